Background: an optimization exercise with open tools, aiming at small area and a short achievable clock period. Do not read the settings as production practice.
RTL that was checked went through simulation tests only; none was proved equivalent to the original.
Runs are listed by start time; runs that overlapped did not see each other's results, and the first one shown may already differ from the original design.
Not every run is shown, and edits may drop behaviour that the tests do not exercise.
Only the layout flow was run in runs 2 and 3; the RTL was not checked for function there.
Power figures rest on the tool's default switching activity, not on a simulated workload.

## flow/run.sh

```bash
#!/bin/bash
# synth_recipe.tcl (not shown) runs the flow's synth.tcl, then flattens the netlist and writes it again
# the make line also repeats each setting of config.mk as NAME=value (left out here)
make -C /OpenROAD-flow-scripts/flow DESIGN_CONFIG=/design/flow/config.mk WORK_HOME=/design/flow/orfs CLKGATE_MAP_FILE= SYNTH_SCRIPT=/design/flow/synth_recipe.tcl finish
```

## flow/config.mk

```make
export PLATFORM = sky130hd
export DESIGN_NAME = gecko_reg_scoreboard
export DESIGN_NICKNAME = gecko_reg_scoreboard
export VERILOG_FILES = /design/flow/design.v
export SDC_FILE = /design/flow/constraint.sdc
export NUM_CORES = 4
export LEC_CHECK = 0
export CAP_MARGIN = 20
export CORE_MARGIN = 2
export CORE_UTILIZATION = 40
export SLEW_MARGIN = 20
```

## flow/constraint.sdc

```tcl
create_clock -name core_clock -period 5.0 [get_ports {clk}]
set_input_delay 1.0000 -clock core_clock [delete_from_list [all_inputs] [get_ports {clk}]]
set_output_delay 1.0000 -clock core_clock [all_outputs]
set_load 0.01 [all_outputs]
```

## flow/design.v

```verilog
package gecko_reg_scoreboard_pkg;
  localparam int unsigned STATUS_W = 2;
  typedef logic [STATUS_W-1:0] gecko_reg_status_t;
  localparam gecko_reg_status_t GECKO_REG_STATUS_VALID = '0;
  localparam gecko_reg_status_t GECKO_REG_STATUS_FULL  = '1;
  typedef gecko_reg_status_t gecko_reg_file_status_t [32];
endpackage
module gecko_reg_status_counter (
  input  logic              clk,
  input  logic              rst,
  input  logic              inc,
  input  logic              dec,
  output gecko_reg_scoreboard_pkg::gecko_reg_status_t count,
  output logic              underflow
);
  gecko_reg_scoreboard_pkg::gecko_reg_status_t count_q;
  gecko_reg_scoreboard_pkg::gecko_reg_status_t count_d;
  always_comb begin
    count_d   = count_q;
    underflow = 1'b0;
    case ({inc, dec})
      2'b10: begin
        if (count_q != gecko_reg_scoreboard_pkg::GECKO_REG_STATUS_FULL) count_d = count_q + 1'b1;
      end
      2'b01: begin
        if (count_q == gecko_reg_scoreboard_pkg::GECKO_REG_STATUS_VALID) underflow = 1'b1;
        else count_d = count_q - 1'b1;
      end
      default: count_d = count_q;
    endcase
  end
  always_ff @(posedge clk) begin
    if (!rst) count_q <= gecko_reg_scoreboard_pkg::GECKO_REG_STATUS_VALID;
    else      count_q <= count_d;
  end
  assign count = count_q;
endmodule
module gecko_reg_scoreboard #(
  parameter logic [31:0] REG_RESET_VALUE = 32'h0000_0000,
  parameter bit          ERROR_STICKY    = 1'b1
) (
  input  logic                    clk,
  input  logic                    rst,
  input  logic                    issue_valid,
  output logic                    issue_ready,
  input  logic [4:0]              issue_reg_addr,
  input  logic                    wb_valid,
  input  logic [4:0]              wb_reg_addr,
  input  logic [31:0]             wb_value,
  input  logic [4:0]              rs1_addr,
  input  logic [4:0]              rs2_addr,
  output logic [31:0]             rs1_value,
  output logic [31:0]             rs2_value,
  output logic [32*gecko_reg_scoreboard_pkg::STATUS_W-1:0]  reg_status,
  output logic                    underflow_error
);
  gecko_reg_scoreboard_pkg::gecko_reg_file_status_t counts;
  logic [31:0]            uf_vec;
  logic [31:0]            regs [1:31];
  logic                   issue_fire;
  logic                   wb_same;
  assign wb_same     = wb_valid && (wb_reg_addr == issue_reg_addr);
  assign issue_ready = (issue_reg_addr == 5'd0) ||
                       (counts[issue_reg_addr] != gecko_reg_scoreboard_pkg::GECKO_REG_STATUS_FULL) || wb_same;
  assign issue_fire  = issue_valid && issue_ready;
  assign counts[0] = gecko_reg_scoreboard_pkg::GECKO_REG_STATUS_VALID;
  assign uf_vec[0] = 1'b0;
  for (genvar i = 1; i < 32; i++) begin : g_cnt
    gecko_reg_status_counter u_cnt (
      .clk       (clk),
      .rst       (rst),
      .inc       (issue_fire && (issue_reg_addr == 5'(i))),
      .dec       (wb_valid && (wb_reg_addr == 5'(i))),
      .count     (counts[i]),
      .underflow (uf_vec[i])
    );
  end
  always_ff @(posedge clk) begin
    if (!rst) begin
      underflow_error <= 1'b0;
    end else if (ERROR_STICKY) begin
      underflow_error <= underflow_error || (uf_vec != '0);
    end else begin
      underflow_error <= (uf_vec != '0);
    end
  end
  always_ff @(posedge clk) begin
    if (!rst) begin
      for (int unsigned i = 1; i < 32; i++) regs[i] <= REG_RESET_VALUE;
    end else if (wb_valid && (wb_reg_addr != 5'd0)) begin
      regs[wb_reg_addr] <= wb_value;
    end
  end
  function automatic logic [31:0] read_port(input logic [4:0] addr);
    logic [31:0] v;
    v = '0;
    if (addr != 5'd0) begin
      v = regs[addr];
      if (wb_valid && (wb_reg_addr == addr)) v = wb_value;
    end
    read_port = v;
  endfunction
  assign rs1_value = read_port(rs1_addr);
  assign rs2_value = read_port(rs2_addr);
  always_comb begin
    reg_status = '0;
    for (int unsigned i = 0; i < 32; i++) begin
      if (wb_valid && (wb_reg_addr == 5'(i)) && (counts[i] != gecko_reg_scoreboard_pkg::GECKO_REG_STATUS_VALID))
        reg_status[i*gecko_reg_scoreboard_pkg::STATUS_W +: gecko_reg_scoreboard_pkg::STATUS_W] = counts[i] - 1'b1;
      else
        reg_status[i*gecko_reg_scoreboard_pkg::STATUS_W +: gecko_reg_scoreboard_pkg::STATUS_W] = counts[i];
    end
  end
endmodule
```

==> results of run 1 <==
flip-flops by register name, summed over array words and instances, names as in the netlist:
name,count
regs,1024
underflow_error,1
g_cnt.u_cnt.count_q,62
cells by family after synthesis:
kind of cell | count (synthesis) | synth area share [%]
and+or+nand+nor | 1505 | 13.9
adders and majority gates | 124 | 2.51
xor gates and xnor gates | 108 | 1.53
buffers and inverters | 521 | 3.62
DFF | 1087 | 51.7
other | 1 | 0.00606
AOI/OAI and AO/OA | 301 | 3.51
muxes | 678 | 23.1
worst paths after layout:
check	cells past startpoint	slack, ns	end	start
setup / recovery	8	0.06	rs2_value[22]	wb_reg_addr[3]
hold / removal	1	0.59	g_cnt[25].u_cnt.count_q[1]	g_cnt[25].u_cnt.count_q[1]
setup reg to reg	13	1.31	underflow_error	g_cnt[8].u_cnt.count_q[1]
hold reg to reg	1	0.59	g_cnt[25].u_cnt.count_q[1]	g_cnt[25].u_cnt.count_q[1]
critical path, cell delays in order:
cell	delay (ns)
clkdlybuf4s50_1	0.62
buf_4	0.25
xor2_1	0.16
nor3_1	0.07
buf_4	0.16
or2_2	0.47
o31ai_2	0.54
clkdlybuf4s50_1	0.65
cells in the final DEF (no fill, tap or decap), types with 42 or more instances in the layout:
master and instances:
nand2_1 161, ha_1 124, clkdlybuf4s50_1 168, clkbuf_16 121, dfxtp_1 63, a22oi_1 55
buf_4 240, a21oi_1 54, buf_12 91, nand3_1 49, and2_1 1026, inv_1 96
xnor2_1 100, edfxtp_1 1024, mux4_2 598, nor2_1 103, mux2_2 42
per-stage QoR:
| stage | hold WS [ns] | instances | power [mW] |
|---|---|---|---|
| after floorplan | 0.531 | 4358 | 12.6 |
| after global placement | 0.583 | 6484 | 14.2 |
| after detailed placement | 0.582 | 6484 | 14.2 |
| after CTS | 0.552 | 6709 | 22.9 |
| after global routing | 0.571 | 6711 | 23.4 |
| final | 0.590 | 6722 | 22.9 |
power by group through the flow:
stage	Clock, mW	Sequential [mW]	Combinational [mW]
floorplan	0	10.8	1.84
global placement	0	10.8	3.35
detailed placement	0	10.9	3.35
CTS	8.88	10.7	3.36
global route	9.20	10.7	3.51
finish	8.81	10.7	3.41
metal layers:
layer	up-vias	track usage, %	wire length, µm
met2	2844	44.8	104000
li1	16800	-	-
met1	21600	39.7	87300
met5	-	0	59
met4	8	11.9	11400
met3	530	7.99	28800
cell type report:
cell class / count / area (µm²)
diodes: 13 / 32.5
clock buffers: 143 / 3110
clock inverters: 82 / 728
fillers: 13300 / 81300
inverters: 98 / 368
multi-input cells: 2750 / 28300
flip-flops and latches: 1087 / 32000
well taps: 2044 / 2560
repair buffers: 505 / 5390
==> results.toml, run 1 <==
[layout]
nets = 4740
drive_gt1_share_pct = 26.4
stdcell_area_um2 = 72500
syn_to_final_growth_pct = 17.2
final_util_pct = 47.1

[pwr]
combPwrFrac_pct = 14.9
clkPwrFrac_pct = 38.5
switchingPower_mw = 6.01
power_frac_seq_pct = 46.7
leakage_nw = 25.2
p_int_mw = 16.9
powerDensity_nw_per_um2 = 316
vdd_ir_drop_max_uv = 279
p_sw_share_pct = 26.2

[die]
rows = 144
core_area_um2 = 154000
dieArea_um2 = 158000
die_w_um = 397
initial_core_util_pct = 40.2
die_y_um = 397
io_pins = 186

[sta]
tightestPinTransition_ns = 0.923
hold_viol = 0
setup_viol = 0
rsz0062_at_grt = "false"
finalSetupTns_ns = 0
setup_slack_ns = 0.0623
finalCriticalPeriod_ns = 4.94
drv_slew = 0
fmax_mhz = 203
timing.final.crit_share_pct = 98.8
fin_skew_ns = 0.0202
slew_headroom_pct = 38.3

[route]
drtPass1Iterations = 5
routed_wl_mm = 232
vias = 41800
wl_per_cell_um = 34.5
drtIter0Drc = 6074
ant_nets = 0
drc = 0
vias_per_cell = 6.22

[outcome]
outcome = "complete, no violations"

[synth]
ys_seq_elements = 1087
synth_edf_count = 1024
synth.distinct_cells = 63
netlist.area_leader.share_pct = 49.7
yosysMostFrequentCell = "and2_1"
synthArstFlopShare_pct = 0
yosys.area.top_type = "edfxtp_1"
synth_cells = 4325
synth_warnings = 4
synth_area_leaders = "edfxtp_1 (50%), mux4_2 (22%), and2_1 (10%)"
ys_top_cells_by_count = "and2_1 (1026), edfxtp_1 (1024), mux4_2 (598)"
avgSynthCellArea_um2 = 14.3
ys_seq_area_share_pct = 51.7
synth_top_flop_cell = "edfxtp_1"
syn_area_um2 = 61900

[cts]
htree_levels = 3
cts_root_buffer = "clkbuf_16"
cts_tree = "done"
cts_buffers = 118
clock-sinks = 1087
clk_path_buf_depth = 3
insertion_delay_ns = 0.74
clk_pin_slew_ns = 0.05
postCtsSetupRepairBufs = 0
cts_resized = 2
cts-hold-fix-buffers = 0

[placed_design]
io_buffer_count = 183
post_dp_cell_area_um2 = 68700
post-place-ws_ns = -0.0258
place.gp.congestion = 0.970
post-dp-hpwl_mm = 145

[global_route]
overflow = 0
grt_max_degree = 65
grt_first_pass_wirelength_mm = 323
grt_usage_pct = 29.3
grt_pass1_vias = 41600
antenna_found_initial = 28

[setup_path]
endpoint_kind = "output port"
criticalPathCategory = "input port to output port"
crit_required_ns = 4.00
arrival_ns = 3.94
cp_max_fo = 12
start_kind = "input port"

[job]
drv_cap = 0

[hold_path]
hold_path_class = "flop to flop"
==> run 2: changes to the inputs <==
==> flow/design.v (replaced) <==
package gecko_reg_scoreboard_pkg;
  localparam int unsigned STATUS_W = 2;
  typedef logic [STATUS_W-1:0] gecko_reg_status_t;
  localparam gecko_reg_status_t GECKO_REG_STATUS_VALID = '0;
  localparam gecko_reg_status_t GECKO_REG_STATUS_FULL  = '1;
  typedef gecko_reg_status_t gecko_reg_file_status_t [32];
endpackage
module gecko_reg_status_counter (
  input  logic              clk,
  input  logic              rst,
  input  logic              issue_hit,
  input  logic              dec,
  output gecko_reg_scoreboard_pkg::gecko_reg_status_t status,
  output logic              blocked,
  output logic              underflow
);
  logic [1:0] c;
  logic       up, dn;
  assign blocked = c[1] & c[0] & ~dec;
  assign status[0] = dec ? (c[1] & ~c[0]) : c[0];
  assign status[1] = c[1] & (c[0] | ~dec);
  assign underflow = dec & ~issue_hit & ~c[1] & ~c[0];
  assign up = issue_hit & ~dec & ~(c[1] & c[0]);
  assign dn = dec & ~issue_hit & (c[1] | c[0]);
  always_ff @(posedge clk) begin
    if (!rst) begin
      c <= 2'd0;
    end else begin
      c[0] <= c[0] ^ (up | dn);
      c[1] <= c[1] ^ ((up & c[0]) | (dn & ~c[0]));
    end
  end
endmodule
module gecko_reg_scoreboard #(
  parameter logic [31:0] REG_RESET_VALUE = 32'h0000_0000,
  parameter bit          ERROR_STICKY    = 1'b1
) (
  input  logic                    clk,
  input  logic                    rst,
  input  logic                    issue_valid,
  output logic                    issue_ready,
  input  logic [4:0]              issue_reg_addr,
  input  logic                    wb_valid,
  input  logic [4:0]              wb_reg_addr,
  input  logic [31:0]             wb_value,
  input  logic [4:0]              rs1_addr,
  input  logic [4:0]              rs2_addr,
  output logic [31:0]             rs1_value,
  output logic [31:0]             rs2_value,
  output logic [32*gecko_reg_scoreboard_pkg::STATUS_W-1:0]  reg_status,
  output logic                    underflow_error
);
  logic [31:1] wdec;       
  logic [31:1] idec;       
  logic [31:1] sel1;       
  logic [31:1] sel2;
  logic [31:1] blocked;
  logic [31:1] uf_vec;
  logic        byp1;       
  logic        byp2;
  logic [31:0] wdata;      
  logic [31:0] rdq [0:31];    
  logic [31:0] rsel1;         
  logic [31:0] rsel2;
  assign wdata = rst ? wb_value : REG_RESET_VALUE;
  assign byp1  = wb_valid && (wb_reg_addr == rs1_addr) && (rs1_addr != 5'd0);
  assign byp2  = wb_valid && (wb_reg_addr == rs2_addr) && (rs2_addr != 5'd0);
  assign reg_status[1:0] = 2'b00;
  for (genvar i = 1; i < 32; i++) begin : g_reg
    logic [31:0] q;
    assign wdec[i] = wb_valid && (wb_reg_addr == 5'(i));
    assign idec[i] = issue_valid && (issue_reg_addr == 5'(i));
    assign sel1[i] = (rs1_addr == 5'(i)) && !wdec[i];
    assign sel2[i] = (rs2_addr == 5'(i)) && !wdec[i];
    always_ff @(posedge clk) begin
      if (wdec[i] || !rst) q <= wdata;
    end
    assign rdq[i] = q;
    gecko_reg_status_counter u_cnt (
      .clk       (clk),
      .rst       (rst),
      .issue_hit (idec[i]),
      .dec       (wdec[i]),
      .status    (reg_status[2*i +: 2]),
      .blocked   (blocked[i]),
      .underflow (uf_vec[i])
    );
  end
  assign rdq[0] = wb_value;
  assign rsel1  = {sel1, byp1};
  assign rsel2  = {sel2, byp2};
  for (genvar b = 0; b < 32; b++) begin : g_rd
    logic [31:0] col1, col2;
    for (genvar i = 0; i < 32; i++) begin : g_col
      assign col1[i] = rdq[i][b];
    end
    gecko_reg_read_bit u_rd1 (.d(col1), .sel(rsel1), .y(rs1_value[b]));
    gecko_reg_read_bit u_rd2 (.d(col1), .sel(rsel2), .y(rs2_value[b]));
  end
  always_comb begin
    issue_ready = 1'b1;
    for (int i = 1; i < 32; i++)
      if (issue_reg_addr == 5'(i) && blocked[i]) issue_ready = 1'b0;
  end
  always_ff @(posedge clk) begin
    if (!rst) begin
      underflow_error <= 1'b0;
    end else if (ERROR_STICKY) begin
      underflow_error <= underflow_error || (uf_vec != '0);
    end else begin
      underflow_error <= (uf_vec != '0);
    end
  end
endmodule
module gecko_reg_read_bit (
  input  logic [31:0] d,
  input  logic [31:0] sel,
  output logic        y
);
  logic [10:0] grp_n;
  for (genvar g = 0; g < 10; g++) begin : g_grp
    gecko_reg_aoi3 u_aoi (.d(d[3*g +: 3]), .sel(sel[3*g +: 3]), .y_n(grp_n[g]));
  end
  assign grp_n[10] = ~((d[30] & sel[30]) | (d[31] & sel[31]));
  assign y = ~&grp_n;
endmodule
module gecko_reg_aoi3 (
  input  logic [2:0] d,
  input  logic [2:0] sel,
  output logic       y_n
);
  assign y_n = ~|(d & sel);
endmodule
--- a/flow/config.mk
+++ b/flow/config.mk
@@ -9,3 +9,4 @@
 export CORE_MARGIN = 2
 export CORE_UTILIZATION = 40
 export SLEW_MARGIN = 20
+export SYNTH_HIERARCHICAL = 1
==> run 2 against run 1 <==
The layout now fails its checks (negative setup slack). Register-to-register slack better by 2.1 ns. Final area down 21%. Clock power shrank 12%. Clock-buffer cell count shrank 9. Power decreased by 10%. Sequential share of layout area up 9.9 points. Largest power group unchanged. Highest routed layer unchanged.
==> results.toml, run 2 <==
[sta]
slew_headroom_pct = 23.1
hold_viol = 0
finalCriticalPeriod_ns = 5.01
finalSetupTns_ns = -0.0127
fin_skew_ns = 0.00855
setup_viol = 1
tightestPinTransition_ns = 1.15
whs_ns = 0.505
rsz0062_at_grt = "true"
setup_slack_ns = -0.0127
timing.final.crit_share_pct = 100
drv_slew = 0
fmax_mhz = 199

[global_route]
grt_usage_pct = 29.6
grt_first_pass_wirelength_mm = 246
overflow = 0
grt_pass1_vias = 34400
grt_max_degree = 62
antenna_found_initial = 5

[synth]
synth_warnings = 9
synth-simple-area-share_pct = 10.4
synth_edf_count = 992
synth_area_leaders = "edfxtp_1 (67%), a222oi_1 (14%), dfxtp_1 (2.8%)"
yosys.area.top_type = "edfxtp_1"
synth_cells = 2910
ys_top_cells_by_count = "edfxtp_1 (992), a222oi_1 (640), nand2_1 (149)"
synth_compound_area_share_pct = 19.3
syn_area_um2 = 44700
avgSynthCellArea_um2 = 15.4
synthArstFlopShare_pct = 0
post_synth_mux_area_share_pct = 0.0952
synthXorXnorAreaFrac_pct = 0.157
synthAdderAreaFrac_pct = 0
synth_top_flop_cell = "edfxtp_1"
synth_comb_area_leader = "compound AO/OA/AOI/OAI gates"
ys_seq_area_share_pct = 69.5
ys_seq_elements = 1055
yosysMostFrequentCell = "edfxtp_1"
synth.distinct_cells = 50
netlist.area_leader.share_pct = 66.7

[route]
routed_wl_mm = 177
vias = 36500
drtIter0Drc = 9062
vias_per_cell = 7.02
ant_nets = 0
wl_per_cell_um = 34.0
drtPass1Iterations = 13
drc = 0

[setup_path]
cp_slowest_cell = "or4_4"
r2r_start = "g_reg[9].u_cnt.c[1]"
reg2reg_slack_ns = 3.41
endpoint_kind = "output port"
cp_cell_sequence = "dlygate4sd2_1, nor2b_2, buf_4, nand3_4, nor2_4, buf_4, nor3_2, buf_12, a222oi_1, nand4_1, or4_4, dlygate4sd2_1"
r2r_cells = 4
criticalPathCategory = "input port to output port"
cp-startpoint = "wb_reg_addr[4]"
cp_max_fo = 30
start_kind = "input port"
arrival_ns = 4.01
r2r_end = "underflow_error"
crit_required_ns = 4.00
cpPeakStageDelay_ns = 0.62
endpoint = "rs1_value[19]"

[placed_design]
place_inst = 4986
post_dp_cell_area_um2 = 53800
io_buffer_count = 183
post-dp-hpwl_mm = 115
post-place-ws_ns = -0.705
place.gp.congestion = 0.971

[die]
dieArea_um2 = 114000
core_area_um2 = 111000
die_w_um = 338
io_pins = 186
initial_core_util_pct = 40.3
rows = 122
die_y_um = 338

[outcome]
outcome = "complete, but fails checks"
so_faults = "negative setup slack"

[cts]
clk_path_buf_depth = 3
cts_root_buffer = "clkbuf_16"
clk_pin_slew_ns = 0.06
cts_buffers = 105
htree_levels = 3
clock-sinks = 1055
cts_tree = "done"
insertion_delay_ns = 0.68

[layout]
final_cell_mix = "edfxtp_1 (992), a222oi_1 (640), buf_4 (335)"
drive_gt1_share_pct = 22.9
n_fill_cell = 9243
nets = 3681
top_regs = "g.q (992), g.u_cnt.c (62), underflow_error (1)"
fin_cells = 5200
mostFrequentLayoutCell = "edfxtp_1"
syn_to_final_growth_pct = 28.5
final_util_pct = 51.8
largest_reg_flops = 992
largest_register = "g.q"
stdcell_area_um2 = 57500

[pwr]
powerDensity_nw_per_um2 = 357
leakage_nw = 19.6
vdd_ir_drop_max_uv = 299
power_mw = 20.5

[hold_path]
hold_path_class = "flop to flop"

[job]
drv_cap = 0
-- run 2: logic make-up (layout without fill, tap and decap cells) --
| logic type | Yosys count | in the layout |
|---|---|---|
| multiplexers | 4 | 4 |
| other | 1 | 3 |
| buffers and inverters | 66 | 866 |
| AO/OA/AOI/OAI | 974 | 974 |
| AND/OR/NAND/NOR | 802 | 802 |
| XOR/XNOR | 8 | 8 |
| flip-flops | 1055 | 1055 |
-- run 2: modules after synthesis, one instance, submodules excluded --
module,copies in the design,flops+latches
gecko_reg_aoi3,640,0
gecko_reg_read_bit,64,0
gecko_reg_status_counter,31,2
gecko_reg_scoreboard,1,993
-- run 2: routing by layer --
layer  routed length [µm]  track usage [%]  share of wire [%]
met5                   13                0             0.0074
met4                 9990             14.8                5.7
met3                27200             8.41                 15
met2                75600             43.3                 43
met1                63700             40.3                 36
-- run 2: layout make-up --
cell class	count	area [µm²]	area share (%)
antenna	1	2.50	0.00436
inverter	31	116	0.203
multi-input combinational	1790	14500	25.2
tap	1488	1860	3.24
clock buffer	134	2780	4.84
clock inverter	59	536	0.932
sequential	1055	31000	54.0
timing repair buffer	642	6640	11.6
-- run 2: worst min path at each step --
stage	from	endpoint	cells past startpoint	slack [ns]
finish	g_reg[29].u_cnt.c[0]	g_reg[29].u_cnt.c[0]	1	0.50
global route	g_reg[29].u_cnt.c[0]	g_reg[29].u_cnt.c[0]	1	0.53
CTS	g_reg[29].u_cnt.c[0]	g_reg[29].u_cnt.c[0]	1	0.51
detailed placement	g_reg[29].u_cnt.c[0]	g_reg[29].u_cnt.c[0]	1	0.49
global placement	g_reg[18].u_cnt.c[0]	g_reg[18].u_cnt.c[0]	1	0.49
floorplan	g_reg[10].u_cnt.c[0]	g_reg[10].u_cnt.c[0]	1	0.47
-- run 2: worst max-delay path, delay by kind of cell --
family / cells / cell delay [ns]
AO/OA/AOI/OAI: 1 / 0.44
buffers and inverters: 5 / 1.03
AND/OR/NAND/NOR: 6 / 1.50
-- run 2: timing repair --
| action | CTS | global route |
|---|---|---|
| cloned | 0 | 0 |
| endpoints found under the setup margin | 65 | 55 |
| resized for setup | 147 | 59 |
| hold buffers | 0 | 0 |
| pin swaps | 66 | 77 |
| setup buffers | 12 | 7 |
-- run 2: report_power, final --
part | leakage (nW) | total, mW | internal [mW] | switching, mW
Sequential | 10.1 | 10.8 | 10.5 | 0.361
Clock | 1.61 | 7.71 | 4.30 | 3.41
Combinational | 7.90 | 1.99 | 0.695 | 1.30
==> run 3: changes to the inputs <==
--- a/flow/config.mk
+++ b/flow/config.mk
@@ -8,5 +8,8 @@
 export CAP_MARGIN = 20
 export CORE_MARGIN = 2
 export CORE_UTILIZATION = 40
+export CTS_BUF_LIST = sky130_fd_sc_hd__clkbuf_4 sky130_fd_sc_hd__clkbuf_8
+export PLACE_DENSITY = 0.45
+export SETUP_SLACK_MARGIN = 0.1
 export SLEW_MARGIN = 20
 export SYNTH_HIERARCHICAL = 1
==> run 3 against run 2 <==
The run now finishes clean. Sequential power about the same. Via count rose by 1.0%. Worst setup slack gained 0.077 ns. Clock-buffer cell count increased by 122. Hold slack better by 0.0069 ns. Register-to-register slack got worse by 0.19 ns. Critical endpoint is now rs1_value[30]. Largest power group unchanged.
==> results.toml, run 3 <==
[placed_design]
post-dp-hpwl_mm = 121
post_dp_cell_area_um2 = 53700
place_inst = 4977
place.gp.congestion = 0.952
io_buffer_count = 183

[layout]
fin_cells = 5355
top_regs = "g.q (992), g.u_cnt.c (62), underflow_error (1)"
n_fill_cell = 9472
final_cell_mix = "edfxtp_1 (992), a222oi_1 (640), buf_4 (343)"
syn_to_final_growth_pct = 29.5
nets = 3774
mostFrequentLayoutCell = "edfxtp_1"
drive_gt1_share_pct = 26.5
stdcell_area_um2 = 57900
largest_register = "g.q"
largest_reg_flops = 992

[sta]
hold_viol = 0
drv_slew = 0
finalCriticalPeriod_ns = 4.94
rsz0062_at_grt = "true"
timing.final.crit_share_pct = 98.7
fmax_mhz = 203
fin_skew_ns = 0.0449
tightestPinTransition_ns = 1.12
setup_viol = 0
slew_headroom_pct = 25.3

[route]
vias = 36900
wl_met1_mm = 73.7
routed_wl_mm = 190
drtPass1Iterations = 14
vias_per_cell = 6.88
drc = 0
met3_wirelength_mm = 19.4
dr_wl_met2_mm = 84.7
drtIter0Drc = 7090
wl_per_cell_um = 35.4
highest_layer = "met5"
ant_nets = 0

[setup_path]
crit_required_ns = 4.00
criticalPathCategory = "input port to output port"
reg2reg_slack_ns = 3.22
start_kind = "input port"
r2r_start = "g_reg[10].u_cnt.c[1]"
endpoint_kind = "output port"
r2r_cells = 4
endpoint = "rs1_value[30]"
arrival_ns = 3.94
cp-startpoint = "rs1_addr[2]"
r2r_end = "underflow_error"
cp_max_fo = 32

[hold_path]
hold_path_class = "flop to flop"

[synth]
synth.distinct_cells = 50
synth_top_flop_cell = "edfxtp_1"
ys_top_cells_by_count = "edfxtp_1 (992), a222oi_1 (640), nand2_1 (149)"
ys_seq_area_share_pct = 69.5
synth_edf_count = 992
ys_seq_elements = 1055
syn_area_um2 = 44700
synthArstFlopShare_pct = 0
synth_area_leaders = "edfxtp_1 (67%), a222oi_1 (14%), dfxtp_1 (2.8%)"
synth_cells = 2910
synth_warnings = 9
avgSynthCellArea_um2 = 15.4
netlist.area_leader.share_pct = 66.7
yosys.area.top_type = "edfxtp_1"
yosysMostFrequentCell = "edfxtp_1"

[job]
drv_cap = 0

[cts]
insertion_delay_ns = 0.87
cts_buffers = 183
cts-hold-fix-buffers = 0
htree_levels = 4
clock-sinks = 1055
cts_root_buffer = "clkbuf_8"
clk_pin_slew_ns = 0.06
clk_path_buf_depth = 3
cts_tree = "done"

[outcome]
outcome = "complete, no violations"

[global_route]
antenna_found_initial = 8
grt_max_degree = 65
grt_first_pass_wirelength_mm = 263
grt_usage_pct = 32.1
overflow = 0
grt_pass1_vias = 36300

[pwr]
leakage_nw = 20.0
power_mw = 20.8
vdd_ir_drop_max_uv = 222
powerDensity_nw_per_um2 = 359

[die]
io_pins = 186
core_area_um2 = 111000
die_w_um = 338
die_y_um = 338
rows = 122
initial_core_util_pct = 40.3
dieArea_um2 = 114000
==> run 3: cell counts after synthesis <==
Identical to the previous run, type by type.
==> run 3: modules after synthesis, one instance, submodules excluded <==
module | flops+latches | cell area (µm²)
gecko_reg_status_counter | 2 | 135
gecko_reg_scoreboard | 993 | 31800
gecko_reg_aoi3 | 0 | 10.0
gecko_reg_read_bit | 0 | 36.3
==> run 3: power breakdown <==
group | switching (mW) | leakage, nW | internal [mW] | total (mW)
sequential | 0.359 | 10.1 | 10.5 | 10.8
combinational | 1.34 | 7.98 | 0.727 | 2.06
clock | 3.64 | 1.91 | 4.22 | 7.85
total | 5.33 | 20.0 | 15.4 | 20.7
==> run 3: cell families after synthesis <==
logic type,Yosys count,share of synthesized area [%]
other cells,1,0.00839
buf+inv,66,0.610
xor+xnor,8,0.157
mux,4,0.0952
simple gates,802,10.4
compound gates,974,19.3
flops,1055,69.5
==> run 3: area by class of cell <==
cell class / instances / area, µm² / area share, %
Sequential cell: 1055 / 31000 / 53.7
Antenna cell: 2 / 5.00 / 0.00865
Timing Repair Buffer: 657 / 6730 / 11.6
Clock inverter: 76 / 489 / 0.846
Inverter: 31 / 116 / 0.201
Tap cell: 1488 / 1860 / 3.22
Multi-Input combinational cell: 1790 / 14500 / 25.1
Clock buffer: 256 / 3100 / 5.37
==> run 3: worst min path at each step <==
stage / cells after the start / start / slack, ns / end
finish: 1 / g_reg[16].u_cnt.c[0] / 0.51 / g_reg[16].u_cnt.c[0]
global placement: 1 / g_reg[19].u_cnt.c[0] / 0.48 / g_reg[19].u_cnt.c[0]
detailed placement: 1 / g_reg[16].u_cnt.c[0] / 0.49 / g_reg[16].u_cnt.c[0]
floorplan: 1 / g_reg[10].u_cnt.c[0] / 0.47 / g_reg[10].u_cnt.c[0]
global route: 1 / g_reg[12].u_cnt.c[0] / 0.54 / g_reg[12].u_cnt.c[0]
CTS: 1 / g_reg[16].u_cnt.c[0] / 0.51 / g_reg[16].u_cnt.c[0]
==> run 3: per-stage QoR <==
stage	hold slack, ns	TNS [ns]	util (%)	setup WS (ns)
floorplan	0.467	0	-	0.105
global placement	0.479	-63.00	48.3	-1.12
detailed placement	0.492	-60.19	48.4	-1.09
CTS	0.507	0	52.1	0.0576
global route	0.538	0	52.2	0.0593
finish	0.512	0	52.2	0.0641
==> run 3: metal layers <==
metal | track usage [%] | vias up
met4 | 18.7 | 8
met3 | 6.10 | 445
li1 | - | 15100
met5 | 0 | -
met1 | 42.7 | 18700
met2 | 49.1 | 2599
==> run 3: worst max-delay path, cell delays in order <==
cell and delay [ns]:
dlygate4sd2_1 0.36, buf_12 0.18, nand3b_1 0.27, nor3_2 0.11, buf_12 0.20, a222oi_1 0.46
nand4_1 0.33, or4_4 0.66, dlygate4sd2_1 0.32
==> run 3: repair_timing <==
action,4_1_cts,5_1_grt
pin swaps,104,62
setup buffers,27,14
endpoints found under the setup margin,65,65
resized for setup,201,55
cloned,2,0
==> run 4: changes to the inputs <==
--- a/flow/design.v
+++ b/flow/design.v
@@ -121,8 +121,12 @@
   for (genvar g = 0; g < 10; g++) begin : g_grp
     gecko_reg_aoi3 u_aoi (.d(d[3*g +: 3]), .sel(sel[3*g +: 3]), .y_n(grp_n[g]));
   end
+  logic [2:0]  part;
   assign grp_n[10] = ~((d[30] & sel[30]) | (d[31] & sel[31]));
-  assign y = ~&grp_n;
+  gecko_reg_nand4 u_p0 (.a(grp_n[3:0]), .y(part[0]));
+  gecko_reg_nand4 u_p1 (.a(grp_n[7:4]), .y(part[1]));
+  gecko_reg_nand3 u_p2 (.a(grp_n[10:8]), .y(part[2]));
+  assign y = |part;
 endmodule
 module gecko_reg_aoi3 (
   input  logic [2:0] d,
@@ -131,3 +135,15 @@
 );
   assign y_n = ~|(d & sel);
 endmodule
+module gecko_reg_nand4 (
+  input  logic [3:0] a,
+  output logic       y
+);
+  assign y = ~&a;
+endmodule
+module gecko_reg_nand3 (
+  input  logic [2:0] a,
+  output logic       y
+);
+  assign y = ~&a;
+endmodule
==> flow/flow/run.sh (new file) <==
#!/bin/bash
set -e
export BUFFER_PORTS_ARGS="-buffer_cell sky130_fd_sc_hd__buf_2"
export CTS_ARGS="-sink_clustering_enable -repair_clock_nets -dont_use_dummy_load -sink_clustering_size 24 -sink_clustering_max_diameter 80"
bash standard.sh > standard.log 2>&1
==> flow/standard.sh (new file) <==
#!/bin/bash
# synth_recipe.tcl (not shown) runs the flow's synth.tcl, then flattens the netlist and writes it again
# the make line also repeats each setting of config.mk as NAME=value (left out here)
make -C /OpenROAD-flow-scripts/flow DESIGN_CONFIG=/design/flow/config.mk WORK_HOME=/design/flow/orfs CLKGATE_MAP_FILE= SYNTH_SCRIPT=/design/flow/synth_recipe.tcl "${@:-finish}"
--- a/flow/config.mk
+++ b/flow/config.mk
@@ -8,7 +8,6 @@
 export CAP_MARGIN = 20
 export CORE_MARGIN = 2
 export CORE_UTILIZATION = 40
-export CTS_BUF_LIST = sky130_fd_sc_hd__clkbuf_4 sky130_fd_sc_hd__clkbuf_8
 export PLACE_DENSITY = 0.45
 export SETUP_SLACK_MARGIN = 0.1
 export SLEW_MARGIN = 20
removed: flow/run.sh
==> run 4 against run 3 <==
Cell count is 9.3% lower. Synthesized cell count stayed put. Die area is 0.71% lower. Utilization is 5.1 points lower. Worst setup slack better by 0.020 ns. Clock power is 39% lower. Critical path depth is 2 higher. First-iteration DRC count is 7.2% lower. Combinational power is 17% lower. Routed wire length is 3.2% lower. Global-route usage is 0.56 points lower. Critical path type unchanged. Largest power group unchanged. Highest routed layer unchanged.
==> results.toml, run 4 <==
[placed_design]
post-dp-hpwl_mm = 116
io_buffer_count = 183
place.gp.congestion = 0.940

[sta]
fin_skew_ns = 0.0367
rsz0062_at_grt = "true"
timing.final.crit_share_pct = 98.3
hold_viol = 0
setup_viol = 0
drv_slew = 0
slew_headroom_pct = 21.4
whs_ns = 0.507
fmax_mhz = 203
finalCriticalPeriod_ns = 4.92
tightestPinTransition_ns = 1.18

[cts]
cts_buffers = 56
clock-sinks = 1055
clk_path_buf_depth = 3
cts_root_buffer = "clkbuf_16"
cts-hold-fix-buffers = 0
cts_tree = "done"
insertion_delay_ns = 0.68
htree_levels = 2
clk_pin_slew_ns = 0.06

[setup_path]
arrival_ns = 3.92
r2r_cells = 4
cp_slowest_cell = "or3_1"
reg2reg_slack_ns = 3.24
cp_cell_sequence = "buf_2, nor2b_1, nand3_2, nor2_2, buf_4, nor3_2, buf_12, a222oi_1, nand4_1, or3_1, buf_2"
cp_max_fo = 32
crit_top_cell = "buf_2"
r2r_end = "underflow_error"
cpPeakStageDelay_ns = 0.58
crit_required_ns = 4.00
endpoint_kind = "output port"
r2r_start = "g_reg[18].u_cnt.c[1]"
endpoint = "rs2_value[13]"
cp-startpoint = "wb_reg_addr[2]"
start_kind = "input port"
criticalPathCategory = "input port to output port"

[route]
routed_wl_mm = 184
drtPass1Iterations = 13
vias_per_cell = 7.12
wl_per_cell_um = 37.8
vias = 34600
drc = 0
ant_nets = 0
drtIter0Drc = 6576

[die]
die_y_um = 337
io_pins = 186
core_area_um2 = 110000
initial_core_util_pct = 40.2
die_w_um = 337
rows = 122
dieArea_um2 = 114000

[pwr]
leakage_nw = 17.2
power_frac_seq_pct = 62.4
power_mw = 17.3
p_sw_share_pct = 25.6
p_int_mw = 12.9
powerDensity_nw_per_um2 = 333
switchingPower_mw = 4.43
combPwrFrac_pct = 9.9
clkPwrFrac_pct = 27.6
vdd_ir_drop_max_uv = 259

[synth]
synth_cells = 2910
synth_top_flop_cell = "edfxtp_1"
yosysMostFrequentCell = "edfxtp_1"
synth_area_leaders = "edfxtp_1 (67%), a222oi_1 (14%), dfxtp_1 (2.8%)"
avgSynthCellArea_um2 = 15.2
yosys.area.top_type = "edfxtp_1"
netlist.area_leader.share_pct = 67.1
ys_top_cells_by_count = "edfxtp_1 (992), a222oi_1 (640), nand4_1 (132)"
ys_seq_elements = 1055
synthArstFlopShare_pct = 0
synth.distinct_cells = 48
ys_seq_area_share_pct = 70.0
synth_warnings = 9
syn_area_um2 = 44400
synth_edf_count = 992

[layout]
final_util_pct = 47.1
mostFrequentLayoutCell = "edfxtp_1"
n_fill_cell = 9676
largest_register = "g.q"
drive_gt1_share_pct = 19.3
syn_to_final_growth_pct = 17.1
largest_reg_flops = 992
top_regs = "g.q (992), g.u_cnt.c (62), underflow_error (1)"
final_cell_mix = "edfxtp_1 (992), a222oi_1 (640), buf_4 (195)"
nets = 3422

[global_route]
grt_usage_pct = 31.5
grt_first_pass_wirelength_mm = 252
overflow = 0
grt_max_degree = 58
grt_pass1_vias = 33400
antenna_found_initial = 9

[outcome]
outcome = "complete, no violations"

[job]
drv_cap = 0

[hold_path]
hold_path_class = "flop to flop"
holdPathStages = 1
==> run 4: cell types whose count changed after synthesis, sizes merged <==
cell / change
or3: +64
nand2: -64
a22oi: +64
nand3: +64
a22o: -64
or4: -64
==> run 4: power groups by stage <==
stage	combinational (mW)	clock [mW]	sequential (mW)
final	1.72	4.79	10.8
after global routing	1.77	5.16	10.9
after CTS	1.69	4.87	10.8
after detailed placement	1.68	0	11.0
after global placement	1.66	0	11.0
after floorplan	0.682	0	10.9
==> run 4: per-module statistics from Yosys (local to each module, per instance) <==
module | flip-flops and latches | cells inside
gecko_reg_aoi3 | 0 | 1
gecko_reg_nand3 | 0 | 1
gecko_reg_nand4 | 0 | 1
gecko_reg_read_bit | 0 | 2
gecko_reg_scoreboard | 993 | 1361
gecko_reg_status_counter | 2 | 19
==> run 4: kinds of logic after synthesis <==
logic type	Yosys count	synth area share, %
AOI/OAI and AO/OA	974	19.2
xor gates and xnor gates	8	0.158
buffers and inverters	66	0.615
DFF	1055	70.0
muxes	4	0.0959
other	1	0.00845
and+or+nand+nor	802	9.93
==> run 4: worst max-delay path, delay by kind of cell <==
kind | cells | cell delay, ns
and+or+nand+nor | 6 | 1.77
buffers and inverters | 4 | 0.77
AOI/OAI and AO/OA | 1 | 0.35
==> run 4: timing repair <==
| item | in CTS | in global routing |
|---|---|---|
| pin swaps | 3 | 10 |
| setup buffers | 3 | 8 |
| setup endpoints to repair | 38 | 41 |
| gates resized for setup | 15 | 27 |
==> run 4: final cells by class <==
| class | count | area, µm² | area share [%] |
|---|---|---|---|
| Clock buffer | 56 | 1400 | 2.70 |
| Tap cell | 1488 | 1860 | 3.58 |
| Timing Repair Buffer | 432 | 3480 | 6.70 |
| Antenna cell | 3 | 7.51 | 0.0144 |
| Inverter | 31 | 116 | 0.224 |
| Sequential cell | 1055 | 31000 | 59.7 |
| Multi-Input combinational cell | 1790 | 14100 | 27.0 |
==> run 4: layer usage <==
layer,vias up,global-route usage [%],wire [µm]
met5,-,0,11
met3,323,5.35,17500
met2,2206,50.7,85700
met4,2,15.6,9690
li1,14300,-,-
met1,17700,41.3,70700
==> run 4: worst min-delay path by stage <==
stage	start	end
2_1_floorplan	g_reg[10].u_cnt.c[0]	g_reg[10].u_cnt.c[0]
3_3_place_gp	g_reg[25].u_cnt.c[0]	g_reg[25].u_cnt.c[0]
3_5_place_dp	g_reg[7].u_cnt.c[0]	g_reg[7].u_cnt.c[0]
4_1_cts	g_reg[7].u_cnt.c[0]	g_reg[7].u_cnt.c[0]
5_1_grt	g_reg[7].u_cnt.c[0]	g_reg[7].u_cnt.c[0]
6_report	g_reg[7].u_cnt.c[0]	g_reg[7].u_cnt.c[0]
==> run 4: stage by stage <==
step | std cells | cell area [µm²] | setup WS, ns | TNS (ns)
after floorplan | 2911 | 44500 | 0.0963 | 0
after global placement | 4781 | 50200 | -0.139 | -0.453
after detailed placement | 4783 | 50200 | -0.0921 | -0.287
after CTS | 4842 | 51700 | 0.108 | 0
after global routing | 4852 | 52000 | 0.0534 | 0
final | 4855 | 52000 | 0.0841 | 0
==> run 5: changes to the inputs <==
--- a/flow/design.v
+++ b/flow/design.v
@@ -59,9 +59,7 @@
   logic        byp1;       
   logic        byp2;
   logic [31:0] wdata;      
-  logic [31:0] rdq [0:31];    
-  logic [31:0] rsel1;         
-  logic [31:0] rsel2;
+  logic [31:0] rdq [1:31];    
   assign wdata = rst ? wb_value : REG_RESET_VALUE;
   assign byp1  = wb_valid && (wb_reg_addr == rs1_addr) && (rs1_addr != 5'd0);
   assign byp2  = wb_valid && (wb_reg_addr == rs2_addr) && (rs2_addr != 5'd0);
@@ -70,8 +68,8 @@
     logic [31:0] q;
     assign wdec[i] = wb_valid && (wb_reg_addr == 5'(i));
     assign idec[i] = issue_valid && (issue_reg_addr == 5'(i));
-    assign sel1[i] = (rs1_addr == 5'(i)) && !wdec[i];
-    assign sel2[i] = (rs2_addr == 5'(i)) && !wdec[i];
+    assign sel1[i] = (rs1_addr == 5'(i));
+    assign sel2[i] = (rs2_addr == 5'(i));
     always_ff @(posedge clk) begin
       if (wdec[i] || !rst) q <= wdata;
     end
@@ -86,16 +84,16 @@
       .underflow (uf_vec[i])
     );
   end
-  assign rdq[0] = wb_value;
-  assign rsel1  = {sel1, byp1};
-  assign rsel2  = {sel2, byp2};
   for (genvar b = 0; b < 32; b++) begin : g_rd
-    logic [31:0] col1, col2;
-    for (genvar i = 0; i < 32; i++) begin : g_col
+    logic [31:1] col1;
+    for (genvar i = 1; i < 32; i++) begin : g_col
       assign col1[i] = rdq[i][b];
     end
-    gecko_reg_read_bit u_rd1 (.d(col1), .sel(rsel1), .y(rs1_value[b]));
-    gecko_reg_read_bit u_rd2 (.d(col1), .sel(rsel2), .y(rs2_value[b]));
+    logic st1, st2;
+    gecko_reg_read_bit u_rd1 (.d(col1), .sel(sel1), .y(st1));
+    gecko_reg_read_bit u_rd2 (.d(col1), .sel(sel2), .y(st2));
+    assign rs1_value[b] = byp1 ? wb_value[b] : st1;
+    assign rs2_value[b] = byp2 ? wb_value[b] : st2;
   end
   always_comb begin
     issue_ready = 1'b1;
@@ -113,16 +111,16 @@
   end
 endmodule
 module gecko_reg_read_bit (
-  input  logic [31:0] d,
-  input  logic [31:0] sel,
+  input  logic [31:1] d,
+  input  logic [31:1] sel,
   output logic        y
 );
   logic [10:0] grp_n;
+  logic [2:0]  part;
   for (genvar g = 0; g < 10; g++) begin : g_grp
-    gecko_reg_aoi3 u_aoi (.d(d[3*g +: 3]), .sel(sel[3*g +: 3]), .y_n(grp_n[g]));
+    gecko_reg_aoi3 u_aoi (.d(d[3*g+1 +: 3]), .sel(sel[3*g+1 +: 3]), .y_n(grp_n[g]));
   end
-  logic [2:0]  part;
-  assign grp_n[10] = ~((d[30] & sel[30]) | (d[31] & sel[31]));
+  assign grp_n[10] = ~(d[31] & sel[31]);
   gecko_reg_nand4 u_p0 (.a(grp_n[3:0]), .y(part[0]));
   gecko_reg_nand4 u_p1 (.a(grp_n[7:4]), .y(part[1]));
   gecko_reg_nand3 u_p2 (.a(grp_n[10:8]), .y(part[2]));
--- a/flow/config.mk
+++ b/flow/config.mk
@@ -9,6 +9,6 @@
 export CORE_MARGIN = 2
 export CORE_UTILIZATION = 40
 export PLACE_DENSITY = 0.45
-export SETUP_SLACK_MARGIN = 0.1
+export SETUP_SLACK_MARGIN = 0.5
 export SLEW_MARGIN = 20
 export SYNTH_HIERARCHICAL = 1
==> run 5 against run 4 <==
Highest routed layer unchanged. Final area up 5.1%. Utilization up 1.7 points. Synthesized cell count grew 2.2%. Hold slack better by 0.0082 ns. Clock skew increased by 0.0017 ns. Area after synthesis grew 1.4%. Combinational power grew 21%. Clock power increased by 4%. Fmax is 7.1% higher. Worst setup slack gained 0.33 ns. Sequential share of layout area down 2.9 points. Critical endpoint is now rs2_value[31]. Still clean on timing, DRC and antenna.
==> results.toml, run 5 <==
[global_route]
grt_pass1_vias = 34200
grt_max_degree = 61
overflow = 0
grt_first_pass_wirelength_mm = 264
grt_usage_pct = 32.4
antenna_found_initial = 11

[setup_path]
crit_required_ns = 4.00
criticalPathCategory = "input port to output port"
arrival_ns = 3.59
cp_slowest_cell = "nor2_2"
cpPeakStageDelay_ns = 0.79
cp_max_fo = 10
cp_cell_sequence = "buf_6, or3b_4, buf_4, nor2_2, a222oi_1, nand4_1, or3_1, mux2_2, buf_2"
critical_path_buf_inv_count = 3
endpoint_kind = "output port"
crit_family = "simple AND/OR/NAND/NOR gates"
start_kind = "input port"

[sta]
rsz0062_at_grt = "true"
finalSetupTns_ns = 0
fmax_mhz = 218
timing.final.crit_share_pct = 91.8
finalCriticalPeriod_ns = 4.59
setup_slack_ns = 0.410
drv_slew = 0
setup_viol = 0
tightestPinTransition_ns = 1.18
hold_viol = 0
slew_headroom_pct = 21.0
fin_skew_ns = 0.0384

[layout]
nets = 3583
final_cell_mix = "edfxtp_1 (992), a222oi_1 (640), buf_4 (202)"
n_fill_cell = 9729
mostFrequentLayoutCell = "edfxtp_1"
largest_reg_flops = 992
drive_gt1_share_pct = 23.9
syn_to_final_growth_pct = 21.4
top_regs = "g.q (992), g.u_cnt.c (62), underflow_error (1)"
antennaDiodeCount = 0
stdcell_area_um2 = 54600
fin_cells = 5025
largest_register = "g.q"

[route]
wl_met1_mm = 74.1
met3_wirelength_mm = 24.5
vias = 35900
highest_layer = "met5"
routed_wl_mm = 198
dr_wl_met2_mm = 87.3
drc = 0
wl_per_cell_um = 39.3
drtPass1Iterations = 10
drtIter0Drc = 7762
vias_per_cell = 7.14
ant_nets = 0

[placed_design]
io_buffer_count = 183
post-dp-hpwl_mm = 110
post_dp_cell_area_um2 = 50300
place.gp.congestion = 0.938
place_inst = 4799
post-place-ws_ns = 0.0629

[synth]
synth_edf_count = 992
synth_warnings = 9
yosysMostFrequentCell = "edfxtp_1"
syn_area_um2 = 45000
ys_seq_elements = 1055
ys_top_cells_by_count = "edfxtp_1 (992), a222oi_1 (640), nor2_1 (164)"
synth.distinct_cells = 56
synth_area_leaders = "edfxtp_1 (66%), a222oi_1 (14%), dfxtp_1 (2.8%)"
yosys.area.top_type = "edfxtp_1"
avgSynthCellArea_um2 = 15.1
synth_cells = 2974
ys_seq_area_share_pct = 69.0
netlist.area_leader.share_pct = 66.2
synthArstFlopShare_pct = 0
synth_top_flop_cell = "edfxtp_1"

[die]
initial_core_util_pct = 40.2
dieArea_um2 = 115000
core_area_um2 = 112000
io_pins = 186
die_w_um = 339
die_y_um = 339
rows = 123

[cts]
clk_pin_slew_ns = 0.06
cts_buffers = 60
insertion_delay_ns = 0.72
htree_levels = 2
cts_tree = "done"
cts-hold-fix-buffers = 0
clock-sinks = 1055
clk_path_buf_depth = 3
cts_root_buffer = "clkbuf_16"

[pwr]
leakage_nw = 18.4
p_sw_share_pct = 25.7
powerDensity_nw_per_um2 = 327
switchingPower_mw = 4.60
vdd_ir_drop_max_uv = 311
combPwrFrac_pct = 11.6
power_frac_seq_pct = 60.5
clkPwrFrac_pct = 27.9
p_int_mw = 13.3
power_mw = 17.9

[job]
drv_cap = 0

[hold_path]
hold_path_class = "flop to flop"

[outcome]
outcome = "complete, no violations"
-- run 5: cell types whose count changed after synthesis, sizes merged, moves of 6 or more --
cell and delta:
nor3 -53, a22oi -65, nor4 -11, nor2 +63
mux2 +66, nand2 +58, buf +10, nand2b -6
-- run 5: modules after synthesis (local to each module, per instance) --
module | area [µm²] | times used
gecko_reg_aoi3 | 10.0 | 640
gecko_reg_nand3 | 5.00 | 64
gecko_reg_nand4 | 6.26 | 128
gecko_reg_read_bit | 10.0 | 64
gecko_reg_scoreboard | 32600 | 1
gecko_reg_status_counter | 135 | 31
-- run 5: final cells by class --
cell class / count / area (µm²) / share of cell area [%]
Multi-Input combinational cell: 1862 / 14900 / 27.3
Inverter: 34 / 128 / 0.234
Timing Repair Buffer: 514 / 5170 / 9.46
Sequential cell: 1055 / 31000 / 56.8
Tap cell: 1500 / 1880 / 3.44
Clock buffer: 60 / 1500 / 2.75
-- run 5: power groups by stage --
stage | combinational (mW) | clock, mW | sequential [mW]
3_3_place_gp | 1.76 | 0 | 11.0
2_1_floorplan | 0.793 | 0 | 10.9
4_1_cts | 1.93 | 5.05 | 10.8
3_5_place_dp | 1.78 | 0 | 11.0
6_report | 2.08 | 4.99 | 10.8
5_1_grt | 2.13 | 5.33 | 10.9
-- run 5: worst reg2reg max path: stages (launching register included) --
cell,delay (ns)
dfxtp_1,0.46
nor3_1,0.10
nor4_1,0.58
nand4_1,0.44
o21a_1,0.30
-- run 5: layer usage --
layer	track usage, %	vias up
met4	16.2	16
met1	43.9	18200
met2	49.8	2715
met5	0	-
li1	-	14600
met3	6.51	426
-- run 5: kinds of logic after synthesis --
family	Yosys count	synth area share (%)
flip-flops	1055	69.0
AO/OA/AOI/OAI	913	18.0
AND/OR/NAND/NOR	851	9.98
buffers and inverters	76	0.901
multiplexers	70	2.00
XOR/XNOR	8	0.156
other	1	0.00833
-- run 5: timing repair --
action	in CTS	in global routing
setup buffers	85	39
cloned	27	13
pin swaps	76	95
resized for setup	100	81
endpoints found under the hold margin	0	0
setup endpoints to repair	65	63
-- run 5: worst paths after layout --
kind / start / to / slack, ns / cells after the start
worst max register to register: g_reg[2].u_cnt.c[1] / underflow_error / 2.98 / 4
worst max-delay path: rs2_addr[0] / rs2_value[31] / 0.41 / 9
worst min register to register: g_reg[17].u_cnt.c[0] / g_reg[17].u_cnt.c[0] / 0.51 / 1
worst min-delay path: g_reg[17].u_cnt.c[0] / g_reg[17].u_cnt.c[0] / 0.51 / 1
-- run 5: metrics by stage --
stage	hold slack, ns	util (%)
after floorplan	0.467	-
after global placement	0.480	44.8
after detailed placement	0.499	44.9
after CTS	0.515	47.8
after global routing	0.542	48.8
final	0.515	48.8
==> run 6: changes to the inputs <==
--- a/flow/design.v
+++ b/flow/design.v
@@ -15,21 +15,57 @@
   output logic              underflow
 );
   logic [1:0] c;
-  logic       up, dn;
-  assign blocked = c[1] & c[0] & ~dec;
-  assign status[0] = dec ? (c[1] & ~c[0]) : c[0];
-  assign status[1] = c[1] & (c[0] | ~dec);
-  assign underflow = dec & ~issue_hit & ~c[1] & ~c[0];
-  assign up = issue_hit & ~dec & ~(c[1] & c[0]);
-  assign dn = dec & ~issue_hit & (c[1] | c[0]);
+  logic [1:0] nxt;
+  logic       c1_n;
+  logic       nz_or_idle;    
+  logic       not_dec_only;  
+  logic       hold1;         
+  logic       up0;           
+  gecko_cnt_inv     u_inv  (.a(c[1]), .y(c1_n));
+  gecko_cnt_or2b    u_t3   (.a(c[0]), .b_n(dec), .y(nz_or_idle));
+  gecko_cnt_or2b    u_t4   (.a(dec), .b_n(c[0]), .y(not_dec_only));
+  gecko_cnt_nor3    u_uf   (.a(c[1]), .b(issue_hit), .c(nz_or_idle), .y(underflow));
+  gecko_cnt_and2    u_s1   (.a(c[1]), .b(nz_or_idle), .y(status[1]));
+  gecko_cnt_o21ai   u_s0   (.a1(c1_n), .a2(nz_or_idle), .b1(not_dec_only), .y(status[0]));
+  gecko_cnt_nor2    u_blk  (.a(c1_n), .b(not_dec_only), .y(blocked));
+  gecko_cnt_a21boi  u_h1   (.a1(c1_n), .a2(not_dec_only), .b1_n(rst), .y(hold1));
+  gecko_cnt_o21a    u_n1   (.a1(issue_hit), .a2(status[1]), .b1(hold1), .y(nxt[1]));
+  gecko_cnt_a21bo   u_u0   (.a1(nz_or_idle), .a2(not_dec_only), .b1_n(issue_hit), .y(up0));
+  gecko_cnt_o221a   u_n0   (.a1(issue_hit), .a2(status[0]), .b1(up0), .b2(status[1]), .c1(rst), .y(nxt[0]));
   always_ff @(posedge clk) begin
-    if (!rst) begin
-      c <= 2'd0;
-    end else begin
-      c[0] <= c[0] ^ (up | dn);
-      c[1] <= c[1] ^ ((up & c[0]) | (dn & ~c[0]));
-    end
+    c <= nxt;
   end
+endmodule
+module gecko_cnt_inv (input logic a, output logic y);
+  assign y = ~a;
+endmodule
+module gecko_cnt_or2b (input logic a, input logic b_n, output logic y);
+  assign y = a | ~b_n;
+endmodule
+module gecko_cnt_nor3 (input logic a, input logic b, input logic c, output logic y);
+  assign y = ~(a | b | c);
+endmodule
+module gecko_cnt_and2 (input logic a, input logic b, output logic y);
+  assign y = a & b;
+endmodule
+module gecko_cnt_nor2 (input logic a, input logic b, output logic y);
+  assign y = ~(a | b);
+endmodule
+module gecko_cnt_o21ai (input logic a1, input logic a2, input logic b1, output logic y);
+  assign y = ~((a1 | a2) & b1);
+endmodule
+module gecko_cnt_a21boi (input logic a1, input logic a2, input logic b1_n, output logic y);
+  assign y = ~((a1 & a2) | ~b1_n);
+endmodule
+module gecko_cnt_o21a (input logic a1, input logic a2, input logic b1, output logic y);
+  assign y = (a1 | a2) & b1;
+endmodule
+module gecko_cnt_a21bo (input logic a1, input logic a2, input logic b1_n, output logic y);
+  assign y = (a1 & a2) | ~b1_n;
+endmodule
+module gecko_cnt_o221a (input logic a1, input logic a2, input logic b1, input logic b2,
+                        input logic c1, output logic y);
+  assign y = (a1 | a2) & (b1 | b2) & c1;
 endmodule
 module gecko_reg_scoreboard #(
   parameter logic [31:0] REG_RESET_VALUE = 32'h0000_0000,
@@ -59,7 +95,9 @@
   logic        byp1;       
   logic        byp2;
   logic [31:0] wdata;      
-  logic [31:0] rdq [1:31];    
+  logic [31:0] rdq [0:31];    
+  logic [31:0] rsel1;         
+  logic [31:0] rsel2;
   assign wdata = rst ? wb_value : REG_RESET_VALUE;
   assign byp1  = wb_valid && (wb_reg_addr == rs1_addr) && (rs1_addr != 5'd0);
   assign byp2  = wb_valid && (wb_reg_addr == rs2_addr) && (rs2_addr != 5'd0);
@@ -68,8 +106,8 @@
     logic [31:0] q;
     assign wdec[i] = wb_valid && (wb_reg_addr == 5'(i));
     assign idec[i] = issue_valid && (issue_reg_addr == 5'(i));
-    assign sel1[i] = (rs1_addr == 5'(i));
-    assign sel2[i] = (rs2_addr == 5'(i));
+    assign sel1[i] = (rs1_addr == 5'(i)) && !wdec[i];
+    assign sel2[i] = (rs2_addr == 5'(i)) && !wdec[i];
     always_ff @(posedge clk) begin
       if (wdec[i] || !rst) q <= wdata;
     end
@@ -84,16 +122,16 @@
       .underflow (uf_vec[i])
     );
   end
+  assign rdq[0] = wb_value;
+  assign rsel1  = {sel1, byp1};
+  assign rsel2  = {sel2, byp2};
   for (genvar b = 0; b < 32; b++) begin : g_rd
-    logic [31:1] col1;
-    for (genvar i = 1; i < 32; i++) begin : g_col
+    logic [31:0] col1, col2;
+    for (genvar i = 0; i < 32; i++) begin : g_col
       assign col1[i] = rdq[i][b];
     end
-    logic st1, st2;
-    gecko_reg_read_bit u_rd1 (.d(col1), .sel(sel1), .y(st1));
-    gecko_reg_read_bit u_rd2 (.d(col1), .sel(sel2), .y(st2));
-    assign rs1_value[b] = byp1 ? wb_value[b] : st1;
-    assign rs2_value[b] = byp2 ? wb_value[b] : st2;
+    gecko_reg_read_bit u_rd1 (.d(col1), .sel(rsel1), .y(rs1_value[b]));
+    gecko_reg_read_bit u_rd2 (.d(col1), .sel(rsel2), .y(rs2_value[b]));
   end
   always_comb begin
     issue_ready = 1'b1;
@@ -111,16 +149,16 @@
   end
 endmodule
 module gecko_reg_read_bit (
-  input  logic [31:1] d,
-  input  logic [31:1] sel,
+  input  logic [31:0] d,
+  input  logic [31:0] sel,
   output logic        y
 );
   logic [10:0] grp_n;
+  for (genvar g = 0; g < 10; g++) begin : g_grp
+    gecko_reg_aoi3 u_aoi (.d(d[3*g +: 3]), .sel(sel[3*g +: 3]), .y_n(grp_n[g]));
+  end
   logic [2:0]  part;
-  for (genvar g = 0; g < 10; g++) begin : g_grp
-    gecko_reg_aoi3 u_aoi (.d(d[3*g+1 +: 3]), .sel(sel[3*g+1 +: 3]), .y_n(grp_n[g]));
-  end
-  assign grp_n[10] = ~(d[31] & sel[31]);
+  assign grp_n[10] = ~((d[30] & sel[30]) | (d[31] & sel[31]));
   gecko_reg_nand4 u_p0 (.a(grp_n[3:0]), .y(part[0]));
   gecko_reg_nand4 u_p1 (.a(grp_n[7:4]), .y(part[1]));
   gecko_reg_nand3 u_p2 (.a(grp_n[10:8]), .y(part[2]));
--- a/flow/config.mk
+++ b/flow/config.mk
@@ -5,10 +5,10 @@
 export SDC_FILE = /design/flow/constraint.sdc
 export NUM_CORES = 4
 export LEC_CHECK = 0
-export CAP_MARGIN = 20
+export CAP_MARGIN = 10
 export CORE_MARGIN = 2
 export CORE_UTILIZATION = 40
 export PLACE_DENSITY = 0.45
-export SETUP_SLACK_MARGIN = 0.5
-export SLEW_MARGIN = 20
+export SETUP_SLACK_MARGIN = 0.2
+export SLEW_MARGIN = 10
 export SYNTH_HIERARCHICAL = 1
==> run 6 against run 5 <==
Critical endpoint is now rs1_value[19]. Critical path type unchanged. First-iteration DRC count is 4.9% lower. Via count is 5.2% lower. Clock skew is 0.0068 ns lower. Global-route usage is 0.71 points lower.
==> results.toml, run 6 <==
[outcome]
outcome = "complete, no violations"

[placed_design]
io_buffer_count = 183
post-dp-hpwl_mm = 120
post-place-ws_ns = -0.109
place.gp.congestion = 0.870

[route]
routed_wl_mm = 183
drtPass1Iterations = 12
wl_per_cell_um = 38.9
drtIter0Drc = 7379
ant_nets = 0
vias_per_cell = 7.21
drc = 0
vias = 34000

[synth]
synth_cells = 2724
yosysMostFrequentCell = "edfxtp_1"
syn_area_um2 = 43900
ys_top_cells_by_count = "edfxtp_1 (992), a222oi_1 (640), nand4_1 (132)"
ys_seq_elements = 1055
synth_area_leaders = "edfxtp_1 (68%), a222oi_1 (15%), dfxtp_1 (2.9%)"
synthArstFlopShare_pct = 0
synth_edf_count = 992
ys_seq_area_share_pct = 70.7
avgSynthCellArea_um2 = 16.1
yosys.area.top_type = "edfxtp_1"
synth.distinct_cells = 50
synth_warnings = 9
synth_top_flop_cell = "edfxtp_1"
netlist.area_leader.share_pct = 67.8

[pwr]
vdd_ir_drop_max_uv = 266
powerDensity_nw_per_um2 = 330
leakage_nw = 17.5
power_mw = 17.4

[sta]
setup_slack_ns = 0.141
fmax_mhz = 206
finalCriticalPeriod_ns = 4.86
tightestPinTransition_ns = 1.31
slew_headroom_pct = 12.8
setup_viol = 0
hold_viol = 0
drv_slew = 0
fin_skew_ns = 0.0317
rsz0062_at_grt = "true"
timing.final.crit_share_pct = 97.2

[layout]
largest_register = "g.q"
final_cell_mix = "edfxtp_1 (992), a222oi_1 (640), buf_4 (288)"
top_regs = "g.q (992), g.u_cnt.c (62), underflow_error (1)"
mostFrequentLayoutCell = "edfxtp_1"
drive_gt1_share_pct = 25.1
syn_to_final_growth_pct = 20.2
largest_reg_flops = 992
nets = 3357
final_util_pct = 48.5

[die]
dieArea_um2 = 113000
rows = 121
io_pins = 186
die_w_um = 335
die_y_um = 335
initial_core_util_pct = 40.4
core_area_um2 = 109000

[setup_path]
criticalPathCategory = "input port to output port"
endpoint_kind = "output port"
cp_max_fo = 11
r2r_cells = 5
start_kind = "input port"
arrival_ns = 3.86
crit_required_ns = 4.00
reg2reg_slack_ns = 3.22

[hold_path]
hold_path_class = "flop to flop"
holdPathStages = 3

[global_route]
grt_max_degree = 67
grt_pass1_vias = 33200
overflow = 0
grt_first_pass_wirelength_mm = 253
antenna_found_initial = 19
grt_usage_pct = 31.7

[cts]
insertion_delay_ns = 0.68
cts_buffers = 56
clk_pin_slew_ns = 0.05
clk_path_buf_depth = 3
htree_levels = 2
clock-sinks = 1055
cts_root_buffer = "clkbuf_16"
cts_tree = "done"

[job]
drv_cap = 0
==> run 6: cell types whose count changed in the layout (fill, tap and decap cells not counted), sizes merged, moves of 32 or more <==
cell / delta
and3b: -32
buf: +48
nor2: -81
o21a: +32
mux2: -66
o21ai: -64
nor2b: -34
nor3: +56
a21oi: -32
nand3: -33
o31ai: -32
nand2: -120
a22oi: +65
==> run 6: through the flow <==
stage / area [µm²] / hold slack [ns] / TNS [ns] / instances
floorplan: 44100 / 0.585 / 0 / 2725
global placement: 50400 / 0.595 / -0.129 / 4599
detailed placement: 50400 / 0.590 / -0.216 / 4599
CTS: 52200 / 0.614 / 0 / 4676
global route: 52800 / 0.651 / 0 / 4713
finish: 52800 / 0.618 / 0 / 4717
==> run 6: critical path: stages <==
cell and delay, ns:
buf_2 0.21, or3_1 0.51, nor3_4 0.24, buf_6 0.21
a222oi_1 0.32, nand4_1 0.45, buf_4 0.31, or3_1 0.41
buf_2 0.16
==> run 6: report_power, final <==
group / switching (mW) / leakage, nW / internal [mW]
combinational: 1.28 / 6.71 / 0.519
clock: 2.83 / 0.690 / 1.99
sequential: 0.357 / 10.1 / 10.5
==> run 6: routing by layer <==
layer  routed length [µm]  track usage (%)  vias to the layer above  part of all wire, %
li1                     -                -                    13900                    -
met1                74200             44.8                    17700                   40
met2                84500             49.9                     2155                   46
met3                19500             6.10                      285                   11
met4                 5100             8.74                        8                  2.8
met5                   44                0                        -                0.024
==> run 6: final timing paths <==
path | from | endpoint
worst max-delay path | rs1_addr[4] | rs1_value[19]
worst min register to register | g_reg[25].u_cnt.c[1] | g_reg[25].u_cnt.c[1]
worst max register to register | g_reg[15].u_cnt.c[0] | underflow_error
worst min-delay path | g_reg[25].u_cnt.c[1] | g_reg[25].u_cnt.c[1]
==> run 6: cell type report <==
| type | instances | area (µm²) |
|---|---|---|
| fill | 9244 | 56000 |
| tap | 1414 | 1770 |
| antenna | 4 | 10.0 |
| clock buffer | 56 | 1400 |
| multi-input combinational | 1607 | 13800 |
| sequential | 1055 | 31000 |
| inverter | 31 | 116 |
| timing repair buffer | 550 | 4650 |
==> run 6: what timing repair did <==
action	in CTS	in global routing
gates resized for setup	36	49
hold buffers	0	0
endpoints found under the setup margin	53	58
setup buffers	17	32
cloned	4	3
pin swaps	17	42
==> run 6: cells by family after synthesis <==
family / after synthesis / share of synthesized area [%]
xor gates and xnor gates: 8 / 0.159
other: 1 / 0.00853
buffers and inverters: 66 / 0.621
AOI/OAI and AO/OA: 912 / 19.6
and+or+nand+nor: 678 / 8.88
muxes: 4 / 0.0968
DFF: 1055 / 70.7
==> run 6: per-module statistics from Yosys (local to each module, per instance), excerpt <==
module	flip-flops and latches	copies in the design	area, µm²
gecko_cnt_nor3	0	31	10.0
gecko_reg_nand4	0	128	6.26
gecko_reg_scoreboard	993	1	31800
gecko_reg_read_bit	0	64	13.8
gecko_cnt_a21bo	0	31	10.0
gecko_cnt_inv	0	31	3.75
gecko_cnt_and2	0	31	6.26
gecko_cnt_or2b	0	62	6.26
gecko_cnt_o21ai	0	31	5.00
==> run 7: changes to the inputs <==
--- a/flow/design.v
+++ b/flow/design.v
@@ -95,19 +95,29 @@
   logic        byp1;       
   logic        byp2;
   logic [31:0] wdata;      
-  logic [31:0] rdq [0:31];    
-  logic [31:0] rsel1;         
-  logic [31:0] rsel2;
+  logic [31:0] rdq [1:31];    
   assign wdata = rst ? wb_value : REG_RESET_VALUE;
   assign byp1  = wb_valid && (wb_reg_addr == rs1_addr) && (rs1_addr != 5'd0);
   assign byp2  = wb_valid && (wb_reg_addr == rs2_addr) && (rs2_addr != 5'd0);
   assign reg_status[1:0] = 2'b00;
+  logic [3:0] pd1_lo_n, pd2_lo_n;
+  logic [7:0] pd1_hi_n, pd2_hi_n;
+  for (genvar k = 0; k < 4; k++) begin : g_pd_lo
+    localparam logic [1:0] K = k;
+    gecko_reg_nand2 u_lo1 (.a(rs1_addr[1:0] ~^ K), .y(pd1_lo_n[k]));
+    gecko_reg_nand2 u_lo2 (.a(rs2_addr[1:0] ~^ K), .y(pd2_lo_n[k]));
+  end
+  for (genvar k = 0; k < 8; k++) begin : g_pd_hi
+    localparam logic [2:0] K = k;
+    gecko_reg_nand3 u_hi1 (.a(rs1_addr[4:2] ~^ K), .y(pd1_hi_n[k]));
+    gecko_reg_nand3 u_hi2 (.a(rs2_addr[4:2] ~^ K), .y(pd2_hi_n[k]));
+  end
   for (genvar i = 1; i < 32; i++) begin : g_reg
     logic [31:0] q;
     assign wdec[i] = wb_valid && (wb_reg_addr == 5'(i));
     assign idec[i] = issue_valid && (issue_reg_addr == 5'(i));
-    assign sel1[i] = (rs1_addr == 5'(i)) && !wdec[i];
-    assign sel2[i] = (rs2_addr == 5'(i)) && !wdec[i];
+    gecko_reg_nor2 u_sel1 (.a(pd1_lo_n[i % 4]), .b(pd1_hi_n[i / 4]), .y(sel1[i]));
+    gecko_reg_nor2 u_sel2 (.a(pd2_lo_n[i % 4]), .b(pd2_hi_n[i / 4]), .y(sel2[i]));
     always_ff @(posedge clk) begin
       if (wdec[i] || !rst) q <= wdata;
     end
@@ -122,16 +132,16 @@
       .underflow (uf_vec[i])
     );
   end
-  assign rdq[0] = wb_value;
-  assign rsel1  = {sel1, byp1};
-  assign rsel2  = {sel2, byp2};
   for (genvar b = 0; b < 32; b++) begin : g_rd
-    logic [31:0] col1, col2;
-    for (genvar i = 0; i < 32; i++) begin : g_col
+    logic [31:1] col1;
+    for (genvar i = 1; i < 32; i++) begin : g_col
       assign col1[i] = rdq[i][b];
     end
-    gecko_reg_read_bit u_rd1 (.d(col1), .sel(rsel1), .y(rs1_value[b]));
-    gecko_reg_read_bit u_rd2 (.d(col1), .sel(rsel2), .y(rs2_value[b]));
+    logic st1, st2;
+    gecko_reg_read_bit u_rd1 (.d(col1), .sel(sel1), .y(st1));
+    gecko_reg_read_bit u_rd2 (.d(col1), .sel(sel2), .y(st2));
+    assign rs1_value[b] = byp1 ? wb_value[b] : st1;
+    assign rs2_value[b] = byp2 ? wb_value[b] : st2;
   end
   always_comb begin
     issue_ready = 1'b1;
@@ -149,16 +159,16 @@
   end
 endmodule
 module gecko_reg_read_bit (
-  input  logic [31:0] d,
-  input  logic [31:0] sel,
+  input  logic [31:1] d,
+  input  logic [31:1] sel,
   output logic        y
 );
   logic [10:0] grp_n;
+  logic [2:0]  part;
   for (genvar g = 0; g < 10; g++) begin : g_grp
-    gecko_reg_aoi3 u_aoi (.d(d[3*g +: 3]), .sel(sel[3*g +: 3]), .y_n(grp_n[g]));
-  end
-  logic [2:0]  part;
-  assign grp_n[10] = ~((d[30] & sel[30]) | (d[31] & sel[31]));
+    gecko_reg_aoi3 u_aoi (.d(d[3*g+1 +: 3]), .sel(sel[3*g+1 +: 3]), .y_n(grp_n[g]));
+  end
+  assign grp_n[10] = ~(d[31] & sel[31]);
   gecko_reg_nand4 u_p0 (.a(grp_n[3:0]), .y(part[0]));
   gecko_reg_nand4 u_p1 (.a(grp_n[7:4]), .y(part[1]));
   gecko_reg_nand3 u_p2 (.a(grp_n[10:8]), .y(part[2]));
@@ -183,3 +193,16 @@
 );
   assign y = ~&a;
 endmodule
+module gecko_reg_nand2 (
+  input  logic [1:0] a,
+  output logic       y
+);
+  assign y = ~&a;
+endmodule
+module gecko_reg_nor2 (
+  input  logic a,
+  input  logic b,
+  output logic y
+);
+  assign y = ~(a | b);
+endmodule
--- a/flow/config.mk
+++ b/flow/config.mk
@@ -5,10 +5,10 @@
 export SDC_FILE = /design/flow/constraint.sdc
 export NUM_CORES = 4
 export LEC_CHECK = 0
-export CAP_MARGIN = 10
+export CAP_MARGIN = 20
 export CORE_MARGIN = 2
 export CORE_UTILIZATION = 40
 export PLACE_DENSITY = 0.45
-export SETUP_SLACK_MARGIN = 0.2
-export SLEW_MARGIN = 10
+export SETUP_SLACK_MARGIN = 0.5
+export SLEW_MARGIN = 20
 export SYNTH_HIERARCHICAL = 1
==> run 7 against run 6 <==
Still clean on timing, DRC and antenna. Die area up 1.7%. Clock-buffer cell count up 4. Utilization up 0.49 points. Critical path depth up 4. Synthesized cell count up 2.6%. Routed wire length up 8.6%. Critical path type unchanged. Largest power group unchanged. Highest routed layer unchanged.
==> results.toml, run 7 <==
[synth]
syn_area_um2 = 44700
yosysMostFrequentCell = "edfxtp_1"
synthXorXnorAreaFrac_pct = 0.157
netlist.area_leader.share_pct = 66.6
synth_cells = 2795
synth_compound_area_share_pct = 18.1
yosys.area.top_type = "edfxtp_1"
synth_top_flop_cell = "edfxtp_1"
synth_area_leaders = "edfxtp_1 (67%), a222oi_1 (14%), dfxtp_1 (2.8%)"
synth-simple-area-share_pct = 9.04
synthArstFlopShare_pct = 0
synth_warnings = 9
synthAdderAreaFrac_pct = 0
ys_seq_area_share_pct = 69.5
synth.distinct_cells = 47
avgSynthCellArea_um2 = 16.0
post_synth_mux_area_share_pct = 2.23
synth_comb_area_leader = "compound AO/OA/AOI/OAI gates"
ys_seq_elements = 1055
synth_edf_count = 992
ys_top_cells_by_count = "edfxtp_1 (992), a222oi_1 (641), nor2_1 (157)"

[route]
drtPass1Iterations = 11
wl_per_cell_um = 41.1
ant_nets = 0
drtIter0Drc = 7669
drc = 0
vias_per_cell = 7.23
routed_wl_mm = 199
vias = 35100

[cts]
htree_levels = 2
cts_tree = "done"
clock-sinks = 1055
cts_buffers = 60
cts-hold-fix-buffers = 0
clk_pin_slew_ns = 0.05
insertion_delay_ns = 0.70
cts_root_buffer = "clkbuf_16"
clk_path_buf_depth = 3

[sta]
fmax_mhz = 218
setup_viol = 0
whs_ns = 0.616
timing.final.crit_share_pct = 91.9
setup_slack_ns = 0.403
rsz0062_at_grt = "true"
finalSetupTns_ns = 0
hold_viol = 0
drv_slew = 0
finalCriticalPeriod_ns = 4.60
fin_skew_ns = 0.0160
slew_headroom_pct = 19.1
tightestPinTransition_ns = 1.21

[setup_path]
r2r_cells = 5
start_kind = "input port"
crit_required_ns = 4.00
cpPeakStageDelay_ns = 0.50
criticalPathCategory = "input port to output port"
crit_top_cell = "buf_12"
r2r_start = "g_reg[2].u_cnt.c[0]"
reg2reg_slack_ns = 3.13
endpoint_kind = "output port"
arrival_ns = 3.60
cp_max_fo = 6
cp_slowest_cell = "or3_4"
cp-startpoint = "rs1_addr[1]"
cp_cell_sequence = "buf_4, inv_1, nand2_2, buf_12, buf_4, nor2_4, buf_12, buf_12, a222oi_1, nand4_1, or3_4, mux2_4, buf_2"
r2r_end = "underflow_error"

[job]
drv_cap = 0

[global_route]
grt_first_pass_wirelength_mm = 265
overflow = 0
grt_usage_pct = 32.8
antenna_found_initial = 6
grt_max_degree = 72
grt_pass1_vias = 34000

[layout]
nets = 3410
largest_register = "g.q"
mostFrequentLayoutCell = "edfxtp_1"
final_util_pct = 49.0
largest_reg_flops = 992
top_regs = "g.q (992), g.u_cnt.c (62), underflow_error (1)"
drive_gt1_share_pct = 26.9
syn_to_final_growth_pct = 21.6
n_fill_cell = 9423
final_cell_mix = "edfxtp_1 (992), a222oi_1 (641), buf_4 (209)"

[die]
dieArea_um2 = 114000
die_w_um = 338
core_area_um2 = 111000
initial_core_util_pct = 40.3
io_pins = 186
rows = 122
die_y_um = 338

[pwr]
leakage_nw = 18.1
vdd_ir_drop_max_uv = 273
p_sw_share_pct = 25.7
powerDensity_nw_per_um2 = 329
switchingPower_mw = 4.59
clkPwrFrac_pct = 27.8
p_int_mw = 13.3
power_frac_seq_pct = 60.4
combPwrFrac_pct = 11.7

[hold_path]
min_to = "g_reg[21].u_cnt.c[1]"
hold_path_class = "flop to flop"
hold_path.startpoint = "g_reg[21].u_cnt.c[1]"
holdPathStages = 3

[placed_design]
post-dp-hpwl_mm = 114
io_buffer_count = 183
post-place-ws_ns = 0.135
place.gp.congestion = 0.919

[outcome]
outcome = "complete, no violations"
## run 7: cell count changes after synthesis, moves of 6 or more
cell      before  now
buf_12         0    6
nand3_1       77   92
clkbuf_1      24   15
nand2b_1      74   66
nor4_1        20   13
mux2_4         0   60
nor2_1       102  157
nand2_1       23   86
inv_1         31   43
nor3_1        57    2
a22oi_1       66    0
## run 7: final cells by class
| type | count | area [µm²] | area share, % |
|---|---|---|---|
| sequential | 1055 | 31000 | 57.1 |
| multi-input combinational | 1664 | 14400 | 26.5 |
| timing repair buffer | 530 | 5320 | 9.80 |
| tap | 1488 | 1860 | 3.43 |
| clock buffer | 60 | 1500 | 2.76 |
| inverter | 43 | 176 | 0.325 |
| antenna | 5 | 12.5 | 0.0230 |
## run 7: stage by stage
stage          power (mW)  cell area [µm²]  std cells
5_1_grt              18.3            54300       4840
4_1_cts              17.8            53200       4771
2_1_floorplan        11.7            44700       2796
3_5_place_dp         12.9            50400       4642
6_report             17.9            54300       4845
3_3_place_gp         12.8            50300       4639
## run 7: how the worst max path moves through the flow
stage	endpoint	slack (ns)	cells after the start
final	rs1_value[27]	0.40	13
after global routing	rs2_value[24]	0.41	12
after CTS	rs1_value[0]	0.45	11
after detailed placement	rs1_value[31]	0.14	10
after global placement	rs1_value[0]	0.13	11
after floorplan	g_reg[12].q[0]	0.69	4
## run 7: layer usage
metal  global-route usage, %  wire length [µm]  vias to the layer above  part of all wire [%]
li1                        -                 -                    13900                     -
met2                    50.5             89100                     2766                    45
met1                    43.5             73900                    17900                    37
met3                    8.51             25600                      413                    13
met4                    15.3             10400                        2                   5.2
met5                       0                11                        -                0.0055
## run 7: kinds of logic after synthesis
group	count (synthesis)
compound gates	845
simple gates	737
flops	1055
other cells	1
mux	69
buf+inv	80
xor+xnor	8
## run 7: power groups by stage
stage | registers (mW) | logic [mW] | clock network [mW]
floorplan | 10.9 | 0.818 | 0
global placement | 11.0 | 1.84 | 0
detailed placement | 11.0 | 1.85 | 0
CTS | 10.8 | 1.96 | 5.04
global route | 10.9 | 2.14 | 5.31
finish | 10.8 | 2.09 | 4.98
## run 7: worst max-delay path, delay by kind of cell
kind | cells | cell delay, ns
AO/OA/AOI/OAI | 1 | 0.37
buffers and inverters | 7 | 0.86
multiplexers | 1 | 0.29
AND/OR/NAND/NOR | 4 | 1.06
## run 7: what timing repair did
| item | 4_1_cts | 5_1_grt |
|---|---|---|
| gates resized for setup | 85 | 91 |
| endpoints found under the hold margin | 0 | 0 |
| setup buffers | 56 | 60 |
| endpoints found under the setup margin | 65 | 55 |
| pin swaps | 61 | 90 |
| gates cloned | 13 | 9 |
## run 7: Yosys stat by module, one instance, submodules excluded, excerpt
module	flops+latches	cell area [µm²]	copies in the design
gecko_cnt_or2b	0	6.26	62
gecko_reg_read_bit	0	10.0	64
gecko_cnt_a21bo	0	10.0	31
gecko_cnt_inv	0	3.75	31
gecko_cnt_o221a	0	11.3	31
gecko_reg_nand4	0	6.26	128
gecko_reg_nand2	0	3.75	8
gecko_cnt_o21ai	0	5.00	31
gecko_cnt_a21boi	0	11.3	31
gecko_reg_nand3	0	5.00	80
gecko_cnt_o21a	0	7.51	31
gecko_reg_nor2	0	3.75	62
gecko_reg_aoi3	0	10.0	640
gecko_cnt_nor3	0	10.0	31
==> run 8: changes to the inputs <==
--- a/flow/config.mk
+++ b/flow/config.mk
@@ -7,8 +7,8 @@
 export LEC_CHECK = 0
 export CAP_MARGIN = 20
 export CORE_MARGIN = 2
-export CORE_UTILIZATION = 40
-export PLACE_DENSITY = 0.45
+export CORE_UTILIZATION = 58
+export PLACE_DENSITY = 0.65
 export SETUP_SLACK_MARGIN = 0.5
 export SLEW_MARGIN = 20
 export SYNTH_HIERARCHICAL = 1
==> run 8 against run 7 <==
Via count down 3.7%. Still clean on timing, DRC and antenna. Largest cell class unchanged. Clock power fell by 9.4%. Highest routed layer unchanged. Hold slack improved by 0.0046 ns.
==> results.toml, run 8 <==
[cts]
cts_root_buffer = "clkbuf_16"
clock-sinks = 1055
clk_path_buf_depth = 3
cts_buffers = 52
cts_tree = "done"
htree_levels = 2
clk_pin_slew_ns = 0.06
insertion_delay_ns = 0.65

[outcome]
outcome = "complete, no violations"

[synth]
synth_area_leaders = "edfxtp_1 (67%), a222oi_1 (14%), dfxtp_1 (2.8%)"
ys_seq_elements = 1055
syn_area_um2 = 44700
synth_edf_count = 992
synth.distinct_cells = 47
yosysMostFrequentCell = "edfxtp_1"
synth_cells = 2795
avgSynthCellArea_um2 = 16.0
synth_warnings = 9
synth_top_flop_cell = "edfxtp_1"
netlist.area_leader.share_pct = 66.6
yosys.area.top_type = "edfxtp_1"
ys_top_cells_by_count = "edfxtp_1 (992), a222oi_1 (641), nor2_1 (157)"
ys_seq_area_share_pct = 69.5
synthArstFlopShare_pct = 0

[die]
io_pins = 186
core_area_um2 = 76100
die_w_um = 282
dieArea_um2 = 79300
rows = 101
initial_core_util_pct = 58.8
die_y_um = 282

[sta]
finalCriticalPeriod_ns = 4.62
tightestPinTransition_ns = 1.19
setup_slack_ns = 0.382
finalSetupTns_ns = 0
slew_headroom_pct = 20.3
hold_viol = 0
fin_skew_ns = 0.0422
rsz0062_at_grt = "true"
drv_slew = 0
fmax_mhz = 217
setup_viol = 0
timing.final.crit_share_pct = 92.4

[route]
ant_nets = 0
drtIter0Drc = 8539
drc = 0
routed_wl_mm = 160
drtPass1Iterations = 12
wl_per_cell_um = 38.1
vias_per_cell = 8.04
vias = 33700

[setup_path]
arrival_ns = 3.62
endpoint_kind = "output port"
criticalPathCategory = "input port to output port"
cp_max_fo = 8
start_kind = "input port"
crit_required_ns = 4.00

[global_route]
antenna_found_initial = 2
grt_pass1_vias = 32900
overflow = 0
grt_max_degree = 89
grt_first_pass_wirelength_mm = 221
grt_usage_pct = 38.8

[job]
drv_cap = 0

[placed_design]
place.gp.congestion = 0.935
io_buffer_count = 183
post-place-ws_ns = 0.280
post-dp-hpwl_mm = 94.9

[layout]
syn_to_final_growth_pct = 13.7
mostFrequentLayoutCell = "edfxtp_1"
largest_reg_flops = 992
largest_register = "g.q"
drive_gt1_share_pct = 22.7
nets = 3223
final_cell_mix = "edfxtp_1 (992), a222oi_1 (641), buf_2 (170)"
top_regs = "g.q (992), g.u_cnt.c (62), underflow_error (1)"

[pwr]
powerDensity_nw_per_um2 = 337
vdd_ir_drop_max_uv = 252
leakage_nw = 16.8

[hold_path]
hold_path_class = "flop to flop"
[run 8: cells by family after synthesis]
family | count (synthesis) | synth area share (%)
AO/OA/AOI/OAI | 845 | 18.1
XOR/XNOR | 8 | 0.157
buffers and inverters | 80 | 1.00
flip-flops | 1055 | 69.5
multiplexers | 69 | 2.23
other | 1 | 0.00839
AND/OR/NAND/NOR | 737 | 9.04
[run 8: worst paths after layout]
path         slack [ns]  depth (start not counted)                    to            startpoint
max reg2reg        3.13                          5       underflow_error   g_reg[2].u_cnt.c[0]
min                0.62                          3  g_reg[24].u_cnt.c[1]  g_reg[24].u_cnt.c[1]
min reg2reg        0.62                          3  g_reg[24].u_cnt.c[1]  g_reg[24].u_cnt.c[1]
max                0.38                         11         rs2_value[21]           rs2_addr[3]
[run 8: stage by stage]
step	std cells	hold WS (ns)	cell area [µm²]	power [mW]	utilization [%]
after floorplan	2796	0.585	44700	11.7	-
after CTS	4171	0.619	50200	17.0	65.9
after detailed placement	4111	0.600	48500	12.6	63.7
after global routing	4195	0.643	50800	17.5	66.8
final	4198	0.621	50800	17.1	66.8
after global placement	4110	0.596	48500	12.5	63.7
[run 8: final cells by class]
cell class	instances	area, µm²
antenna	3	7.51
clock buffer	52	1300
fill	5362	25300
inverter	43	168
multi-input combinational	1661	14100
sequential	1055	31000
tap	1030	1290
timing repair buffer	354	2870
[run 8: worst max-delay path, cell delays in order]
cell and delay (ns):
buf_12 0.10, clkinvlp_4 0.16, buf_6 0.16, nand3_4 0.10, nor2_4 0.11, buf_12 0.17, a222oi_1 0.32, nand4_1 0.49
or3_4 0.57, mux2_4 0.27, buf_2 0.14
[run 8: Yosys stat by module (local to each module, per instance), excerpt]
module | flops+latches | cell area, µm² | copies in the design | cells
gecko_reg_scoreboard | 993 | 32400 | 1 | 1346
gecko_reg_status_counter | 2 | 40.0 | 31 | 2
gecko_cnt_nor3 | 0 | 10.0 | 31 | 1
gecko_reg_read_bit | 0 | 10.0 | 64 | 2
gecko_reg_aoi3 | 0 | 10.0 | 640 | 1
gecko_reg_nand4 | 0 | 6.26 | 128 | 1
gecko_reg_nand2 | 0 | 3.75 | 8 | 1
[run 8: what timing repair did]
item / in CTS / in global routing
pin swaps: 41 / 61
setup buffers: 7 / 17
resized for setup: 69 / 81
hold buffers: 0 / 0
setup endpoints to repair: 59 / 60
cloned: 1 / 5
[run 8: report_power, final]
group	switching [mW]	total, mW	internal, mW
clock network	2.65	4.51	1.85
logic	1.21	1.80	0.594
registers	0.368	10.8	10.5
[run 8: layer usage]
layer / part of all wire [%] / GRT usage [%] / wire (µm)
met1: 34 / 50.9 / 54300
met2: 44 / 58.8 / 71200
met3: 15 / 10.5 / 24300
met4: 6.4 / 22.5 / 10200
met5: 0.010 / 0 / 16

[port drivers added, routing unchanged]
How much do the figures lean on ideal ports? The routed layouts below were timed once more, with nothing changed but the port constraints.
Step 1 assumes that a clkbuf_16 drives the clock port and a buf_2 every other input.
Step 2 adds t to the input delays and takes it off the output delays; t is the mean of the earliest and latest rising clock arrival at the registers after step 1. Input paths then give back, and output paths get back, about the clock's delay inside the block.
a / b / c = ideal / step 1 / step 2; a / b = the first two.
run	t, ns	setup slack, ns	worst setup path after step 2	latest minus earliest clock arrival (ns)	slew at the worst register clock pin (ns)
run 1	0.831	0.062 / 0.038 / -0.122	input to register	0.065 / 0.065	0.07 / 0.07
run 2	0.756	-0.013 / -0.039 / -0.039	input to output	0.031 / 0.031	0.07 / 0.07
run 3	0.919	0.064 / 0.022 / 0.022	input to output	0.048 / 0.049	0.07 / 0.07
run 4	0.751	0.084 / 0.009 / 0.009	input to output	0.112 / 0.112	0.10 / 0.10
run 5	0.781	0.410 / 0.321 / 0.321	input to output	0.063 / 0.063	0.10 / 0.10
run 6	0.753	0.141 / 0.115 / 0.115	input to output	0.064 / 0.064	0.10 / 0.10
run 7	0.775	0.403 / 0.331 / 0.331	input to output	0.061 / 0.060	0.10 / 0.10
run 8	0.706	0.382 / 0.315 / 0.315	input to output	0.066 / 0.066	0.10 / 0.10
Met with ideal ports but missed after step 2: setup timing in run 1. For run 1, which loses most, drivers alone change the setup slack by -0.024 ns; drivers and shift together by -0.184 ns.
